Context: an optimization exercise on an open-source flow, tuned for small area and a short achievable clock period. The choices shown serve that exercise and are no tape-out recipe.
Function was checked by simulation only, so behaviour that the tests miss may differ from the original.
The runs stand in the order in which they began. Some may have run side by side, so a run need not build on the results above it, and the first need not be the original design.
Some runs may be left out. An edit can pass the tests and still lose a function that they never use.
Power is estimated from default activity; no workload was simulated.

### design/flow/run.sh
#!/bin/bash
# synth_recipe.tcl (not shown) runs the flow's synth.tcl, then flattens the netlist and writes it again
# the make line also repeats each setting of config.mk as NAME=value (left out here)
make -C /OpenROAD-flow-scripts/flow DESIGN_CONFIG=/design/flow/config.mk WORK_HOME=/design/flow/orfs CLKGATE_MAP_FILE= SYNTH_SCRIPT=/design/flow/synth_recipe.tcl finish
### design/flow/config.mk
export PLATFORM = sky130hd
export DESIGN_NAME = alu_rs_scheduler
export DESIGN_NICKNAME = alu_rs_scheduler
export VERILOG_FILES = /design/flow/design.v
export SDC_FILE = /design/flow/constraint.sdc
export NUM_CORES = 4
export LEC_CHECK = 0
export CAP_MARGIN = 20
export CORE_MARGIN = 2
export CORE_UTILIZATION = 35
export PLACE_DENSITY = 0.6
export SETUP_SLACK_MARGIN = 0.2
export SLEW_MARGIN = 20
### design/flow/constraint.sdc
create_clock -name core_clock -period 4.5 [get_ports {clk}]
set_input_delay 0.9000 -clock core_clock [delete_from_list [all_inputs] [get_ports {clk}]]
set_output_delay 0.9000 -clock core_clock [all_outputs]
set_load 0.01 [all_outputs]
### design/flow/design.v
package alu_rs_scheduler_pkg;
    localparam int DATA_W    = 32;
    localparam int ROB_POS_W = 4;
    localparam int OPENUM_W  = 6;
    typedef logic [DATA_W-1:0]    DATA_TYPE;
    typedef logic [ROB_POS_W-1:0] ROB_POS_TYPE;
    typedef enum logic [OPENUM_W-1:0] {
        OPENUM_NOP   = 6'd0,
        OPENUM_ADD   = 6'd1,
        OPENUM_SUB,
        OPENUM_AND,
        OPENUM_OR,
        OPENUM_XOR,
        OPENUM_SLL,
        OPENUM_SRL,
        OPENUM_SRA,
        OPENUM_SLT,
        OPENUM_SLTU,
        OPENUM_BEQ,
        OPENUM_BNE,
        OPENUM_BLT,
        OPENUM_BGE,
        OPENUM_BLTU,
        OPENUM_BGEU,
        OPENUM_LUI,
        OPENUM_AUIPC,
        OPENUM_JAL,
        OPENUM_JALR
    } openum_e;
    localparam ROB_POS_TYPE ZERO_ROB  = '0;
    localparam DATA_TYPE    ZERO_WORD = '0;
endpackage
module rs_prio_enc #(
    parameter int N = 16,
    parameter int W = (N > 1) ? $clog2(N) : 1
) (
    input  logic [N-1:0] req,
    output logic [W-1:0] idx,
    output logic         found
);
    always_comb begin
        idx   = '0;
        found = 1'b0;
        for (int i = N - 1; i >= 0; i--) begin
            if (req[i]) begin
                idx   = W'(i);
                found = 1'b1;
            end
        end
    end
endmodule
module alu_rs_scheduler #(
    parameter int ENTRIES = 16,
    parameter int TAG_W   = 4,
    parameter int OP_W    = 6
) (
    input  logic             clk,
    input  logic             rst,
    input  logic             rdy,
    input  logic             clear,
    input  logic             in_valid,
    input  logic [OP_W-1:0]  in_op,
    input  logic [TAG_W-1:0] in_qj,
    input  logic [TAG_W-1:0] in_qk,
    input  logic [31:0]      in_vj,
    input  logic [31:0]      in_vk,
    input  logic [31:0]      in_imm,
    input  logic [31:0]      in_pc,
    input  logic [TAG_W-1:0] in_rob_tag,
    output logic             full,
    input  logic [TAG_W-1:0] alu_cdb_tag,
    input  logic [31:0]      alu_cdb_value,
    input  logic [TAG_W-1:0] lsb_cdb_tag,
    input  logic [31:0]      lsb_cdb_value,
    output logic [OP_W-1:0]  out_op,
    output logic [31:0]      out_value1,
    output logic [31:0]      out_value2,
    output logic [31:0]      out_imm,
    output logic [31:0]      out_pc,
    output logic [TAG_W-1:0] out_rob_tag
);
    localparam int               IDX_W  = (ENTRIES > 1) ? $clog2(ENTRIES) : 1;
    localparam logic [TAG_W-1:0] NO_TAG = TAG_W'(alu_rs_scheduler_pkg::ZERO_ROB);
    localparam logic [OP_W-1:0]  NOP_OP = OP_W'(alu_rs_scheduler_pkg::OPENUM_NOP);
    localparam int               DATA_W = alu_rs_scheduler_pkg::DATA_W;
    typedef alu_rs_scheduler_pkg::DATA_TYPE DATA_TYPE;
    logic [ENTRIES-1:0] busy_reg;
    logic [OP_W-1:0]    op_reg  [ENTRIES];
    DATA_TYPE           vj_reg  [ENTRIES];
    DATA_TYPE           vk_reg  [ENTRIES];
    DATA_TYPE           imm_reg [ENTRIES];
    DATA_TYPE           pc_reg  [ENTRIES];
    logic [TAG_W-1:0]   qj_reg  [ENTRIES];
    logic [TAG_W-1:0]   qk_reg  [ENTRIES];
    logic [TAG_W-1:0]   tag_reg [ENTRIES];
    logic [ENTRIES-1:0] free_vec;
    logic [ENTRIES-1:0] ready_vec;
    logic [IDX_W-1:0]   free_idx;
    logic [IDX_W-1:0]   sel_idx;
    logic               free_found;
    logic               sel_found;
    logic               advance;
    logic               do_dispatch;
    logic               do_issue;
    for (genvar gi = 0; gi < ENTRIES; gi++) begin : g_vec
        assign free_vec[gi]  = !busy_reg[gi];
        assign ready_vec[gi] = busy_reg[gi] && (qj_reg[gi] == NO_TAG) && (qk_reg[gi] == NO_TAG);
    end
    rs_prio_enc #(.N(ENTRIES), .W(IDX_W)) u_free_enc (
        .req   (free_vec),
        .idx   (free_idx),
        .found (free_found)
    );
    rs_prio_enc #(.N(ENTRIES), .W(IDX_W)) u_sel_enc (
        .req   (ready_vec),
        .idx   (sel_idx),
        .found (sel_found)
    );
    assign full        = !free_found;
    assign advance     = rdy && !clear;
    assign do_dispatch = advance && in_valid && free_found;
    assign do_issue    = advance && sel_found;
    function automatic logic [TAG_W+DATA_W-1:0] snoop(input logic [TAG_W-1:0] q,
                                                      input DATA_TYPE         v);
        if (q != NO_TAG && q == alu_cdb_tag)      snoop = {NO_TAG, alu_cdb_value};
        else if (q != NO_TAG && q == lsb_cdb_tag) snoop = {NO_TAG, lsb_cdb_value};
        else                                      snoop = {q, v};
    endfunction
    always_ff @(posedge clk or posedge rst) begin
        if (rst) begin
            busy_reg <= '0;
        end else if (rdy) begin
            if (clear) begin
                busy_reg <= '0;
            end else begin
                for (int i = 0; i < ENTRIES; i++) begin
                    if (do_dispatch && free_idx == IDX_W'(i))
                        busy_reg[i] <= 1'b1;
                    else if (do_issue && sel_idx == IDX_W'(i))
                        busy_reg[i] <= 1'b0;
                end
            end
        end
    end
    always_ff @(posedge clk) begin
        if (advance) begin
            for (int i = 0; i < ENTRIES; i++) begin
                if (do_dispatch && free_idx == IDX_W'(i)) begin
                    op_reg[i]               <= in_op;
                    imm_reg[i]              <= in_imm;
                    pc_reg[i]               <= in_pc;
                    tag_reg[i]              <= in_rob_tag;
                    {qj_reg[i], vj_reg[i]}  <= snoop(in_qj, in_vj);
                    {qk_reg[i], vk_reg[i]}  <= snoop(in_qk, in_vk);
                end else if (busy_reg[i]) begin
                    {qj_reg[i], vj_reg[i]}  <= snoop(qj_reg[i], vj_reg[i]);
                    {qk_reg[i], vk_reg[i]}  <= snoop(qk_reg[i], vk_reg[i]);
                end
            end
        end
    end
    always_ff @(posedge clk or posedge rst) begin
        if (rst) begin
            out_op      <= NOP_OP;
            out_value1  <= alu_rs_scheduler_pkg::ZERO_WORD;
            out_value2  <= alu_rs_scheduler_pkg::ZERO_WORD;
            out_imm     <= alu_rs_scheduler_pkg::ZERO_WORD;
            out_pc      <= alu_rs_scheduler_pkg::ZERO_WORD;
            out_rob_tag <= NO_TAG;
        end else if (rdy) begin
            if (clear) begin
                out_op      <= NOP_OP;
                out_value1  <= alu_rs_scheduler_pkg::ZERO_WORD;
                out_value2  <= alu_rs_scheduler_pkg::ZERO_WORD;
                out_imm     <= alu_rs_scheduler_pkg::ZERO_WORD;
                out_pc      <= alu_rs_scheduler_pkg::ZERO_WORD;
                out_rob_tag <= NO_TAG;
            end else if (sel_found) begin
                out_op      <= op_reg[sel_idx];
                out_value1  <= vj_reg[sel_idx];
                out_value2  <= vk_reg[sel_idx];
                out_imm     <= imm_reg[sel_idx];
                out_pc      <= pc_reg[sel_idx];
                out_rob_tag <= tag_reg[sel_idx];
            end else begin
                out_op      <= NOP_OP;
                out_rob_tag <= NO_TAG;
            end
        end
    end
endmodule
==> out/qor.txt, run 1 <==
Outcome = finished clean
Final Critical Period = 4.26 ns
Hold path depth = 2
Mapped Cells = 9561
Commonest non-fill, non-tap cell in the layout = edfxtp_1
Pleak = 49.5 nW
Post-Route WL = 525000 um
Most frequent cells in the layout = 2336 x edfxtp_1, 845 x mux2i_1, 806 x nand2_1
Overflow after GRT = 0
Vias/cell = 6.43
Post-synth top flop = edfxtp_1
# hold bufs at CTS = 0
Power per cell area = 363 nW/um^2
FFs w/ async S/R, synth = 6.18%
Simple-gate share of the synthesized area = 7.96%
CTS Buf Count = 275
Post-Syn Area = 120000 um^2
Mux contribution to synthesized area = 10.6%
Fill cells = 31300
Deepest clock path buffer count = 4
Clock tree sinks = 2490
Vias after detailed routing = 93700
Site row count = 215
Vias in the first global route = 89200
# setup viols final = 0
Post-synth EDFFs = 2336
CP dominant cell by count = buf_12
Yosys top cell area share = 58.3%
FMAX = 235 MHz
CP peak stage delay = 0.62 ns
Worst Tran Pin Value = 1.20 ns
Initial antenna violation count = 38
Worst setup EP type = flip-flop
R2R Path End = out_value2[22]
YS warnings = 10
Max VDD drop = 0.000286 V
Synth Area per Inst = 12.6 um^2
Wire per inst = 36.1 um
Max-slew violation count = 0
Leading area contributor after synthesis = edfxtp_1
DRC Markers = 0
Initial DRC count = 14600
Reg clk slew, reported paths = 0.06 ns
Largest family of logic cells by synthesized area = compound AO/OA/AOI/OAI gates
FF-to-FF setup slack = 0.24 ns
Sequential-to-total area share from yosys stat = 61.5%
Xor and xnor area share after synthesis = 1.97%
Slew HR = 19.8%
Share of cells above drive strength 1 = 15.6%
Final-stage net count = 10000
Final non-filler cell area = 143000 um^2
Area of the core = 342000 um^2
Hold WC Path Type = reg -> reg
Boundary Pins = 362
Synthesis-to-finish area growth = 18.8%
Adder-cell share of the synthesized area = 0%
Launch point of the worst reg-to-reg path = qk_reg[11][0]
#FFs+latches synth = 2490
Hold Vio Cnt, Final = 0
Worst path bufs/invs = 3
CP startpoint kind = flip-flop
Cell breakdown of the critical path = nor4_1 > nand3_1 > o311ai_0 > buf_4 > and3_1 > o21a_4 > buf_12 > nor2_4 > buf_12 > a221o_1 > a2111oi_0 > a32oi_1
Hold Path Sink = out_value2[22]
Setup CP Type = reg -> reg
Die W = 590 um
Critical Path RT = 5.25 ns
Syn_nets = 9784
Hold Crit Start = vk_reg[0][22]
H-tree depth = 5
CP top delay family = compound AO/OA/AOI/OAI gates
Clock Latency Late Sink = 0.90 ns
Top cells by area, synth = edfxtp_1 58%, mux2i_1 7.0%, mux2_2 3.6%
Detail Route Antenna Nets = 0
CP Max Fanout = 36
Drt pass-1 iters = 9
Die height = 590 um
GPL Wtd Cong = 0.923
Die Footprint = 348000 um^2
First-pass GRT wire length = 717000 um
Initial Utilization = 35.1%
PortBufs = 361
# Max-Cap Violations = 0
Clock Skew = 0.0410 ns
CP arrival = 5.01 ns
Count of cell types in the netlist = 78
Detail Placement HPWL = 308000 um
Reg2Reg Depth = 12
Post-layout util = 41.7%
Post-synthesis compound-gate area fraction = 14.4%
TritonCTS clock tree = done
Critical-path top delay cell = a2111oi_0
Largest net degree at the start of global routing = 117
Post-Place Cell Area = 134000 um^2
Gr usage total = 29.1%
Final Cycle Share = 94.6%
Clk root buf = clkbuf_16
RSZ-0062 raised after global routing = yes
[power by group]
group	internal (W)	switching [W]
registers	0.0255	0.0000448
clock network	0.0133	0.00957
logic	0.00119	0.00228
[per-stage QoR]
| stage | setup slack, ns | cells | hold slack [ns] | total power [W] | setup TNS, ns |
|---|---|---|---|---|---|
| 6_report | 0.244 | 14600 | 0.544 | 0.0518 | 0 |
| 5_1_grt | 0.155 | 14600 | 0.564 | 0.0529 | 0 |
| 4_1_cts | 0.192 | 14600 | 0.538 | 0.0518 | 0 |
| 2_1_floorplan | -0.700 | 9561 | 0.513 | 0.0278 | -380.06 |
| 3_3_place_gp | 0.168 | 14100 | 0.531 | 0.0293 | 0 |
| 3_5_place_dp | 0.135 | 14100 | 0.545 | 0.0294 | 0 |
[cell type report]
| class | instances | area [um^2] | area share [%] |
|---|---|---|---|
| Clock buffer | 406 | 7980 | 5.58 |
| Multi-Input combinational cell | 5984 | 43000 | 30.1 |
| Inverter | 33 | 206 | 0.144 |
| Tap cell | 4557 | 5700 | 3.99 |
| Timing Repair Buffer | 1003 | 11200 | 7.82 |
| Sequential cell | 2490 | 74000 | 51.8 |
| Clock inverter | 86 | 891 | 0.623 |
| Antenna cell | 6 | 15.0 | 0.0105 |
[routing by layer]
metal	share of wire (%)	up-vias	GRT usage [%]
met2	44	7230	45.1
li1	-	37400	-
met1	37	47400	37.3
met4	6.6	32	16.1
met5	0.032	-	0
met3	12	1642	7.37
[cell families after synthesis]
family / Yosys count
flip-flops: 2490
AND/OR/NAND/NOR: 1927
buffers and inverters: 1087
multiplexers: 1226
AO/OA/AOI/OAI: 2561
XOR/XNOR: 270
[synth_stat cells, drive strengths merged (22+ instances only)]
cell type  instances
nand2            810
a222oi            22
edfxtp          2336
a32oi            104
buf              192
nor2b            357
nand3             87
and3              42
a22oi            178
xnor2            178
mux2i            845
a221o             35
clkbuf           862
a31oi            116
and4             126
a211o             63
xor2              92
inv               33
nor3              52
a41oi             25
nand4             57
a211oi           386
dfrtp            154
mux2             381
nor4              49
a221oi           269
a21oi            637
a22o             137
nor2             299
o21ai            471
[worst reg2reg max path: cells and delay by family, from the launching register on]
family                 cells  cell delay (ns)
AOI/OAI and AO/OA          5             1.71
buffers and inverters      3             0.69
DFF                        1             0.46
and+or+nand+nor            4             1.27
[worst max path at each step]
stage	from	endpoint	slack [ns]	cells past startpoint
after global placement	rdy	op_reg[12][5]	0.17	9
after floorplan	clear	vk_reg[7][22]	-0.70	11
after global routing	qj_reg[10][1]	out_pc[15]	0.15	11
after CTS	qj_reg[10][1]	out_pc[15]	0.19	11
final	qk_reg[11][0]	out_value2[22]	0.24	12
after detailed placement	qj_reg[2][1]	out_pc[15]	0.13	9
[repair_timing]
action,in CTS,in global routing
setup buffers,0,8
endpoints found under the setup margin,2,73
resized for setup,2,6
pin swaps,0,3
==> run 2: changes to the inputs <==
==> design/flow/design.v (replaced) <==
package alu_rs_scheduler_pkg;
    localparam int DATA_W    = 32;
    localparam int ROB_POS_W = 4;
    localparam int OPENUM_W  = 6;
    typedef logic [DATA_W-1:0]    DATA_TYPE;
    typedef logic [ROB_POS_W-1:0] ROB_POS_TYPE;
    typedef enum logic [OPENUM_W-1:0] {
        OPENUM_NOP   = 6'd0,
        OPENUM_ADD   = 6'd1,
        OPENUM_SUB,
        OPENUM_AND,
        OPENUM_OR,
        OPENUM_XOR,
        OPENUM_SLL,
        OPENUM_SRL,
        OPENUM_SRA,
        OPENUM_SLT,
        OPENUM_SLTU,
        OPENUM_BEQ,
        OPENUM_BNE,
        OPENUM_BLT,
        OPENUM_BGE,
        OPENUM_BLTU,
        OPENUM_BGEU,
        OPENUM_LUI,
        OPENUM_AUIPC,
        OPENUM_JAL,
        OPENUM_JALR
    } openum_e;
    localparam ROB_POS_TYPE ZERO_ROB  = '0;
    localparam DATA_TYPE    ZERO_WORD = '0;
endpackage
module rs_opd_next #(
    parameter int W = 32
) (
    input  logic         s_hold,
    input  logic         s_in,
    input  logic         s_alu,
    input  logic         s_lsb,
    input  logic [W-1:0] cur,
    input  logic [W-1:0] vin,
    input  logic [W-1:0] valu,
    input  logic [W-1:0] vlsb,
    output logic [W-1:0] nxt
);
    assign nxt = ({W{s_hold}} & cur) | ({W{s_in}} & vin) |
                 ({W{s_alu}} & valu) | ({W{s_lsb}} & vlsb);
endmodule
module rs_aoi3 #(
    parameter int W = 32
) (
    input  logic         a0,
    input  logic         a1,
    input  logic         a2,
    input  logic [W-1:0] d0,
    input  logic [W-1:0] d1,
    input  logic [W-1:0] d2,
    output logic [W-1:0] nq
);
    assign nq = ~(({W{a0}} & d0) | ({W{a1}} & d1) | ({W{a2}} & d2));
endmodule
module rs_ao_mux #(
    parameter int N = 16,
    parameter int W = 32
) (
    input  logic [N-1:0]   sel,
    input  logic [N*W-1:0] din,
    input  logic           s_hold,
    input  logic [W-1:0]   cur,
    output logic [W-1:0]   dout
);
    logic [W-1:0] nq [6];
    for (genvar g = 0; g < 5; g++) begin : g_grp
        rs_aoi3 #(.W(W)) u_aoi (
            .a0 (sel[3*g]),           .a1 (sel[3*g+1]),           .a2 (sel[3*g+2]),
            .d0 (din[(3*g)*W +: W]),  .d1 (din[(3*g+1)*W +: W]),  .d2 (din[(3*g+2)*W +: W]),
            .nq (nq[g])
        );
    end
    assign nq[5] = ~(({W{sel[15]}} & din[15*W +: W]) | ({W{s_hold}} & cur));
    assign dout = ~(nq[0] & nq[1] & nq[2]) | ~(nq[3] & nq[4] & nq[5]);
endmodule
module alu_rs_scheduler #(
    parameter int ENTRIES = 16,
    parameter int TAG_W   = 4,
    parameter int OP_W    = 6
) (
    input  logic             clk,
    input  logic             rst,
    input  logic             rdy,
    input  logic             clear,
    input  logic             in_valid,
    input  logic [OP_W-1:0]  in_op,
    input  logic [TAG_W-1:0] in_qj,
    input  logic [TAG_W-1:0] in_qk,
    input  logic [31:0]      in_vj,
    input  logic [31:0]      in_vk,
    input  logic [31:0]      in_imm,
    input  logic [31:0]      in_pc,
    input  logic [TAG_W-1:0] in_rob_tag,
    output logic             full,
    input  logic [TAG_W-1:0] alu_cdb_tag,
    input  logic [31:0]      alu_cdb_value,
    input  logic [TAG_W-1:0] lsb_cdb_tag,
    input  logic [31:0]      lsb_cdb_value,
    output logic [OP_W-1:0]  out_op,
    output logic [31:0]      out_value1,
    output logic [31:0]      out_value2,
    output logic [31:0]      out_imm,
    output logic [31:0]      out_pc,
    output logic [TAG_W-1:0] out_rob_tag
);
    localparam int N  = ENTRIES;
    localparam int PW = OP_W + TAG_W;    
    logic [N-1:0]       busy_reg;
    logic [N-1:0]       grant_reg;       
    logic               found_reg;       
    logic               full_reg;
    logic [PW-1:0]      ot_reg  [N];     
    logic [31:0]        vj_reg  [N];
    logic [31:0]        vk_reg  [N];
    logic [31:0]        imm_reg [N];
    logic [31:0]        pc_reg  [N];
    logic [TAG_W-1:0]   qj_reg  [N];
    logic [TAG_W-1:0]   qk_reg  [N];
    logic         adv;
    logic [N-1:0] grant;        
    logic [N-1:0] free_first;   
    logic         sel_found;
    logic [N-1:0] busy_nxt;
    assign adv = rdy && !clear;
    logic             inj_a, inj_l, ink_a, ink_l;
    logic [TAG_W-1:0] inj_q, ink_q;
    logic [31:0]      inj_v, ink_v;
    assign inj_a = (in_qj != '0) && (in_qj == alu_cdb_tag);
    assign inj_l = (in_qj != '0) && (in_qj == lsb_cdb_tag);
    assign ink_a = (in_qk != '0) && (in_qk == alu_cdb_tag);
    assign ink_l = (in_qk != '0) && (in_qk == lsb_cdb_tag);
    assign inj_q = (inj_a || inj_l) ? '0 : in_qj;
    assign ink_q = (ink_a || ink_l) ? '0 : in_qk;
    assign inj_v = inj_a ? alu_cdb_value : inj_l ? lsb_cdb_value : in_vj;
    assign ink_v = ink_a ? alu_cdb_value : ink_l ? lsb_cdb_value : in_vk;
    function automatic logic [N-1:0] lowest_one(input logic [N-1:0] v);
        logic [N-1:0] seen;
        seen = '0;
        for (int k = 1; k < N; k++)
            seen[k] = seen[k-1] | v[k-1];
        lowest_one = v & ~seen;
    endfunction
    assign grant      = adv ? grant_reg : '0;
    assign free_first = lowest_one(~busy_reg);
    assign sel_found  = found_reg;
    assign full       = full_reg;
    logic [N-1:0] ready_nxt;
    for (genvar i = 0; i < N; i++) begin : g_slot
        logic ja, jl, ka, kl, jz, kz;
        assign jz = (qj_reg[i] == '0);
        assign kz = (qk_reg[i] == '0);
        assign ja = !jz && (qj_reg[i] == alu_cdb_tag);
        assign jl = !jz && (qj_reg[i] == lsb_cdb_tag);
        assign ka = !kz && (qk_reg[i] == alu_cdb_tag);
        assign kl = !kz && (qk_reg[i] == lsb_cdb_tag);
        assign busy_nxt[i] = busy_reg[i] ? !grant[i] : (in_valid && free_first[i]);
        assign ready_nxt[i] = busy_nxt[i] &&
                              (busy_reg[i] ? (jz || ja || jl) : (inj_q == '0)) &&
                              (busy_reg[i] ? (kz || ka || kl) : (ink_q == '0));
        always_ff @(posedge clk or posedge rst) begin
            if (rst)
                busy_reg[i] <= 1'b0;
            else if (rdy)
                busy_reg[i] <= !clear && busy_nxt[i];
        end
        always_ff @(posedge clk) begin
            if (!busy_reg[i]) begin
                ot_reg[i]  <= {in_op, in_rob_tag};
                imm_reg[i] <= in_imm;
                pc_reg[i]  <= in_pc;
                qj_reg[i]  <= inj_q;
                qk_reg[i]  <= ink_q;
            end else if (rdy) begin
                if (ja || jl) qj_reg[i] <= '0;
                if (ka || kl) qk_reg[i] <= '0;
            end
        end
        logic [31:0] vj_nxt, vk_nxt;
        rs_opd_next #(.W(32)) u_vj (
            .s_hold (busy_reg[i] && jz),
            .s_in   (!busy_reg[i]),
            .s_alu  (busy_reg[i] && ja),
            .s_lsb  (busy_reg[i] && !jz && !ja),
            .cur    (vj_reg[i]),
            .vin    (inj_v),
            .valu   (alu_cdb_value),
            .vlsb   (lsb_cdb_value),
            .nxt    (vj_nxt)
        );
        rs_opd_next #(.W(32)) u_vk (
            .s_hold (busy_reg[i] && kz),
            .s_in   (!busy_reg[i]),
            .s_alu  (busy_reg[i] && ka),
            .s_lsb  (busy_reg[i] && !kz && !ka),
            .cur    (vk_reg[i]),
            .vin    (ink_v),
            .valu   (alu_cdb_value),
            .vlsb   (lsb_cdb_value),
            .nxt    (vk_nxt)
        );
        always_ff @(posedge clk) begin
            vj_reg[i] <= vj_nxt;
            vk_reg[i] <= vk_nxt;
        end
    end
    always_ff @(posedge clk or posedge rst) begin
        if (rst) begin
            full_reg  <= 1'b0;
            found_reg <= 1'b0;
            grant_reg <= '0;
        end else if (rdy) begin
            full_reg  <= !clear && (&busy_nxt);
            found_reg <= !clear && (|ready_nxt);
            grant_reg <= clear ? '0 : lowest_one(ready_nxt);
        end
    end
    logic [N*PW-1:0] ot_flat;
    logic [N*32-1:0] vj_flat, vk_flat, imm_flat, pc_flat;
    for (genvar i = 0; i < N; i++) begin : g_flat
        assign ot_flat[i*PW +: PW]  = ot_reg[i];
        assign vj_flat[i*32 +: 32]  = vj_reg[i];
        assign vk_flat[i*32 +: 32]  = vk_reg[i];
        assign imm_flat[i*32 +: 32] = imm_reg[i];
        assign pc_flat[i*32 +: 32]  = pc_reg[i];
    end
    logic          hold_ot, hold_val;
    logic [PW-1:0] ot_nxt;
    logic [31:0]   v1_nxt, v2_nxt, imm_nxt, pc_nxt;
    assign hold_ot  = !rdy;
    assign hold_val = !rdy || (!clear && !sel_found);
    rs_ao_mux #(.N(N), .W(PW)) u_mux_ot  (.sel(grant), .din(ot_flat),  .s_hold(hold_ot),
                                          .cur({out_op, out_rob_tag}), .dout(ot_nxt));
    rs_ao_mux #(.N(N), .W(32)) u_mux_v1  (.sel(grant), .din(vj_flat),  .s_hold(hold_val),
                                          .cur(out_value1), .dout(v1_nxt));
    rs_ao_mux #(.N(N), .W(32)) u_mux_v2  (.sel(grant), .din(vk_flat),  .s_hold(hold_val),
                                          .cur(out_value2), .dout(v2_nxt));
    rs_ao_mux #(.N(N), .W(32)) u_mux_imm (.sel(grant), .din(imm_flat), .s_hold(hold_val),
                                          .cur(out_imm), .dout(imm_nxt));
    rs_ao_mux #(.N(N), .W(32)) u_mux_pc  (.sel(grant), .din(pc_flat),  .s_hold(hold_val),
                                          .cur(out_pc), .dout(pc_nxt));
    always_ff @(posedge clk or posedge rst) begin
        if (rst) begin
            out_op      <= '0;
            out_rob_tag <= '0;
            out_value1  <= '0;
            out_value2  <= '0;
            out_imm     <= '0;
            out_pc      <= '0;
        end else begin
            {out_op, out_rob_tag} <= ot_nxt;
            out_value1            <= v1_nxt;
            out_value2            <= v2_nxt;
            out_imm               <= imm_nxt;
            out_pc                <= pc_nxt;
        end
    end
endmodule
--- a/design/flow/config.mk
+++ b/design/flow/config.mk
@@ -9,5 +9,8 @@
 export CORE_MARGIN = 2
-export CORE_UTILIZATION = 35
-export PLACE_DENSITY = 0.6
-export SETUP_SLACK_MARGIN = 0.2
+export CORE_UTILIZATION = 50
+export CTS_CLUSTER_DIAMETER = 80
+export CTS_CLUSTER_SIZE = 26
+export PLACE_DENSITY = 0.65
+export SETUP_SLACK_MARGIN = 2.0
 export SLEW_MARGIN = 20
+export SYNTH_HIERARCHICAL = 1
==> out/qor.txt, run 2 <==
Outcome = finished clean
Max-slew violation count = 0
Synth Area per Inst = 12.2 um^2
Die W = 466 um
Largest net degree at the start of global routing = 109
PnR worst setup slack = 1.83 ns
Pleak = 47.5 nW
Vias/cell = 7.61
Post-Syn Area = 107000 um^2
TritonCTS clock tree = done
Commonest non-fill, non-tap cell in the layout = a22oi_1
Final Cycle Share = 59.4%
Pre-CTS setup slack = 0.415 ns
Area of the core = 212000 um^2
Final-stage net count = 9224
Max VDD drop = 0.000479 V
CP arrival = 3.49 ns
#FFs+latches synth = 2508
Reg2Reg Depth = 5
Power per cell area = 390 nW/um^2
Flop pwr share = 58.2%
FFs w/ async S/R, synth = 6.86%
Clk pwr share = 31.9%
Die Footprint = 217000 um^2
FF-to-FF setup slack = 1.83 ns
Hold WC Path Type = in -> async
Site row count = 169
# setup viols final = 0
Sequential-to-total area share from yosys stat = 60.1%
Critical-path top delay cell = nor4_4
CP startpoint = qk_reg[6][1]
H-tree depth = 4
Mux contribution to synthesized area = 0.609%
Detail Route Antenna Nets = 0
Sw Share = 26.3%
CP Max Fanout = 12
Critical Path RT = 5.31 ns
Fill cells = 17200
Deepest clock path buffer count = 3
Clock Skew = 0.0414 ns
Die height = 466 um
Cell breakdown of the critical path = nor4_4 > and2_4 > buf_4 > a22oi_1 > nand2_1
Yosys top cell area share = 36.9%
PortBufs = 361
Post-synthesis compound-gate area fraction = 23.5%
P_int = 0.0346 W
Initial Utilization = 50.3%
Overflow after GRT = 0
Largest family of logic cells by synthesized area = compound AO/OA/AOI/OAI gates
Drt pass-1 iters = 14
YS warnings = 27
Vias in the first global route = 86000
CTS Buf Count = 134
Vias after detailed routing = 90900
# Max-Cap Violations = 0
Leading area contributor after synthesis = edfxtp_1
FMAX = 374 MHz
Syn_nets = 9009
Worst setup EP type = flip-flop
Initial antenna violation count = 30
R2R Path End = vk_reg[6][30]
Launch point of the worst reg-to-reg path = qk_reg[6][1]
Post-synth EDFFs = 1312
Net Sw Power = 0.0123 W
Top cells by area, synth = edfxtp_1 37%, dfxtp_1 19%, a22oi_1 14%
Most common cell in the netlist = a22oi_1
Xor and xnor area share after synthesis = 2.23%
Critical Path End = vk_reg[6][30]
Post-synth top flop = edfxtp_1
Setup CP Type = reg -> reg
Synthesis-to-finish area growth = 12.7%
Top cells by instance count after synthesis = 2053 x a22oi_1, 1312 x edfxtp_1, 1288 x nand2_1, 1024 x dfxtp_1, 690 x a222oi_1
Share of cells above drive strength 1 = 12.3%
Comb pwr share = 10.0%
Mapped Cells = 8786
Clock Latency Late Sink = 0.89 ns
Clock tree sinks = 2508
Count of cell types in the netlist = 80
Adder-cell share of the synthesized area = 0%
First-pass GRT wire length = 622000 um
Final Critical Period = 2.67 ns
Most frequent cells in the layout = 2052 x a22oi_1, 1312 x edfxtp_1, 1286 x nand2_1
Boundary Pins = 362
Reg clk slew, reported paths = 0.10 ns
Post-Route WL = 452000 um
Hold Vio Cnt, Final = 0
CP startpoint kind = flip-flop
DRC Markers = 0
Simple-gate share of the synthesized area = 8.43%
Slew HR = 15.1%
CP peak stage delay = 0.84 ns
Clk root buf = clkbuf_16
Initial DRC count = 21900
Worst Tran Pin Value = 1.27 ns
GPL Wtd Cong = 0.923
RSZ-0062 raised after global routing = yes
Gr usage total = 39.7%
Wire per inst = 37.8 um
Detail Placement HPWL = 231000 um
Setup TNS = 0 ns
==> run 2: cells by family after synthesis <==
kind of cell / Yosys count
flip-flops: 2508
multiplexers: 65
AO/OA/AOI/OAI: 3117
XOR/XNOR: 272
buffers and inverters: 760
AND/OR/NAND/NOR: 2064
==> run 2: metrics by stage <==
stage	instance area, um^2	power (W)	cells	hold slack [ns]	utilization, %
floorplan	109000	0.0300	8786	0.443	-
global placement	114000	0.0318	11600	0.463	53.7
detailed placement	114000	0.0321	11600	0.471	53.7
CTS	120000	0.0466	11900	0.388	56.4
global route	120000	0.0482	11900	0.393	56.7
finish	120000	0.0469	11900	0.404	56.7
==> run 2: power by group through the flow <==
stage	Clock (W)	Combinational (W)	Sequential [W]
floorplan	0	0.00251	0.0275
global route	0.0157	0.00498	0.0275
global placement	0	0.00421	0.0276
detailed placement	0	0.00437	0.0277
CTS	0.0149	0.00444	0.0272
finish	0.0150	0.00469	0.0273
==> run 2: metal layers <==
layer | wire length, um | GRT usage, % | share of wire (%)
met1 | 156000 | 50.0 | 34
met2 | 188000 | 57.1 | 42
met3 | 70700 | 14.4 | 16
met4 | 37200 | 26.4 | 8.2
met5 | 362 | 0.615 | 0.080
==> run 2: worst min-delay path by stage <==
| stage | end |
|---|---|
| 4_1_cts | out_pc[2] |
| 3_5_place_dp | vj_reg[9][25] |
| 6_report | out_pc[2] |
| 3_3_place_gp | vj_reg[15][30] |
| 2_1_floorplan | grant_reg[9] |
| 5_1_grt | out_pc[2] |
==> run 2: what timing repair did <==
action                                   CTS  global route
pin swaps                                 23            23
setup buffers                             57            53
hold buffers                               0             0
cloned                                     8             4
gates resized for setup                  453           134
endpoints found under the setup margin  1721           706
==> run 2: cell type report <==
type	count	area, um^2	area share [%]
sequential	2508	64300	53.4
multi-input combinational	5523	39700	33.0
timing repair buffer	792	7770	6.46
clock buffer	178	3730	3.10
tap	2821	3530	2.93
clock inverter	71	925	0.769
inverter	40	308	0.256
antenna	14	35.0	0.0291
timing repair inverter	2	16.3	0.0135
==> run 2: worst max-delay path: cells and delay by family (launching register included) <==
| family | cells | cell delay (ns) |
|---|---|---|
| DFF | 1 | 0.49 |
| AOI/OAI and AO/OA | 1 | 0.13 |
| and+or+nand+nor | 3 | 1.58 |
| buffers and inverters | 1 | 0.37 |
==> run 3: changes to the inputs <==
--- a/design/flow/design.v
+++ b/design/flow/design.v
@@ -133,3 +133,2 @@
     logic [TAG_W-1:0] inj_q, ink_q;
-    logic [31:0]      inj_v, ink_v;
     assign inj_a = (in_qj != '0) && (in_qj == alu_cdb_tag);
@@ -140,4 +139,2 @@
     assign ink_q = (ink_a || ink_l) ? '0 : in_qk;
-    assign inj_v = inj_a ? alu_cdb_value : inj_l ? lsb_cdb_value : in_vj;
-    assign ink_v = ink_a ? alu_cdb_value : ink_l ? lsb_cdb_value : in_vk;
     function automatic logic [N-1:0] lowest_one(input logic [N-1:0] v);
@@ -187,7 +184,7 @@
             .s_hold (busy_reg[i] && jz),
-            .s_in   (!busy_reg[i]),
-            .s_alu  (busy_reg[i] && ja),
-            .s_lsb  (busy_reg[i] && !jz && !ja),
+            .s_in   (!busy_reg[i] && !inj_a && !inj_l),
+            .s_alu  (busy_reg[i] ? ja : inj_a),
+            .s_lsb  (busy_reg[i] ? (!jz && !ja) : (inj_l && !inj_a)),
             .cur    (vj_reg[i]),
-            .vin    (inj_v),
+            .vin    (in_vj),
             .valu   (alu_cdb_value),
@@ -198,7 +195,7 @@
             .s_hold (busy_reg[i] && kz),
-            .s_in   (!busy_reg[i]),
-            .s_alu  (busy_reg[i] && ka),
-            .s_lsb  (busy_reg[i] && !kz && !ka),
+            .s_in   (!busy_reg[i] && !ink_a && !ink_l),
+            .s_alu  (busy_reg[i] ? ka : ink_a),
+            .s_lsb  (busy_reg[i] ? (!kz && !ka) : (ink_l && !ink_a)),
             .cur    (vk_reg[i]),
-            .vin    (ink_v),
+            .vin    (in_vk),
             .valu   (alu_cdb_value),
--- a/design/flow/config.mk
+++ b/design/flow/config.mk
@@ -9,6 +9,6 @@
 export CORE_MARGIN = 2
-export CORE_UTILIZATION = 50
+export CORE_UTILIZATION = 60
 export CTS_CLUSTER_DIAMETER = 80
 export CTS_CLUSTER_SIZE = 26
-export PLACE_DENSITY = 0.65
+export PLACE_DENSITY = 0.72
 export SETUP_SLACK_MARGIN = 2.0
==> out/qor.txt, run 3 <==
Outcome = finished clean
Worst setup EP type = flip-flop
CP Max Fanout = 4
Pleak = 48.0 nW
Clk root buf = clkbuf_16
Top cells by instance count after synthesis = 2052 x a22oi_1, 1312 x edfxtp_1, 1257 x nand2_1, 1024 x dfxtp_1, 690 x a222oi_1
Share of cells above drive strength 1 = 11.6%
Setup CP Type = reg -> reg
Inst Count DP = 10900
Vias after detailed routing = 90100
Mapped Cells = 8597
Hold WC Path Type = in -> async
RSZ-0062 raised after global routing = yes
Wire per inst = 36.6 um
Detail Route Antenna Nets = 0
Global routing's busiest layer = met2
CP startpoint = qj_reg[9][1]
Most common cell in the netlist = a22oi_1
Drt pass-1 iters = 17
Commonest non-fill, non-tap cell in the layout = a22oi_1
Post-synth EDFFs = 1312
Post-Place Cell Area = 111000 um^2
Launch point of the worst reg-to-reg path = qj_reg[9][1]
Syn_nets = 8820
TritonCTS clock tree = done
Sequential-to-total area share from yosys stat = 60.7%
DRC Markers = 0
Clock Latency Late Sink = 0.86 ns
Final Critical Period = 2.66 ns
Area of the multi-input gates = 38200 um^2
Post-Route WL = 416000 um
CP arrival = 3.40 ns
Boundary Pins = 362
Most frequent cells in the layout = 2049 x a22oi_1, 1312 x edfxtp_1, 1247 x nand2_1
Overflow after GRT = 0
FMAX = 376 MHz
Synthesis-to-finish area growth = 12.7%
Setup TNS = 0 ns
#FFs+latches synth = 2508
FF-to-FF setup slack = 1.84 ns
Power per cell area = 396 nW/um^2
Vias in the first global route = 86400
First-pass GRT wire length = 593000 um
Critical Path End = grant_reg[13]
Gr usage total = 44.9%
YS warnings = 27
CTS Buf Count = 130
Final std cells w/o fill = 11400
PortBufs = 361
Clock tree sinks = 2508
Synth Area per Inst = 12.3 um^2
Max VDD drop = 0.000341 V
Leading area contributor after synthesis = edfxtp_1
Met3 Usage GRT = 16.4%
GPL Wtd Cong = 0.940
CP startpoint kind = flip-flop
Initial Utilization = 60.2%
Largest net degree at the start of global routing = 96
FFs w/ async S/R, synth = 6.86%
Final-stage net count = 9127
Area of the core = 176000 um^2
Count of cell types in the netlist = 80
H-tree depth = 4
GRT met1 Usage = 54.3%
Slew HR = 14.4%
Site row count = 154
Critical Path RT = 5.24 ns
# Max-Cap Violations = 0
Clock Skew = 0.0388 ns
Die Footprint = 180000 um^2
R2R Path End = grant_reg[13]
Initial antenna violation count = 53
Detail Placement HPWL = 217000 um
Reg2Reg Depth = 8
Final Cycle Share = 59.1%
Max-slew violation count = 0
Reg clk slew, reported paths = 0.10 ns
Post-Syn Area = 106000 um^2
Worst Tran Pin Value = 1.28 ns
Deepest clock path buffer count = 3
Register area = 64300 um^2
Die W = 424 um
Top cells by area, synth = edfxtp_1 37%, dfxtp_1 19%, a22oi_1 15%
# setup viols final = 0
Grt met2 use = 65.4%
Hold Vio Cnt, Final = 0
Final non-filler cell area = 119000 um^2
Initial DRC count = 20200
Yosys top cell area share = 37.3%
Vias/cell = 7.92
Post-synth top flop = edfxtp_1
Die height = 424 um
Fill cells = 12600
-- run 3: worst min path at each step --
stage	startpoint	depth (start not counted)	slack (ns)	to
2_1_floorplan	vj_reg[0][30]	2	0.45	vj_reg[0][30]
3_3_place_gp	vk_reg[10][30]	2	0.46	vk_reg[10][30]
3_5_place_dp	vj_reg[11][30]	2	0.47	vj_reg[11][30]
4_1_cts	rst	2	0.37	out_value2[2]
5_1_grt	rst	2	0.39	out_value2[2]
6_report	rst	2	0.40	out_value2[2]
-- run 3: power by group --
part	internal (W)	switching, W
clock network	0.00607	0.00791
logic	0.00206	0.00375
registers	0.0262	0.00117
total	0.0344	0.0128
-- run 3: metal layers --
| layer | vias to the layer above | part of all wire, % |
|---|---|---|
| met5 | - | 0.079 |
| met4 | 46 | 9.4 |
| met3 | 2504 | 15 |
| met2 | 8732 | 42 |
| met1 | 43400 | 33 |
| li1 | 35500 | - |
-- run 3: kinds of logic (layout without fill, tap and decap cells) --
| kind of cell | after synthesis | after routing | synth area share [%] |
|---|---|---|---|
| XOR/XNOR | 272 | 272 | 2.25 |
| other | 0 | 28 | 0 |
| AND/OR/NAND/NOR | 1967 | 1984 | 8.34 |
| multiplexers | 4 | 4 | 0.0402 |
| buffers and inverters | 751 | 1136 | 4.99 |
| flip-flops | 2508 | 2508 | 60.7 |
| AO/OA/AOI/OAI | 3095 | 3103 | 23.6 |
-- run 3: what timing repair did --
action / CTS / global route
setup endpoints to repair: 1539 / 924
setup buffers: 125 / 26
pin swaps: 62 / 24
cloned: 35 / 4
hold buffers: 0 / 0
resized for setup: 487 / 126
-- run 3: critical path, cell delays in order (launching register included) --
cell	delay, ns
edfxtp_1	0.45
nor4_1	0.58
nand2b_1	0.25
a211o_1	0.27
and3b_4	0.26
a22oi_4	0.09
nand3_1	0.12
and4b_2	0.27
a32o_1	0.26
-- run 3: through the flow --
step,utilization (%),setup WS [ns],power (W),hold WS [ns]
6_report,67.9,1.84,0.0472,0.396
5_1_grt,67.8,1.85,0.0483,0.395
4_1_cts,67.4,1.75,0.0466,0.372
3_5_place_dp,63.5,0.268,0.0328,0.470
3_3_place_gp,63.4,0.320,0.0325,0.463
2_1_floorplan,-,1.36,0.0304,0.449
-- run 3: cell type report --
cell class	instances	share of cell area [%]
diodes	28	0.0588
clock buffers	177	2.95
clock inverters	58	0.607
inverters	40	0.252
multi-input cells	5363	32.1
flip-flops and latches	2508	54.0
well taps	2340	2.46
repair buffers	859	7.63
repair inverters	2	0.0147
==> run 4: changes to the inputs <==
--- a/design/flow/design.v
+++ b/design/flow/design.v
@@ -115,4 +115,7 @@
     logic [N-1:0]       busy_reg;
+    logic [N-1:0]       free_reg;        
+    logic [N-1:0]       jrdy_reg;        
+    logic [N-1:0]       krdy_reg;        
     logic [N-1:0]       grant_reg;       
-    logic               found_reg;       
+    logic [N-1:0]       ffree_reg;       
     logic               full_reg;
@@ -133,2 +136,5 @@
     logic [TAG_W-1:0] inj_q, ink_q;
+    logic alu_live, lsb_live;
+    assign alu_live = (alu_cdb_tag != '0);
+    assign lsb_live = (lsb_cdb_tag != '0);
     assign inj_a = (in_qj != '0) && (in_qj == alu_cdb_tag);
@@ -147,4 +153,4 @@
     assign grant      = adv ? grant_reg : '0;
-    assign free_first = lowest_one(~busy_reg);
-    assign sel_found  = found_reg;
+    assign free_first = ffree_reg;
+    assign sel_found  = |grant_reg;
     assign full       = full_reg;
@@ -152,21 +158,31 @@
     for (genvar i = 0; i < N; i++) begin : g_slot
-        logic ja, jl, ka, kl, jz, kz;
-        assign jz = (qj_reg[i] == '0);
-        assign kz = (qk_reg[i] == '0);
-        assign ja = !jz && (qj_reg[i] == alu_cdb_tag);
-        assign jl = !jz && (qj_reg[i] == lsb_cdb_tag);
-        assign ka = !kz && (qk_reg[i] == alu_cdb_tag);
-        assign kl = !kz && (qk_reg[i] == lsb_cdb_tag);
+        logic ja, jl, ka, kl;
+        assign ja = alu_live && (qj_reg[i] == alu_cdb_tag);
+        assign jl = lsb_live && (qj_reg[i] == lsb_cdb_tag);
+        assign ka = alu_live && (qk_reg[i] == alu_cdb_tag);
+        assign kl = lsb_live && (qk_reg[i] == lsb_cdb_tag);
         assign busy_nxt[i] = busy_reg[i] ? !grant[i] : (in_valid && free_first[i]);
-        assign ready_nxt[i] = busy_nxt[i] &&
-                              (busy_reg[i] ? (jz || ja || jl) : (inj_q == '0)) &&
-                              (busy_reg[i] ? (kz || ka || kl) : (ink_q == '0));
+        logic jok, kok;
+        assign jok = busy_reg[i] ? (jrdy_reg[i] || ja || jl) : (inj_q == '0);
+        assign kok = busy_reg[i] ? (krdy_reg[i] || ka || kl) : (ink_q == '0);
+        assign ready_nxt[i] = busy_nxt[i] && jok && kok;
+        always_ff @(posedge clk or posedge rst) begin
+            if (rst) begin
+                busy_reg[i] <= 1'b0;
+                jrdy_reg[i] <= 1'b0;
+                krdy_reg[i] <= 1'b0;
+            end else if (rdy) begin
+                busy_reg[i] <= !clear && busy_nxt[i];
+                jrdy_reg[i] <= !clear && busy_nxt[i] && jok;
+                krdy_reg[i] <= !clear && busy_nxt[i] && kok;
+            end
+        end
         always_ff @(posedge clk or posedge rst) begin
             if (rst)
-                busy_reg[i] <= 1'b0;
+                free_reg[i] <= 1'b1;
             else if (rdy)
-                busy_reg[i] <= !clear && busy_nxt[i];
+                free_reg[i] <= clear || !busy_nxt[i];
         end
         always_ff @(posedge clk) begin
-            if (!busy_reg[i]) begin
+            if (free_reg[i]) begin
                 ot_reg[i]  <= {in_op, in_rob_tag};
@@ -183,6 +199,6 @@
         rs_opd_next #(.W(32)) u_vj (
-            .s_hold (busy_reg[i] && jz),
-            .s_in   (!busy_reg[i] && !inj_a && !inj_l),
-            .s_alu  (busy_reg[i] ? ja : inj_a),
-            .s_lsb  (busy_reg[i] ? (!jz && !ja) : (inj_l && !inj_a)),
+            .s_hold (jrdy_reg[i]),
+            .s_in   (free_reg[i] && !inj_a && !inj_l),
+            .s_alu  (free_reg[i] ? inj_a : ja),
+            .s_lsb  (free_reg[i] ? (inj_l && !inj_a) : (!jrdy_reg[i] && !ja)),
             .cur    (vj_reg[i]),
@@ -194,6 +210,6 @@
         rs_opd_next #(.W(32)) u_vk (
-            .s_hold (busy_reg[i] && kz),
-            .s_in   (!busy_reg[i] && !ink_a && !ink_l),
-            .s_alu  (busy_reg[i] ? ka : ink_a),
-            .s_lsb  (busy_reg[i] ? (!kz && !ka) : (ink_l && !ink_a)),
+            .s_hold (krdy_reg[i]),
+            .s_in   (free_reg[i] && !ink_a && !ink_l),
+            .s_alu  (free_reg[i] ? ink_a : ka),
+            .s_lsb  (free_reg[i] ? (ink_l && !ink_a) : (!krdy_reg[i] && !ka)),
             .cur    (vk_reg[i]),
@@ -212,8 +228,8 @@
             full_reg  <= 1'b0;
-            found_reg <= 1'b0;
             grant_reg <= '0;
+            ffree_reg <= N'(1);
         end else if (rdy) begin
             full_reg  <= !clear && (&busy_nxt);
-            found_reg <= !clear && (|ready_nxt);
             grant_reg <= clear ? '0 : lowest_one(ready_nxt);
+            ffree_reg <= clear ? N'(1) : lowest_one(~busy_nxt);
         end
--- a/design/flow/config.mk
+++ b/design/flow/config.mk
@@ -9,6 +9,6 @@
 export CORE_MARGIN = 2
-export CORE_UTILIZATION = 60
+export CORE_UTILIZATION = 50
 export CTS_CLUSTER_DIAMETER = 80
 export CTS_CLUSTER_SIZE = 26
-export PLACE_DENSITY = 0.72
+export PLACE_DENSITY = 0.65
 export SETUP_SLACK_MARGIN = 2.0
==> out/qor.txt, run 4 <==
Detail Placement HPWL = 235000 um
Detail Route Antenna Nets = 0
Met2 Wirelength = 187000 um
# Max-Cap Violations = 0
Fill cells = 17400
# setup viols final = 0
Count of cell types in the netlist = 59
Area of the core = 214000 um^2
Slew HR = 24.5%
Post-Route M1 WL = 154000 um
Initial DRC count = 19600
PortBufs = 361
Most common cell in the netlist = a22oi_1
CP peak stage delay = 0.43 ns
Final Critical Period = 2.67 ns
Sequential-to-total area share from yosys stat = 61.1%
CP startpoint kind = input pin
Pre-CTS setup slack = 0.366 ns
TritonCTS clock tree = done
Most frequent cells in the layout = 1989 x a22oi_1, 1312 x edfxtp_1, 1266 x nand2_1
Post-Syn Area = 108000 um^2
Final std cells w/o fill = 12100
Hold WS = 0.392 ns
Initial Utilization = 50.2%
Final-stage net count = 9320
Setup TNS = 0 ns
Mapped Cells = 8750
CP top delay family = simple AND/OR/NAND/NOR gates
Setup CP Type = in -> reg
#FFs+latches synth = 2571
Hold WC Path Type = in -> reg
Drt pass-1 iters = 17
CP Max Fanout = 5
PnR worst setup slack = 1.83 ns
Max-slew violation count = 0
Worst setup EP type = flip-flop
GPL Wtd Cong = 0.902
CP arrival = 3.42 ns
Clock Latency Late Sink = 0.86 ns
Yosys top cell area share = 36.6%
Max VDD drop = 0.000453 V
Vias after detailed routing = 89500
Syn_nets = 8973
Wire per inst = 36.0 um
Leading area contributor after synthesis = edfxtp_1
FFs w/ async S/R, synth = 9.14%
Site row count = 170
Post-Route WL = 435000 um
Die Footprint = 219000 um^2
Worst path bufs/invs = 2
Synthesis-to-finish area growth = 13.4%
Largest net degree at the start of global routing = 93
Cell breakdown of the critical path = buf_2 > xor2_1 > nor3_4 > and3_4 > or3_4 > a31o_4 > and3_4 > nor4_4 > buf_6 > nand2_8 > o32ai_2
Critical-path top delay cell = or3_4
RSZ-0062 raised after global routing = yes
Gr usage total = 37.5%
H-tree depth = 4
Synth Area per Inst = 12.3 um^2
Clock tree sinks = 2571
Initial antenna violation count = 57
Final Cycle Share = 59.2%
Post-synth EDFFs = 1312
Reg clk slew, reported paths = 0.10 ns
Commonest non-fill, non-tap cell in the layout = a22oi_1
Clock Skew = 0.0468 ns
Boundary Pins = 362
Vias in the first global route = 86100
Worst Tran Pin Value = 1.13 ns
Top cells by instance count after synthesis = 2048 x a22oi_1, 1312 x edfxtp_1, 1277 x nand2_1, 1024 x dfxtp_1, 690 x a222oi_1
YS warnings = 27
Vias/cell = 7.42
Top cells by area, synth = edfxtp_1 37%, dfxtp_1 19%, a22oi_1 14%
DRC Markers = 0
Overflow after GRT = 0
CP dominant cell by count = and3_4
Inst Count DP = 11600
Deepest clock path buffer count = 3
Critical Path RT = 5.25 ns
CTS Buf Count = 137
Clk root buf = clkbuf_16
Pleak = 49.1 nW
Hold Vio Cnt, Final = 0
Share of cells above drive strength 1 = 12.5%
Power per cell area = 399 nW/um^2
Die W = 468 um
# hold bufs at CTS = 0
Outcome = finished clean
First-pass GRT wire length = 602000 um
Top Layer Used = met5
Die height = 468 um
Post-synth top flop = edfxtp_1
Met3 WL = 65400 um
FMAX = 375 MHz
==> run 4: changes by cell type in the layout (fill, tap and decap cells not counted), moves of 46 or more <==
cell,previous run,this run
a22oi_1,2049,1989
nor2_4,49,3
buf_4,313,403
dfrtp_1,128,181
and3_1,66,1
dlygate4sd2_1,92,43
a22oi_2,3,59
==> run 4: repair_timing <==
item                                    4_1_cts  5_1_grt
endpoints found under the setup margin     1525      759
resized for setup                           507      143
cloned                                       11       16
setup buffers                                97       74
pin swaps                                    25       49
==> run 4: through the flow <==
| step | utilization, % | area [um^2] | power, W |
|---|---|---|---|
| after floorplan | - | 108000 | 0.0311 |
| after global placement | 53.4 | 115000 | 0.0333 |
| after detailed placement | 53.4 | 115000 | 0.0337 |
| after CTS | 56.3 | 121000 | 0.0483 |
| after global routing | 57.0 | 122000 | 0.0501 |
| final | 57.0 | 122000 | 0.0488 |
==> run 4: path summary, 6_finish.rpt <==
kind | from | endpoint | slack (ns) | cells after the start
max | lsb_cdb_tag[2] | grant_reg[9] | 1.83 | 11
min | rdy | free_reg[2] | 0.39 | 3
max reg2reg | grant_reg[9] | out_pc[14] | 1.96 | 8
min reg2reg | vj_reg[8][0] | vj_reg[8][0] | 0.49 | 2
max in group asynchronous | rst | out_value1[12] | 3.18 | 3
min in group asynchronous | rst | free_reg[12] | 0.57 | 2
==> run 4: logic make-up after synthesis <==
kind of cell,count (synthesis),share of synthesized area (%)
flops,2571,61.1
compound gates,3152,23.5
mux,4,0.0418
simple gates,1981,8.21
buf+inv,771,4.91
xor+xnor,271,2.20
==> run 4: cell type report <==
cell class / count / area, um^2 / area share (%)
clock inverter: 65 / 863 / 0.707
multi-input combinational: 5409 / 38200 / 31.2
inverter: 60 / 397 / 0.325
tap: 2838 / 3550 / 2.91
clock buffer: 189 / 3800 / 3.11
timing repair inverter: 5 / 43.8 / 0.0358
timing repair buffer: 913 / 9390 / 7.68
antenna: 24 / 60.1 / 0.0492
sequential: 2571 / 65900 / 53.9
==> run 4: power breakdown <==
group	internal [W]	switching [W]	total (W)
logic	0.00200	0.00383	0.00583
clock network	0.00677	0.00824	0.0150
registers	0.0268	0.00112	0.0279
total	0.0356	0.0132	0.0488
==> run 4: worst register-to-register path, delay by kind of cell, from the launching register on <==
family          cells  cell delay, ns
compound gates      2            0.49
buf+inv             3            0.86
flops               1            0.45
simple gates        3            0.69
==> run 4: layer usage <==
metal / global-route usage (%) / vias to the layer above
met2: 54.9 / 7846
met5: 0.329 / -
li1: - / 36000
met3: 13.0 / 1643
met1: 47.9 / 44000
met4: 22.4 / 56
==> run 5: changes to the inputs <==
--- a/design/flow/config.mk
+++ b/design/flow/config.mk
@@ -13,3 +13,3 @@
 export PLACE_DENSITY = 0.65
-export SETUP_SLACK_MARGIN = 2.0
+export SETUP_SLACK_MARGIN = 1.8
 export SLEW_MARGIN = 20
==> out/qor.txt, run 5 <==
Outcome = finished clean
Boundary Pins = 362
H-tree depth = 4
Largest net degree at the start of global routing = 76
Top cells by area, synth = edfxtp_1 37%, dfxtp_1 19%, a22oi_1 14%
Vias/cell = 7.38
CP Max Fanout = 65
Post-synth EDFFs = 1312
Clock Latency Late Sink = 0.86 ns
TritonCTS clock tree = done
Clock tree sinks = 2571
Launch point of the worst reg-to-reg path = grant_reg[6]
Critical Path RT = 5.21 ns
DRC Markers = 0
First-pass GRT wire length = 582000 um
Die height = 468 um
CTS Buf Count = 138
Setup TNS = 0 ns
Syn_nets = 8973
Most frequent cells in the layout = 2048 x a22oi_1, 1312 x edfxtp_1, 1275 x nand2_1
Commonest non-fill, non-tap cell in the layout = a22oi_1
RSZ-0062 raised after global routing = yes
Hold WS = 0.364 ns
Drt pass-1 iters = 14
Worst Tran Pin Value = 1.20 ns
# setup viols final = 0
Yosys top cell area share = 36.6%
Clock Skew = 0.0354 ns
Share of cells above drive strength 1 = 9.92%
Pwr Total = 0.0484 W
Pleak = 48.5 nW
Power per cell area = 403 nW/um^2
Max VDD drop = 0.000418 V
Wire per inst = 34.7 um
Area of the core = 214000 um^2
PortBufs = 361
Initial DRC count = 18100
Synthesis-to-finish area growth = 11.3%
Max-slew violation count = 0
Initial Utilization = 50.2%
Overflow after GRT = 0
Top cells by instance count after synthesis = 2048 x a22oi_1, 1312 x edfxtp_1, 1277 x nand2_1, 1024 x dfxtp_1, 690 x a222oi_1
Hold Vio Cnt, Final = 0
Synth Area per Inst = 12.3 um^2
CP startpoint = rdy
Count of cell types in the netlist = 59
Clk root buf = clkbuf_16
Vias in the first global route = 83400
Final Cycle Share = 62.5%
Initial antenna violation count = 52
Final non-filler cell area = 120000 um^2
YS warnings = 27
# hold bufs at CTS = 0
Final std cells w/o fill = 11900
Reg clk slew, reported paths = 0.09 ns
Deepest clock path buffer count = 3
# Max-Cap Violations = 0
Site row count = 170
Mapped Cells = 8750
Final-stage net count = 9182
Post-Syn Area = 108000 um^2
Detail Placement HPWL = 235000 um
FFs w/ async S/R, synth = 9.14%
Vias after detailed routing = 88000
Most common cell in the netlist = a22oi_1
Hold Crit Start = rdy
FMAX = 356 MHz
Detail Route Antenna Nets = 0
Post-synth top flop = edfxtp_1
Slew HR = 20.0%
Worst setup EP type = flip-flop
Sequential-to-total area share from yosys stat = 61.1%
Final Critical Period = 2.81 ns
Post-Route WL = 413000 um
Leading area contributor after synthesis = edfxtp_1
CP startpoint kind = input pin
Die W = 468 um
Gr usage total = 36.1%
CP arrival = 3.52 ns
GPL Wtd Cong = 0.957
#FFs+latches synth = 2571
Die Footprint = 219000 um^2
Setup CP Type = in -> reg
Inst Count DP = 11600
Hold WC Path Type = in -> reg
Post-Place Cell Area = 114000 um^2
## run 5: cell counts after synthesis
Identical to the previous run, type by type.
## run 5: logic make-up (layout without fill, tap and decap cells)
group	Yosys count	count (layout)	synth area share [%]
flip-flops	2571	2571	61.1
other	0	13	0
AO/OA/AOI/OAI	3152	3153	23.5
multiplexers	4	4	0.0418
AND/OR/NAND/NOR	1981	1982	8.21
buffers and inverters	771	1093	4.91
XOR/XNOR	271	271	2.20
## run 5: critical path: stages
cell and delay, ns:
buf_4 0.17, buf_4 0.24, nand3b_1 0.16, bufinv_8 0.42, buf_4 0.37, a222oi_1 0.45
nand3_1 0.34, or3_1 0.39
## run 5: path summary, 6_finish.rpt
path,slack [ns],endpoint,cells past startpoint
max,1.69,out_value2[23],8
min reg2reg,0.49,vk_reg[5][7],2
min,0.36,ffree_reg[5],2
max reg2reg,1.72,out_value2[23],6
max in group asynchronous,2.98,free_reg[6],4
min in group asynchronous,0.44,out_value1[22],2
## run 5: metrics by stage
| stage | setup WS (ns) | utilization [%] |
|---|---|---|
| global placement | 0.343 | 53.3 |
| finish | 1.69 | 55.9 |
| CTS | 1.80 | 55.6 |
| detailed placement | 0.311 | 53.3 |
| global route | 1.75 | 55.9 |
| floorplan | 0.536 | - |
## run 5: per-layer routing
layer | GRT usage, % | wire [um] | vias up
met4 | 18.7 | 24000 | 56
met1 | 47.2 | 151000 | 43300
met3 | 9.91 | 56600 | 1559
met2 | 54.8 | 182000 | 7372
met5 | 0.0659 | 358 | -
li1 | - | - | 35700
## run 5: what timing repair did
item | CTS | global route
gates cloned | 2 | 4
endpoints found under the setup margin | 1367 | 401
setup buffers | 27 | 32
pin swaps | 17 | 16
resized for setup | 215 | 71
## run 5: area by class of cell
class	count	area (um^2)
Fill cell	17500	94500
Clock inverter	61	769
Tap cell	2838	3550
Timing Repair Buffer	778	7880
Sequential cell	2571	65900
Clock buffer	194	3850
Multi-Input combinational cell	5410	37600
Inverter	60	312
Antenna cell	13	32.5
## run 5: power breakdown
group / switching (W) / internal (W)
sequential: 0.00112 / 0.0268
clock: 0.00829 / 0.00654
combinational: 0.00370 / 0.00188
==> run 6: changes to the inputs <==
--- a/design/flow/design.v
+++ b/design/flow/design.v
@@ -115,7 +115,3 @@
     logic [N-1:0]       busy_reg;
-    logic [N-1:0]       free_reg;        
-    logic [N-1:0]       jrdy_reg;        
-    logic [N-1:0]       krdy_reg;        
     logic [N-1:0]       grant_reg;       
-    logic [N-1:0]       ffree_reg;       
     logic               full_reg;
@@ -136,5 +132,2 @@
     logic [TAG_W-1:0] inj_q, ink_q;
-    logic alu_live, lsb_live;
-    assign alu_live = (alu_cdb_tag != '0);
-    assign lsb_live = (lsb_cdb_tag != '0);
     assign inj_a = (in_qj != '0) && (in_qj == alu_cdb_tag);
@@ -153,3 +146,3 @@
     assign grant      = adv ? grant_reg : '0;
-    assign free_first = ffree_reg;
+    assign free_first = lowest_one(~busy_reg);
     assign sel_found  = |grant_reg;
@@ -158,31 +151,21 @@
     for (genvar i = 0; i < N; i++) begin : g_slot
-        logic ja, jl, ka, kl;
-        assign ja = alu_live && (qj_reg[i] == alu_cdb_tag);
-        assign jl = lsb_live && (qj_reg[i] == lsb_cdb_tag);
-        assign ka = alu_live && (qk_reg[i] == alu_cdb_tag);
-        assign kl = lsb_live && (qk_reg[i] == lsb_cdb_tag);
+        logic ja, jl, ka, kl, jz, kz;
+        assign jz = (qj_reg[i] == '0);
+        assign kz = (qk_reg[i] == '0);
+        assign ja = !jz && (qj_reg[i] == alu_cdb_tag);
+        assign jl = !jz && (qj_reg[i] == lsb_cdb_tag);
+        assign ka = !kz && (qk_reg[i] == alu_cdb_tag);
+        assign kl = !kz && (qk_reg[i] == lsb_cdb_tag);
         assign busy_nxt[i] = busy_reg[i] ? !grant[i] : (in_valid && free_first[i]);
-        logic jok, kok;
-        assign jok = busy_reg[i] ? (jrdy_reg[i] || ja || jl) : (inj_q == '0);
-        assign kok = busy_reg[i] ? (krdy_reg[i] || ka || kl) : (ink_q == '0);
-        assign ready_nxt[i] = busy_nxt[i] && jok && kok;
-        always_ff @(posedge clk or posedge rst) begin
-            if (rst) begin
-                busy_reg[i] <= 1'b0;
-                jrdy_reg[i] <= 1'b0;
-                krdy_reg[i] <= 1'b0;
-            end else if (rdy) begin
-                busy_reg[i] <= !clear && busy_nxt[i];
-                jrdy_reg[i] <= !clear && busy_nxt[i] && jok;
-                krdy_reg[i] <= !clear && busy_nxt[i] && kok;
-            end
-        end
+        assign ready_nxt[i] = busy_nxt[i] &&
+                              (busy_reg[i] ? (jz || ja || jl) : (inj_q == '0)) &&
+                              (busy_reg[i] ? (kz || ka || kl) : (ink_q == '0));
         always_ff @(posedge clk or posedge rst) begin
             if (rst)
-                free_reg[i] <= 1'b1;
+                busy_reg[i] <= 1'b0;
             else if (rdy)
-                free_reg[i] <= clear || !busy_nxt[i];
+                busy_reg[i] <= !clear && busy_nxt[i];
         end
         always_ff @(posedge clk) begin
-            if (free_reg[i]) begin
+            if (!busy_reg[i]) begin
                 ot_reg[i]  <= {in_op, in_rob_tag};
@@ -199,6 +182,6 @@
         rs_opd_next #(.W(32)) u_vj (
-            .s_hold (jrdy_reg[i]),
-            .s_in   (free_reg[i] && !inj_a && !inj_l),
-            .s_alu  (free_reg[i] ? inj_a : ja),
-            .s_lsb  (free_reg[i] ? (inj_l && !inj_a) : (!jrdy_reg[i] && !ja)),
+            .s_hold (busy_reg[i] && jz),
+            .s_in   (!busy_reg[i] && !inj_a && !inj_l),
+            .s_alu  (busy_reg[i] ? ja : inj_a),
+            .s_lsb  (busy_reg[i] ? (!jz && !ja) : (inj_l && !inj_a)),
             .cur    (vj_reg[i]),
@@ -210,6 +193,6 @@
         rs_opd_next #(.W(32)) u_vk (
-            .s_hold (krdy_reg[i]),
-            .s_in   (free_reg[i] && !ink_a && !ink_l),
-            .s_alu  (free_reg[i] ? ink_a : ka),
-            .s_lsb  (free_reg[i] ? (ink_l && !ink_a) : (!krdy_reg[i] && !ka)),
+            .s_hold (busy_reg[i] && kz),
+            .s_in   (!busy_reg[i] && !ink_a && !ink_l),
+            .s_alu  (busy_reg[i] ? ka : ink_a),
+            .s_lsb  (busy_reg[i] ? (!kz && !ka) : (ink_l && !ink_a)),
             .cur    (vk_reg[i]),
@@ -229,3 +212,2 @@
             grant_reg <= '0;
-            ffree_reg <= N'(1);
         end else if (rdy) begin
@@ -233,3 +215,2 @@
             grant_reg <= clear ? '0 : lowest_one(ready_nxt);
-            ffree_reg <= clear ? N'(1) : lowest_one(~busy_nxt);
         end
--- a/design/flow/config.mk
+++ b/design/flow/config.mk
@@ -13,3 +13,3 @@
 export PLACE_DENSITY = 0.65
-export SETUP_SLACK_MARGIN = 1.8
+export SETUP_SLACK_MARGIN = 2.0
 export SLEW_MARGIN = 20
==> out/qor.txt, run 6 <==
RSZ-0062 raised after global routing = yes
Synthesis-to-finish area growth = 13.0%
GPL Wtd Cong = 0.925
CTS Buf Count = 133
Hold Vio Cnt, Final = 0
Worst setup EP type = flip-flop
Post-Place Cell Area = 113000 um^2
Vias/cell = 7.44
Top cells by area, synth = edfxtp_1 37%, dfxtp_1 19%, a22oi_1 15%
Hold WC Path Type = in -> async
Initial DRC count = 20100
Hold WS = 0.358 ns
Die W = 463 um
Power per cell area = 419 nW/um^2
Final-stage net count = 9110
Gr usage total = 37.5%
Fill cells = 17200
Max VDD drop = 0.000432 V
FMAX = 385 MHz
# hold bufs at CTS = 0
Launch point of the worst reg-to-reg path = qj_reg[0][0]
Boundary Pins = 362
Sequential-to-total area share from yosys stat = 60.8%
Deepest clock path buffer count = 3
Syn_nets = 8823
Clock tree sinks = 2507
# Max-Cap Violations = 0
Count of cell types in the netlist = 69
Vias after detailed routing = 88000
DRC Markers = 0
Mux contribution to synthesized area = 0.0403%
Post-Syn Area = 106000 um^2
FFs w/ async S/R, synth = 6.82%
Post-synthesis compound-gate area fraction = 23.6%
Setup CP Type = in -> reg
Commonest non-fill, non-tap cell in the layout = a22oi_1
Share of cells above drive strength 1 = 12.0%
Die height = 463 um
Sw Share = 28.7%
CP startpoint kind = input pin
Largest family of logic cells by synthesized area = compound AO/OA/AOI/OAI gates
YS warnings = 27
Final Cycle Share = 57.8%
Clk root buf = clkbuf_16
Outcome = finished clean
PortBufs = 361
Post-synth top flop = edfxtp_1
Wire per inst = 35.9 um
FF-to-FF setup slack = 1.95 ns
Final Critical Period = 2.60 ns
Reg2Reg Depth = 4
Adder-cell share of the synthesized area = 0%
Xor and xnor area share after synthesis = 2.26%
Net Sw Power = 0.0143 W
CP arrival = 3.33 ns
Drt pass-1 iters = 17
Most common cell in the netlist = a22oi_1
R2R Path End = vj_reg[0][5]
Overflow after GRT = 0
Area of the core = 210000 um^2
Slew HR = 19.4%
Detail Route Antenna Nets = 0
Flop pwr share = 56.6%
Setup TNS = 0 ns
H-tree depth = 4
Max-slew violation count = 0
Detail Placement HPWL = 227000 um
Top cells by instance count after synthesis = 2053 x a22oi_1, 1312 x edfxtp_1, 1252 x nand2_1, 1024 x dfxtp_1, 690 x a222oi_1
Pleak = 47.4 nW
Final non-filler cell area = 119000 um^2
Post-Route WL = 425000 um
TritonCTS clock tree = done
Post-layout util = 56.9%
Site row count = 168
First-pass GRT wire length = 593000 um
Initial antenna violation count = 40
Vias in the first global route = 84300
Synth Area per Inst = 12.3 um^2
Clock Skew = 0.0370 ns
Clock Latency Late Sink = 0.86 ns
Mapped Cells = 8600
CP Max Fanout = 87
Largest net degree at the start of global routing = 89
# setup viols final = 0
Most frequent cells in the layout = 2021 x a22oi_1, 1312 x edfxtp_1, 1250 x nand2_1
Post-synth EDFFs = 1312
P_int = 0.0356 W
Clk pwr share = 28.9%
Die Footprint = 215000 um^2
Comb pwr share = 14.5%
Critical Path RT = 5.23 ns
Leading area contributor after synthesis = edfxtp_1
Yosys top cell area share = 37.3%
#FFs+latches synth = 2507
Simple-gate share of the synthesized area = 8.34%
Initial Utilization = 50.3%
Worst Tran Pin Value = 1.21 ns
Reg clk slew, reported paths = 0.10 ns
Pwr Total = 0.0499 W
-- run 6: cell count changes after synthesis, sizes merged, moves of 26 or more --
cell   previous run  this run
nand3           199       161
a21o             34         3
nor3             59        15
nand2          1278      1252
nor2             46       103
dfrtp           218       171
nor4             12        52
and3             37         4
-- run 6: area by class of cell --
class / instances / area, um^2 / area share [%]
tap: 2805 / 3510 / 2.94
timing repair buffer: 845 / 8640 / 7.24
sequential: 2507 / 64200 / 53.8
clock buffer: 182 / 3670 / 3.08
clock inverter: 62 / 805 / 0.675
timing repair inverter: 1 / 5.00 / 0.00420
antenna: 21 / 52.6 / 0.0441
inverter: 46 / 254 / 0.213
multi-input combinational: 5353 / 38100 / 32.0
-- run 6: kinds of logic after synthesis --
logic type / count (synthesis)
AND/OR/NAND/NOR: 1973
flip-flops: 2507
multiplexers: 4
AO/OA/AOI/OAI: 3097
buffers and inverters: 747
XOR/XNOR: 272
-- run 6: repair_timing --
| item | 4_1_cts | 5_1_grt |
|---|---|---|
| gates cloned | 9 | 7 |
| resized for setup | 482 | 121 |
| setup buffers | 74 | 41 |
| pin swaps | 26 | 33 |
| endpoints found under the setup margin | 1629 | 1073 |
-- run 6: worst max-delay path by stage --
| stage | cells past startpoint | slack, ns | to | from |
|---|---|---|---|---|
| floorplan | 10 | 1.24 | grant_reg[14] | in_qk[1] |
| global placement | 9 | 0.44 | grant_reg[13] | in_qj[3] |
| detailed placement | 9 | 0.41 | grant_reg[15] | in_qk[0] |
| CTS | 9 | 1.86 | grant_reg[15] | rdy |
| global route | 7 | 1.90 | grant_reg[15] | qk_reg[12][1] |
| finish | 8 | 1.90 | out_value2[5] | clear |
-- run 6: routing by layer --
metal	share of wire, %	up-vias	track usage, %
met5	0.081	-	0.0668
met4	5.8	48	19.1
met3	15	1664	13.4
met2	44	7761	56.6
met1	35	43200	47.5
li1	-	35300	-
-- run 6: stage by stage --
stage	std cells	setup WS, ns
4_1_cts	11800	1.86
3_3_place_gp	11400	0.445
5_1_grt	11800	1.90
3_5_place_dp	11400	0.410
6_report	11800	1.90
2_1_floorplan	8600	1.24
-- run 6: critical path, cell delays in order --
cell and delay [ns]:
buf_2 0.19, nand2b_4 0.22, buf_12 0.20, nor2_4 0.07
buf_12 0.21, a222oi_1 0.67, nand3_1 0.24, or3_1 0.34
-- run 6: power by group through the flow --
stage | clock network, W | logic [W] | registers, W
final | 0.0144 | 0.00726 | 0.0282
after global routing | 0.0152 | 0.00755 | 0.0285
after CTS | 0.0144 | 0.00681 | 0.0282
after detailed placement | 0 | 0.00670 | 0.0287
after global placement | 0 | 0.00647 | 0.0285
after floorplan | 0 | 0.00370 | 0.0283

-- port drivers added, routing unchanged --
Ports are ideal in the flow. The routed layouts listed here were re-timed in OpenROAD. Step 1, drivers: a clkbuf_16 drives clk and a buf_2 each remaining input, both assumed. Step 2 adds t to the input delays and takes it off the output delays; t is the mean of the earliest and latest rising clock arrival at the registers after step 1. Input paths then give back, and output paths get back, about the clock's delay inside the block. Slacks: ideal ports / drivers / drivers and shift; pairs: ideal ports / drivers.
run | t (ns) | setup slack, ns | worst setup path after step 2 | pins driven straight from the clock port
run 1 | 0.997 | 0.244 / 0.244 / 0.080 | input to register | 1
run 2 | 0.970 | 1.827 / 1.827 / 0.996 | input to register | 1
run 3 | 0.931 | 1.840 / 1.829 / 0.897 | input to register | 1
run 4 | 0.935 | 1.834 / 1.834 / 0.899 | input to register | 1
run 5 | 0.931 | 1.689 / 1.679 / 0.748 | input to register | 1
run 6 | 0.930 | 1.901 / 1.863 / 0.932 | input to register | 1
After both steps every run listed still meets setup and hold. The setup slack of run 6, which loses most, moves by -0.038 ns with the drivers and by -0.969 ns with both steps.
